From an optimization exercise on the open Yosys and OpenROAD flow, aimed at small area; shortcuts taken in it are not production practice. RTL that was checked went through simulation tests only; none was proved equivalent to the original. The runs stand in the order in which they began. Some may have run side by side, so a run need not build on the results above it, and the first need not be the original design. The series may have gaps, and a smaller design here may also do less where the tests do not look. Only the layout flow was run in runs 7 and 8; the RTL was not checked for function there. Power is estimated from default activity; no workload was simulated.

## flow/run.sh

```bash
#!/bin/bash
# synth_recipe.tcl (not shown) runs the flow's synth.tcl, then flattens the netlist and writes it again
# the make line also repeats each setting of config.mk as NAME=value (left out here)
make -C /OpenROAD-flow-scripts/flow DESIGN_CONFIG=/design/flow/config.mk WORK_HOME=/design/flow/orfs CLKGATE_MAP_FILE= SYNTH_SCRIPT=/design/flow/synth_recipe.tcl finish
```

## flow/design.v

```verilog
`timescale 1ns/100ps
package pcie_tx_link_pkg;
   localparam int data_w     = 64;
   localparam int rem_w      = 8;
   localparam int word_w     = 32;
   localparam int mem_addr_w = 12;
   typedef enum logic [2:0] {
      merge_none   = 3'd0,
      merge_lo_low = 3'd1,
      merge_hi_low = 3'd2,
      merge_hi_lo  = 3'd3,
      merge_lo_hi  = 3'd4
   } merge_e;
   function automatic logic [word_w-1:0] byte_swap(input logic [word_w-1:0] w);
      byte_swap = {w[7:0], w[15:8], w[23:16], w[31:24]};
   endfunction
endpackage
`timescale 1ns/100ps
package pcie_tx_arb_pkg;
   localparam int num_src      = 3;
   localparam int guard_cycles = 2;
   typedef enum logic [1:0] {
      src_rd = 2'd0,
      src_wr = 2'd1,
      src_cm = 2'd2
   } src_e;
   typedef enum logic [1:0] {
      arb_idle,
      arb_busy,
      arb_guard1,
      arb_guard2
   } arb_state_e;
endpackage
`timescale 1ns/100ps
module tx_arbiter (
   input  logic                                pcie_clk,
   input  logic                                rst_reg,
   input  logic [pcie_tx_arb_pkg::num_src-1:0] tx_buf_av,
   input  logic                                bus_master_en,
   input  logic                                src_wr_req,
   input  logic                                src_rd_req,
   input  logic                                src_cm_req,
   output logic                                src_wr_ack,
   output logic                                src_rd_ack,
   output logic                                src_cm_ack,
   output logic [pcie_tx_arb_pkg::num_src-1:0] done
);
   pcie_tx_arb_pkg::arb_state_e         state;
   pcie_tx_arb_pkg::src_e               ptr;
   pcie_tx_arb_pkg::src_e               pick;
   logic               found;
   logic [pcie_tx_arb_pkg::num_src-1:0] req_vec;
   logic [pcie_tx_arb_pkg::num_src-1:0] elig;
   logic [pcie_tx_arb_pkg::num_src-1:0] ack_vec;
   logic               ack_any;
   function automatic pcie_tx_arb_pkg::src_e next_src(input pcie_tx_arb_pkg::src_e s);
      case (s)
         pcie_tx_arb_pkg::src_wr: next_src = pcie_tx_arb_pkg::src_cm;
         pcie_tx_arb_pkg::src_cm: next_src = pcie_tx_arb_pkg::src_rd;
         default:                 next_src = pcie_tx_arb_pkg::src_wr;
      endcase
   endfunction
   assign req_vec[pcie_tx_arb_pkg::src_wr] = src_wr_req;
   assign req_vec[pcie_tx_arb_pkg::src_rd] = src_rd_req;
   assign req_vec[pcie_tx_arb_pkg::src_cm] = src_cm_req;
   assign src_wr_ack = ack_vec[pcie_tx_arb_pkg::src_wr];
   assign src_rd_ack = ack_vec[pcie_tx_arb_pkg::src_rd];
   assign src_cm_ack = ack_vec[pcie_tx_arb_pkg::src_cm];
   assign ack_any    = |ack_vec;
   always_comb begin
      elig = req_vec & tx_buf_av;
      if (!bus_master_en) begin
         elig[pcie_tx_arb_pkg::src_wr] = 1'b0;
         elig[pcie_tx_arb_pkg::src_rd] = 1'b0;
      end
   end
   always_comb begin
      pcie_tx_arb_pkg::src_e cand;
      cand  = ptr;
      pick  = ptr;
      found = 1'b0;
      for (int i = 0; i < pcie_tx_arb_pkg::num_src; i++) begin
         if (!found && elig[cand]) begin
            pick  = cand;
            found = 1'b1;
         end
         cand = next_src(cand);
      end
   end
   always_ff @(posedge pcie_clk) begin
      if (rst_reg) begin
         state   <= pcie_tx_arb_pkg::arb_idle;
         ptr     <= pcie_tx_arb_pkg::src_wr;
         ack_vec <= '0;
         done    <= '0;
      end else begin
         done <= '0;
         case (state)
            pcie_tx_arb_pkg::arb_idle: begin
               if (found) begin
                  ack_vec[pick] <= 1'b1;
                  ptr           <= next_src(pick);
                  state         <= pcie_tx_arb_pkg::arb_busy;
               end
            end
            pcie_tx_arb_pkg::arb_busy: begin
               if (!(|(req_vec & ack_vec))) begin
                  done    <= ack_vec;
                  ack_vec <= '0;
                  state   <= pcie_tx_arb_pkg::arb_guard1;
               end
            end
            pcie_tx_arb_pkg::arb_guard1: state <= pcie_tx_arb_pkg::arb_guard2;
            default:    state <= pcie_tx_arb_pkg::arb_idle;
         endcase
      end
   end
endmodule
`timescale 1ns/100ps
module tx_beat_select (
   input  logic                                    pcie_clk,
   input  logic                                    rst_reg,
   input  logic                                    stall,
   input  logic                                    src_wr_ack,
   input  logic                                    src_wr_beat_valid,
   input  logic [pcie_tx_link_pkg::data_w-1:0]     src_wr_data,
   input  logic [pcie_tx_link_pkg::rem_w-1:0]      src_wr_rem,
   input  logic                                    src_wr_sof,
   input  logic                                    src_wr_eof,
   input  pcie_tx_link_pkg::merge_e                src_wr_merge,
   input  logic [pcie_tx_link_pkg::mem_addr_w-1:0] src_wr_mem_addr_hi,
   input  logic [pcie_tx_link_pkg::mem_addr_w-1:0] src_wr_mem_addr_lo,
   input  logic                                    src_wr_mem_en_hi,
   input  logic                                    src_wr_mem_en_lo,
   input  logic                                    src_rd_ack,
   input  logic                                    src_rd_beat_valid,
   input  logic [pcie_tx_link_pkg::data_w-1:0]     src_rd_data,
   input  logic [pcie_tx_link_pkg::rem_w-1:0]      src_rd_rem,
   input  logic                                    src_rd_sof,
   input  logic                                    src_rd_eof,
   input  pcie_tx_link_pkg::merge_e                src_rd_merge,
   input  logic [pcie_tx_link_pkg::mem_addr_w-1:0] src_rd_mem_addr_hi,
   input  logic [pcie_tx_link_pkg::mem_addr_w-1:0] src_rd_mem_addr_lo,
   input  logic                                    src_rd_mem_en_hi,
   input  logic                                    src_rd_mem_en_lo,
   input  logic                                    src_cm_ack,
   input  logic                                    src_cm_beat_valid,
   input  logic [pcie_tx_link_pkg::data_w-1:0]     src_cm_data,
   input  logic [pcie_tx_link_pkg::rem_w-1:0]      src_cm_rem,
   input  logic                                    src_cm_sof,
   input  logic                                    src_cm_eof,
   input  pcie_tx_link_pkg::merge_e                src_cm_merge,
   input  logic [pcie_tx_link_pkg::mem_addr_w-1:0] src_cm_mem_addr_hi,
   input  logic [pcie_tx_link_pkg::mem_addr_w-1:0] src_cm_mem_addr_lo,
   input  logic                                    src_cm_mem_en_hi,
   input  logic                                    src_cm_mem_en_lo,
   output logic [pcie_tx_link_pkg::mem_addr_w-1:0] mem_addr_hi,
   output logic [pcie_tx_link_pkg::mem_addr_w-1:0] mem_addr_lo,
   output logic                                    mem_en_hi,
   output logic                                    mem_en_lo,
   output logic                                    beat_valid,
   output logic [pcie_tx_link_pkg::data_w-1:0]     beat_data,
   output logic [pcie_tx_link_pkg::rem_w-1:0]      beat_rem,
   output logic                                    beat_sof,
   output logic                                    beat_eof,
   output pcie_tx_link_pkg::merge_e                beat_merge
);
   logic                  sel_valid;
   logic [pcie_tx_link_pkg::data_w-1:0]     sel_data;
   logic [pcie_tx_link_pkg::rem_w-1:0]      sel_rem;
   logic                  sel_sof;
   logic                  sel_eof;
   pcie_tx_link_pkg::merge_e                sel_merge;
   logic [pcie_tx_link_pkg::mem_addr_w-1:0] sel_addr_hi;
   logic [pcie_tx_link_pkg::mem_addr_w-1:0] sel_addr_lo;
   logic                  sel_en_hi;
   logic                  sel_en_lo;
   always_comb begin
      sel_valid   = 1'b0;
      sel_data    = src_rd_data;
      sel_rem     = src_rd_rem;
      sel_sof     = src_rd_sof;
      sel_eof     = src_rd_eof;
      sel_merge   = pcie_tx_link_pkg::merge_none;
      sel_addr_hi = mem_addr_hi;
      sel_addr_lo = mem_addr_lo;
      sel_en_hi   = 1'b0;
      sel_en_lo   = 1'b0;
      if (src_wr_ack) begin
         sel_valid   = src_wr_beat_valid;
         sel_data    = src_wr_data;
         sel_rem     = src_wr_rem;
         sel_sof     = src_wr_sof;
         sel_eof     = src_wr_eof;
         sel_merge   = src_wr_merge;
         sel_addr_hi = src_wr_mem_addr_hi;
         sel_addr_lo = src_wr_mem_addr_lo;
         sel_en_hi   = src_wr_beat_valid & src_wr_mem_en_hi;
         sel_en_lo   = src_wr_beat_valid & src_wr_mem_en_lo;
      end else if (src_cm_ack) begin
         sel_valid   = src_cm_beat_valid;
         sel_data    = src_cm_data;
         sel_rem     = src_cm_rem;
         sel_sof     = src_cm_sof;
         sel_eof     = src_cm_eof;
         sel_merge   = src_cm_merge;
         sel_addr_hi = src_cm_mem_addr_hi;
         sel_addr_lo = src_cm_mem_addr_lo;
         sel_en_hi   = src_cm_beat_valid & src_cm_mem_en_hi;
         sel_en_lo   = src_cm_beat_valid & src_cm_mem_en_lo;
      end else if (src_rd_ack) begin
         sel_valid   = src_rd_beat_valid;
         sel_merge   = src_rd_merge;
      end
   end
   always_ff @(posedge pcie_clk) begin
      if (!stall) begin
         beat_valid  <= sel_valid;
         beat_data   <= sel_data;
         beat_rem    <= sel_rem;
         beat_sof    <= sel_sof;
         beat_eof    <= sel_eof;
         beat_merge  <= sel_merge;
         mem_addr_hi <= sel_addr_hi;
         mem_addr_lo <= sel_addr_lo;
         mem_en_hi   <= sel_en_hi;
         mem_en_lo   <= sel_en_lo;
      end
      if (rst_reg) begin
         beat_valid <= 1'b0;
         mem_en_hi  <= 1'b0;
         mem_en_lo  <= 1'b0;
      end
   end
endmodule
`timescale 1ns/100ps
module tx_output_stage (
   input  logic                                pcie_clk,
   input  logic                                rst_reg,
   input  logic                                beat_valid,
   input  logic [pcie_tx_link_pkg::data_w-1:0] beat_data,
   input  logic [pcie_tx_link_pkg::rem_w-1:0]  beat_rem,
   input  logic                                beat_sof,
   input  logic                                beat_eof,
   input  pcie_tx_link_pkg::merge_e            beat_merge,
   input  logic [pcie_tx_link_pkg::word_w-1:0] mem_data_hi,
   input  logic [pcie_tx_link_pkg::word_w-1:0] mem_data_lo,
   output logic [pcie_tx_link_pkg::data_w-1:0] tx_data,
   output logic [pcie_tx_link_pkg::rem_w-1:0]  tx_rem,
   output logic                                tx_sof,
   output logic                                tx_eof,
   output logic                                tx_valid,
   input  logic                                tx_ready,
   output logic                                stall
);
   logic              s2_valid;
   logic [pcie_tx_link_pkg::data_w-1:0] s2_data;
   logic [pcie_tx_link_pkg::rem_w-1:0]  s2_rem;
   logic              s2_sof;
   logic              s2_eof;
   pcie_tx_link_pkg::merge_e            s2_merge;
   logic              sk_valid;
   logic [pcie_tx_link_pkg::data_w-1:0] sk_data;
   logic [pcie_tx_link_pkg::rem_w-1:0]  sk_rem;
   logic              sk_sof;
   logic              sk_eof;
   logic [pcie_tx_link_pkg::word_w-1:0] sk_mem_hi;
   logic [pcie_tx_link_pkg::word_w-1:0] sk_mem_lo;
   logic              hold;
   logic              stall_d2;
   logic [pcie_tx_link_pkg::word_w-1:0] swap_hi;
   logic [pcie_tx_link_pkg::word_w-1:0] swap_lo;
   logic [pcie_tx_link_pkg::data_w-1:0] merged;
   assign hold = tx_valid & ~tx_ready;
   always_ff @(posedge pcie_clk) begin
      if (rst_reg) begin
         stall    <= 1'b0;
         stall_d2 <= 1'b0;
      end else begin
         stall    <= hold;
         stall_d2 <= stall;
      end
   end
   always_ff @(posedge pcie_clk) begin
      if (!stall) begin
         s2_valid <= beat_valid;
         s2_data  <= beat_data;
         s2_rem   <= beat_rem;
         s2_sof   <= beat_sof;
         s2_eof   <= beat_eof;
         s2_merge <= beat_merge;
      end
      if (stall && !stall_d2) begin
         sk_mem_hi <= mem_data_hi;
         sk_mem_lo <= mem_data_lo;
      end
      if (rst_reg) begin
         s2_valid <= 1'b0;
      end
   end
   always_comb begin
      swap_hi = pcie_tx_link_pkg::byte_swap(stall_d2 ? sk_mem_hi : mem_data_hi);
      swap_lo = pcie_tx_link_pkg::byte_swap(stall_d2 ? sk_mem_lo : mem_data_lo);
      merged  = s2_data;
      case (s2_merge)
         pcie_tx_link_pkg::merge_lo_low: merged[pcie_tx_link_pkg::word_w-1:0] = swap_lo;
         pcie_tx_link_pkg::merge_hi_low: merged[pcie_tx_link_pkg::word_w-1:0] = swap_hi;
         pcie_tx_link_pkg::merge_hi_lo:  merged = {swap_hi, swap_lo};
         pcie_tx_link_pkg::merge_lo_hi:  merged = {swap_lo, swap_hi};
         default:      merged = s2_data;
      endcase
   end
   always_ff @(posedge pcie_clk) begin
      if (!hold && stall) begin
         tx_valid <= sk_valid;
         tx_data  <= sk_data;
         tx_rem   <= sk_rem;
         tx_sof   <= sk_sof;
         tx_eof   <= sk_eof;
      end else if (!hold) begin
         tx_valid <= s2_valid;
         tx_data  <= merged;
         tx_rem   <= s2_rem;
         tx_sof   <= s2_sof;
         tx_eof   <= s2_eof;
      end else if (!stall) begin
         sk_valid <= s2_valid;
         sk_data  <= merged;
         sk_rem   <= s2_rem;
         sk_sof   <= s2_sof;
         sk_eof   <= s2_eof;
      end
      if (rst_reg) begin
         tx_valid <= 1'b0;
         sk_valid <= 1'b0;
      end
   end
endmodule
`timescale 1ns/100ps
module tx_stats (
   input  logic                                pcie_clk,
   input  logic                                rst_reg,
   input  logic                                beat_accept,
   input  logic [pcie_tx_arb_pkg::num_src-1:0] done,
   output logic [31:0]                         stat_word_cnt,
   output logic [31:0]                         stat_wr_cnt,
   output logic [31:0]                         stat_rd_cnt,
   output logic [31:0]                         stat_cm_cnt
);
   always_ff @(posedge pcie_clk) begin
      if (rst_reg) begin
         stat_word_cnt <= '0;
         stat_wr_cnt   <= '0;
         stat_rd_cnt   <= '0;
         stat_cm_cnt   <= '0;
      end else begin
         if (beat_accept)  stat_word_cnt <= stat_word_cnt + 32'd1;
         if (done[pcie_tx_arb_pkg::src_wr]) stat_wr_cnt   <= stat_wr_cnt + 32'd1;
         if (done[pcie_tx_arb_pkg::src_rd]) stat_rd_cnt   <= stat_rd_cnt + 32'd1;
         if (done[pcie_tx_arb_pkg::src_cm]) stat_cm_cnt   <= stat_cm_cnt + 32'd1;
      end
   end
endmodule
`timescale 1ns/100ps
module pcie_tx (
   input  logic                                    pcie_clk,
   input  logic                                    rst_reg,
   input  logic                                    wr_req,
   output logic                                    wr_ack,
   input  logic                                    wr_beat_valid,
   input  logic [pcie_tx_link_pkg::data_w-1:0]     wr_data,
   input  logic [pcie_tx_link_pkg::rem_w-1:0]      wr_rem,
   input  logic                                    wr_sof,
   input  logic                                    wr_eof,
   input  logic [2:0]                               wr_merge,
   input  logic [pcie_tx_link_pkg::mem_addr_w-1:0] wr_mem_addr_hi,
   input  logic [pcie_tx_link_pkg::mem_addr_w-1:0] wr_mem_addr_lo,
   input  logic                                    wr_mem_en_hi,
   input  logic                                    wr_mem_en_lo,
   input  logic                                    rd_req,
   output logic                                    rd_ack,
   input  logic                                    rd_beat_valid,
   input  logic [pcie_tx_link_pkg::data_w-1:0]     rd_data,
   input  logic [pcie_tx_link_pkg::rem_w-1:0]      rd_rem,
   input  logic                                    rd_sof,
   input  logic                                    rd_eof,
   input  logic                                    cm_req,
   output logic                                    cm_ack,
   input  logic                                    cm_beat_valid,
   input  logic [pcie_tx_link_pkg::data_w-1:0]     cm_data,
   input  logic [pcie_tx_link_pkg::rem_w-1:0]      cm_rem,
   input  logic                                    cm_sof,
   input  logic                                    cm_eof,
   input  logic [2:0]                               cm_merge,
   input  logic [pcie_tx_link_pkg::mem_addr_w-1:0] cm_mem_addr_hi,
   input  logic [pcie_tx_link_pkg::mem_addr_w-1:0] cm_mem_addr_lo,
   input  logic                                    cm_mem_en_hi,
   input  logic                                    cm_mem_en_lo,
   output logic [pcie_tx_link_pkg::mem_addr_w-1:0] mem_addr_hi,
   output logic [pcie_tx_link_pkg::mem_addr_w-1:0] mem_addr_lo,
   output logic                                    mem_en_hi,
   output logic                                    mem_en_lo,
   input  logic [pcie_tx_link_pkg::word_w-1:0]     mem_data_hi,
   input  logic [pcie_tx_link_pkg::word_w-1:0]     mem_data_lo,
   output logic [pcie_tx_link_pkg::data_w-1:0]     tx_data,
   output logic [pcie_tx_link_pkg::rem_w-1:0]      tx_rem,
   output logic                                    tx_sof,
   output logic                                    tx_eof,
   output logic                                    tx_valid,
   input  logic                                    tx_ready,
   input  logic [pcie_tx_arb_pkg::num_src-1:0]     tx_buf_av,
   input  logic                                    bus_master_en,
   output logic                                    tx_stall,
   output logic [31:0]                             stat_word_cnt,
   output logic [31:0]                             stat_wr_cnt,
   output logic [31:0]                             stat_rd_cnt,
   output logic [31:0]                             stat_cm_cnt
);
   logic [pcie_tx_arb_pkg::num_src-1:0]    done;
   logic                  beat_accept;
   logic                  s1_valid;
   logic [pcie_tx_link_pkg::data_w-1:0]     s1_data;
   logic [pcie_tx_link_pkg::rem_w-1:0]      s1_rem;
   logic                  s1_sof;
   logic                  s1_eof;
   pcie_tx_link_pkg::merge_e                s1_merge;
   assign beat_accept = tx_valid & tx_ready;
   tx_arbiter u_arbiter (
      .pcie_clk, .rst_reg, .tx_buf_av, .bus_master_en,
      .src_wr_req (wr_req), .src_rd_req (rd_req), .src_cm_req (cm_req),
      .src_wr_ack (wr_ack), .src_rd_ack (rd_ack), .src_cm_ack (cm_ack),
      .done
   );
   tx_beat_select u_beat_select (
      .pcie_clk, .rst_reg, .stall (tx_stall),
      .src_wr_ack (wr_ack), .src_wr_beat_valid (wr_beat_valid),
      .src_wr_data (wr_data), .src_wr_rem (wr_rem),
      .src_wr_sof (wr_sof), .src_wr_eof (wr_eof),
      .src_wr_merge (pcie_tx_link_pkg::merge_e'(wr_merge)),
      .src_wr_mem_addr_hi (wr_mem_addr_hi), .src_wr_mem_addr_lo (wr_mem_addr_lo),
      .src_wr_mem_en_hi (wr_mem_en_hi), .src_wr_mem_en_lo (wr_mem_en_lo),
      .src_rd_ack (rd_ack), .src_rd_beat_valid (rd_beat_valid),
      .src_rd_data (rd_data), .src_rd_rem (rd_rem),
      .src_rd_sof (rd_sof), .src_rd_eof (rd_eof),
      .src_rd_merge (pcie_tx_link_pkg::merge_none),
      .src_rd_mem_addr_hi ('0), .src_rd_mem_addr_lo ('0),
      .src_rd_mem_en_hi (1'b0), .src_rd_mem_en_lo (1'b0),
      .src_cm_ack (cm_ack), .src_cm_beat_valid (cm_beat_valid),
      .src_cm_data (cm_data), .src_cm_rem (cm_rem),
      .src_cm_sof (cm_sof), .src_cm_eof (cm_eof),
      .src_cm_merge (pcie_tx_link_pkg::merge_e'(cm_merge)),
      .src_cm_mem_addr_hi (cm_mem_addr_hi), .src_cm_mem_addr_lo (cm_mem_addr_lo),
      .src_cm_mem_en_hi (cm_mem_en_hi), .src_cm_mem_en_lo (cm_mem_en_lo),
      .mem_addr_hi, .mem_addr_lo, .mem_en_hi, .mem_en_lo,
      .beat_valid (s1_valid), .beat_data (s1_data), .beat_rem (s1_rem),
      .beat_sof (s1_sof), .beat_eof (s1_eof), .beat_merge (s1_merge)
   );
   tx_output_stage u_output_stage (
      .pcie_clk, .rst_reg,
      .beat_valid (s1_valid), .beat_data (s1_data), .beat_rem (s1_rem),
      .beat_sof (s1_sof), .beat_eof (s1_eof), .beat_merge (s1_merge),
      .mem_data_hi, .mem_data_lo,
      .tx_data, .tx_rem, .tx_sof, .tx_eof, .tx_valid, .tx_ready,
      .stall (tx_stall)
   );
   tx_stats u_stats (
      .pcie_clk, .rst_reg, .beat_accept, .done,
      .stat_word_cnt, .stat_wr_cnt, .stat_rd_cnt, .stat_cm_cnt
   );
endmodule
```

## flow/config.mk

```make
export PLATFORM = sky130hd
export DESIGN_NAME = pcie_tx
export DESIGN_NICKNAME = pcie_tx
export VERILOG_FILES = /design/flow/design.v
export SDC_FILE = /design/flow/constraint.sdc
export NUM_CORES = 4
export LEC_CHECK = 0
export CAP_MARGIN = 20
export CORE_MARGIN = 2
export CORE_UTILIZATION = 40
export SLEW_MARGIN = 20
```

## flow/constraint.sdc

```tcl
create_clock -name core_clock -period 4.0 [get_ports {pcie_clk}]
set_input_delay 0.8000 -clock core_clock [delete_from_list [all_inputs] [get_ports {pcie_clk}]]
set_output_delay 0.8000 -clock core_clock [all_outputs]
set_load 0.01 [all_outputs]
```

==> results of run 1 <==
[registers in the layout (all words and copies together), names as in the netlist, 2 cells and up]
name                       cells
u_output_stage.s2_merge        3
u_output_stage.sk_data        64
u_output_stage.tx_data        64
u_arbiter.state                2
u_stats.stat_word_cnt         32
u_beat_select.beat_rem         8
u_arbiter.done                 3
u_beat_select.beat_data       64
u_stats.stat_cm_cnt           32
u_arbiter.ack_vec              3
u_arbiter.ptr                  2
u_beat_select.mem_addr_hi     12
u_stats.stat_wr_cnt           32
u_beat_select.beat_merge       3
u_output_stage.tx_rem          8
u_output_stage.sk_rem          8
u_output_stage.s2_data        64
u_beat_select.mem_addr_lo     12
u_output_stage.sk_mem_hi      32
u_output_stage.sk_mem_lo      32
u_stats.stat_rd_cnt           32
u_output_stage.s2_rem          8
[area by class of cell]
cell class	count	area, um2
Fill cell	4784	24800
Sequential cell	536	14600
Multi-Input combinational cell	1102	7620
Timing Repair Buffer	609	6080
Clock buffer	76	1620
Tap cell	756	946
Clock inverter	30	415
Inverter	37	143
Antenna cell	4	10.0
[per-stage QoR]
step | setup TNS (ps) | cell area [um2] | std cells | setup slack (ps)
after floorplan | -269590 | 22700 | 1772 | -2290
after global placement | 0 | 29400 | 3040 | 849
after detailed placement | 0 | 29400 | 3040 | 797
after CTS | 0 | 31500 | 3146 | 1060
after global routing | 0 | 31500 | 3147 | 842
final | 0 | 31500 | 3150 | 1120
[Yosys cell counts (9+ instances only)]
| master | instances | area [um2] |
|---|---|---|
| edfxtp_1 | 390 | 11700 |
| nand2_1 | 152 | 571 |
| dfxtp_1 | 146 | 2920 |
| mux2i_1 | 144 | 1440 |
| nor2_1 | 119 | 447 |
| o21ai_0 | 100 | 500 |
| mux2_2 | 98 | 1100 |
| clkbuf_1 | 78 | 293 |
| xnor2_1 | 66 | 578 |
| nand3_1 | 46 | 230 |
| a21oi_1 | 41 | 205 |
| inv_1 | 36 | 135 |
| o221ai_1 | 35 | 307 |
| o22ai_1 | 33 | 206 |
| a21o_1 | 32 | 240 |
| nor3_1 | 30 | 150 |
| xor2_1 | 30 | 263 |
| nand4_1 | 24 | 150 |
| or3_1 | 24 | 150 |
| nor4_1 | 21 | 131 |
| buf_1 | 18 | 67.6 |
| and3_1 | 11 | 68.8 |
| or4_1 | 11 | 82.6 |
| and4_1 | 10 | 87.6 |
| ha_1 | 10 | 125 |
| o31ai_1 | 9 | 67.6 |
[placed cells by master (no fill, tap or decap), drive strengths merged, types with 32 or more instances in the layout]
master / n
nor2: 119
dfxtp: 146
o221ai: 35
inv: 37
a21oi: 41
o21ai: 100
nand3: 47
mux2: 98
clkdlybuf4s50: 588
nand2: 152
mux2i: 144
xnor2: 66
o22ai: 33
edfxtp: 390
a21o: 32
clkbuf: 76
[power groups by stage]
stage | Combinational (uW) | Sequential (uW) | Clock, uW
2_1_floorplan | 2530 | 8660 | 0
3_3_place_gp | 5040 | 8610 | 0
3_5_place_dp | 5110 | 8660 | 0
4_1_cts | 5150 | 8550 | 5820
5_1_grt | 5510 | 8660 | 6030
6_report | 5120 | 8530 | 5680
[cells by family after synthesis]
family | Yosys count
XOR/XNOR | 96
AND/OR/NAND/NOR | 478
adder cells (fa/ha/maj) | 10
buffers and inverters | 134
flip-flops | 536
multiplexers | 242
AO/OA/AOI/OAI | 276
[worst max-delay path, stage by stage (launching register included)]
cell	delay (ps)
dfxtp_1	420
inv_1	110
ha_1	400
nand4b_1	280
a21oi_1	250
o31ai_1	190
a211oi_1	370
ha_1	220
o21ai_0	90
a311o_1	330
a21oi_1	140
[metal layers]
metal / part of all wire [%] / vias up / wire length [um] / global-route usage, %
li1: - / 7780 / - / -
met1: 41 / 7989 / 28400 / 28.5
met2: 48 / 526 / 32600 / 37.7
met3: 8.9 / 102 / 6100 / 8.45
met4: 2.0 / 20 / 1360 / 5.19
met5: 0.16 / - / 107 / 0
[final timing paths]
check / endpoint / depth (start not counted) / slack [ps]
max reg2reg: u_arbiter.ack_vec[2]$_SDFFE_PP0P_ / 10 / 1120
min reg2reg: u_output_stage.s2_data[38]$_DFFE_PN_ / 0 / 400
max: u_arbiter.ack_vec[2]$_SDFFE_PP0P_ / 10 / 1120
min: u_output_stage.s2_data[38]$_DFFE_PN_ / 0 / 400
==> metrics list, run 1 <==
- The longest clock path from root to sink contains 3 buffers.
- A synthesized cell averages 12.8 um2.
- The synthesized netlist devotes 7.68% of its cell area to compound gates.
- In this run the critical register-to-register path is launched from u_arbiter.ptr[0]$_SDFFE_PP1P_.
- Num rows: 87
* Standard cell core area: 56300 um2
* Synth cell types: 61
- Proportion of power drawn by combinational gates: 26.5%
- For this block, the initial DRC count from the detailed router was 1008.
* Transition time at the pin with the least slew margin: 1080 ps
* # setup viols final: 0
- Max_cap viols: 0
* First-pass GRT wire length: 103 mm
- Vias in the first global route: 16.5k
* Total Die Area: 58700 um2
- Clock-pin slew was measured on the worst setup and hold paths at 60 ps.
- Remaining antenna violation count after routing: 0
- Final period demand of the worst path: 2880 ps
* Mapped cell area: 22700 um2
- Outcome: complete, no violations
- Global routing consumed, over all layers together, 22.8% of the routing resources.
* Fraction of final layout cells sized beyond drive strength 1: 9.62%
* Clock tree from TritonCTS: done
- Share of synthesized area occupied by flip-flops and latches: 64.4%
- In this run the power density over the cells is 614 nW/um2.
- Pin placement for this block handled 590 I/O pins.
- Post-Route Utilization: 55.9%
* Number of nets in the finished design: 2711
- Of the total power, the share spent switching nets is 27.6%.
- Sequential share of power: 44.2%
* Combinational family with the most area after synthesis: multiplexers
- Number of pins with negative max-slew slack in the final report: 0
- Portion of netlist area occupied by mux cells: 11.2%
- Simple-gate share of the synthesized area: 10.2%
- The final layout contains routed wiring with a total length of 68.6 mm.
* Leakage power: 0.0106 uW
- Headroom to the max-slew limit came out at 28.2%.
- Setup repair after global routing left no endpoint under its margin.
- The first TritonRoute pass finished after 5 iterations.
- Number of enable-type register cells in the synthesized netlist: 390
- For the worst setup path, the data required time is 4520 ps.
- Initial antenna violation count: 13
- The area growth from synthesis to layout is 38.6%.
- Across all hold checks on the routed design, the worst slack comes to 403 ps.
- Count of clock tree sinks: 536
- Critical path launch point: u_arbiter.ptr[0]$_SDFFE_PP1P_
- After detailed routing, the number of remaining DRC violations is 0.
- Critical path arrival: 3400 ps
- Initial Util: 40.4%
- Summing the areas of all fa, ha and maj instances in the mapped netlist gives 0.551% of the synthesized area.
* RePlAce Congestion: 0.919
- The synthesized netlist devotes 3.70% of its cell area to XOR and XNOR gates.
- Dividing the final minimum period by the clock period gives 72.1%.
- Cell-internal power: 14000 uW
- Prevailing post-synth register cell: edfxtp_1
- Measured along the x axis, the die boundary spans 242 um.
- STA classifies the critical path endpoint as a flop.
* Per-cell routed wire length: 21.8 um
- Crit Path Category: flop to flop
- In this run the vertical extent of the chip is 242 um.
- Number of clock buffers inserted by TritonCTS: 58
* Number of hold buffers added after cts: 0
- After synthesis, the share of flip-flops with an asynchronous set or reset is 0%.
* Maximum clock frequency: 347 MHz
- Worst min path class: flop to flop
- The worst-case IR drop observed on VDD is 0.490 mV.
* Net switching power: 5330 uW
- Buffer type at the clock tree root: clkbuf_16
- Max Fanout on Critical Path: 8
- Pwr Total: 19300 uW
* FF+latch count, synth: 536
- Of the total power, the clock network draws 29.4%.
- In this run the tool buffered the top-level ports with 589 buffer cells.
- Overflow left after global routing: 0
- Gates resized during post-CTS repair numbered 0.
- When the netlist entered floorplanning its net count stood at 2139.
- After clock tree synthesis, the setup repair step added 0 buffers.
* Largest net degree at the start of global routing: 156
* CTS H-tree lvls: 2
* Startpoint of the most critical hold path: u_beat_select.beat_data[38]$_DFFE_PN_
- Post-Route Skew: 22.8 ps
- Dividing the detail-routed via count by the number of cells gives 5.21.
* Detailed placer's ending HPWL: 47.5 mm
* Final hold violation count: 0
- The worst setup path is launched from a flop.
* Count of mapped cells out of synthesis: 1772
* Detailed-route via count: 16.4k
* Total of warnings raised by yosys: 4
* Clock Latency Late Sink: 620 ps
==> run 2, diff against run 1 <==
--- a/flow/design.v
+++ b/flow/design.v
@@ -45,45 +45,40 @@
    output logic                                src_cm_ack,
-   output logic [pcie_tx_arb_pkg::num_src-1:0] done
+   output logic [pcie_tx_arb_pkg::num_src-1:0] done,
+   output logic                                gnt_wr,
+   output logic                                gnt_cm
 );
-   pcie_tx_arb_pkg::arb_state_e         state;
-   pcie_tx_arb_pkg::src_e               ptr;
-   pcie_tx_arb_pkg::src_e               pick;
-   logic               found;
-   logic [pcie_tx_arb_pkg::num_src-1:0] req_vec;
-   logic [pcie_tx_arb_pkg::num_src-1:0] elig;
-   logic [pcie_tx_arb_pkg::num_src-1:0] ack_vec;
-   logic               ack_any;
-   function automatic pcie_tx_arb_pkg::src_e next_src(input pcie_tx_arb_pkg::src_e s);
-      case (s)
-         pcie_tx_arb_pkg::src_wr: next_src = pcie_tx_arb_pkg::src_cm;
-         pcie_tx_arb_pkg::src_cm: next_src = pcie_tx_arb_pkg::src_rd;
-         default:                 next_src = pcie_tx_arb_pkg::src_wr;
-      endcase
-   endfunction
-   assign req_vec[pcie_tx_arb_pkg::src_wr] = src_wr_req;
-   assign req_vec[pcie_tx_arb_pkg::src_rd] = src_rd_req;
-   assign req_vec[pcie_tx_arb_pkg::src_cm] = src_cm_req;
-   assign src_wr_ack = ack_vec[pcie_tx_arb_pkg::src_wr];
-   assign src_rd_ack = ack_vec[pcie_tx_arb_pkg::src_rd];
-   assign src_cm_ack = ack_vec[pcie_tx_arb_pkg::src_cm];
-   assign ack_any    = |ack_vec;
+   pcie_tx_arb_pkg::arb_state_e state;
+   logic [1:0]                  ptr;      
+   logic                        p_wr, p_cm, p_rd;
+   logic                        e_wr, e_rd, e_cm;
+   logic                        busy;
+   logic                        g_wr, g_cm, g_rd;
+   logic                        found;
+   logic [1:0]                  nptr;
+   assign p_wr = (ptr == pcie_tx_arb_pkg::src_wr);
+   assign p_cm = (ptr == pcie_tx_arb_pkg::src_cm);
+   assign p_rd = (ptr == pcie_tx_arb_pkg::src_rd);
+   assign g_wr = p_cm;
+   assign g_cm = p_rd;
+   assign g_rd = p_wr;
+   assign gnt_wr = g_wr;
+   assign gnt_cm = g_cm;
+   assign busy = (state == pcie_tx_arb_pkg::arb_busy);
+   assign src_wr_ack = busy & g_wr;
+   assign src_rd_ack = busy & g_rd;
+   assign src_cm_ack = busy & g_cm;
+   assign done[pcie_tx_arb_pkg::src_wr] = (state == pcie_tx_arb_pkg::arb_guard1) & g_wr;
+   assign done[pcie_tx_arb_pkg::src_rd] = (state == pcie_tx_arb_pkg::arb_guard1) & g_rd;
+   assign done[pcie_tx_arb_pkg::src_cm] = (state == pcie_tx_arb_pkg::arb_guard1) & g_cm;
+   assign e_wr = src_wr_req & tx_buf_av[pcie_tx_arb_pkg::src_wr] & bus_master_en;
+   assign e_rd = src_rd_req & tx_buf_av[pcie_tx_arb_pkg::src_rd] & bus_master_en;
+   assign e_cm = src_cm_req & tx_buf_av[pcie_tx_arb_pkg::src_cm];
    always_comb begin
-      elig = req_vec & tx_buf_av;
-      if (!bus_master_en) begin
-         elig[pcie_tx_arb_pkg::src_wr] = 1'b0;
-         elig[pcie_tx_arb_pkg::src_rd] = 1'b0;
-      end
-   end
-   always_comb begin
-      pcie_tx_arb_pkg::src_e cand;
-      cand  = ptr;
-      pick  = ptr;
-      found = 1'b0;
-      for (int i = 0; i < pcie_tx_arb_pkg::num_src; i++) begin
-         if (!found && elig[cand]) begin
-            pick  = cand;
-            found = 1'b1;
-         end
-         cand = next_src(cand);
-      end
+      found = e_wr | e_rd | e_cm;
+      if (p_wr)
+         nptr = e_wr ? pcie_tx_arb_pkg::src_cm : (e_cm ? pcie_tx_arb_pkg::src_rd : pcie_tx_arb_pkg::src_wr);
+      else if (p_cm)
+         nptr = e_cm ? pcie_tx_arb_pkg::src_rd : (e_rd ? pcie_tx_arb_pkg::src_wr : pcie_tx_arb_pkg::src_cm);
+      else
+         nptr = e_rd ? pcie_tx_arb_pkg::src_wr : (e_wr ? pcie_tx_arb_pkg::src_cm : pcie_tx_arb_pkg::src_rd);
    end
@@ -91,8 +86,5 @@
       if (rst_reg) begin
-         state   <= pcie_tx_arb_pkg::arb_idle;
-         ptr     <= pcie_tx_arb_pkg::src_wr;
-         ack_vec <= '0;
-         done    <= '0;
+         state <= pcie_tx_arb_pkg::arb_idle;
+         ptr   <= pcie_tx_arb_pkg::src_wr;
       end else begin
-         done <= '0;
          case (state)
@@ -100,5 +92,4 @@
                if (found) begin
-                  ack_vec[pick] <= 1'b1;
-                  ptr           <= next_src(pick);
-                  state         <= pcie_tx_arb_pkg::arb_busy;
+                  ptr   <= nptr;
+                  state <= pcie_tx_arb_pkg::arb_busy;
                end
@@ -106,7 +97,4 @@
             pcie_tx_arb_pkg::arb_busy: begin
-               if (!(|(req_vec & ack_vec))) begin
-                  done    <= ack_vec;
-                  ack_vec <= '0;
-                  state   <= pcie_tx_arb_pkg::arb_guard1;
-               end
+               if (!((g_wr & src_wr_req) | (g_rd & src_rd_req) | (g_cm & src_cm_req)))
+                  state <= pcie_tx_arb_pkg::arb_guard1;
             end
@@ -123,3 +111,4 @@
    input  logic                                    stall,
-   input  logic                                    src_wr_ack,
+   input  logic                                    gnt_wr,
+   input  logic                                    gnt_cm,
    input  logic                                    src_wr_beat_valid,
@@ -129,3 +118,3 @@
    input  logic                                    src_wr_eof,
-   input  pcie_tx_link_pkg::merge_e                src_wr_merge,
+   input  logic [2:0]                              src_wr_merge,
    input  logic [pcie_tx_link_pkg::mem_addr_w-1:0] src_wr_mem_addr_hi,
@@ -134,3 +123,2 @@
    input  logic                                    src_wr_mem_en_lo,
-   input  logic                                    src_rd_ack,
    input  logic                                    src_rd_beat_valid,
@@ -140,8 +128,2 @@
    input  logic                                    src_rd_eof,
-   input  pcie_tx_link_pkg::merge_e                src_rd_merge,
-   input  logic [pcie_tx_link_pkg::mem_addr_w-1:0] src_rd_mem_addr_hi,
-   input  logic [pcie_tx_link_pkg::mem_addr_w-1:0] src_rd_mem_addr_lo,
-   input  logic                                    src_rd_mem_en_hi,
-   input  logic                                    src_rd_mem_en_lo,
-   input  logic                                    src_cm_ack,
    input  logic                                    src_cm_beat_valid,
@@ -151,3 +133,3 @@
    input  logic                                    src_cm_eof,
-   input  pcie_tx_link_pkg::merge_e                src_cm_merge,
+   input  logic [2:0]                              src_cm_merge,
    input  logic [pcie_tx_link_pkg::mem_addr_w-1:0] src_cm_mem_addr_hi,
@@ -165,51 +147,33 @@
    output logic                                    beat_eof,
-   output pcie_tx_link_pkg::merge_e                beat_merge
+   output logic                                    beat_lo_mem,
+   output logic                                    beat_hi_mem,
+   output logic                                    beat_cross
 );
-   logic                  sel_valid;
+   logic                                    sel_valid;
    logic [pcie_tx_link_pkg::data_w-1:0]     sel_data;
    logic [pcie_tx_link_pkg::rem_w-1:0]      sel_rem;
-   logic                  sel_sof;
-   logic                  sel_eof;
-   pcie_tx_link_pkg::merge_e                sel_merge;
-   logic [pcie_tx_link_pkg::mem_addr_w-1:0] sel_addr_hi;
-   logic [pcie_tx_link_pkg::mem_addr_w-1:0] sel_addr_lo;
-   logic                  sel_en_hi;
-   logic                  sel_en_lo;
+   logic                                    sel_sof;
+   logic                                    sel_eof;
+   logic [2:0]                              sel_merge;
+   logic                                    sel_memsrc;
    always_comb begin
-      sel_valid   = 1'b0;
-      sel_data    = src_rd_data;
-      sel_rem     = src_rd_rem;
-      sel_sof     = src_rd_sof;
-      sel_eof     = src_rd_eof;
-      sel_merge   = pcie_tx_link_pkg::merge_none;
-      sel_addr_hi = mem_addr_hi;
-      sel_addr_lo = mem_addr_lo;
-      sel_en_hi   = 1'b0;
-      sel_en_lo   = 1'b0;
-      if (src_wr_ack) begin
-         sel_valid   = src_wr_beat_valid;
-         sel_data    = src_wr_data;
-         sel_rem     = src_wr_rem;
-         sel_sof     = src_wr_sof;
-         sel_eof     = src_wr_eof;
-         sel_merge   = src_wr_merge;
-         sel_addr_hi = src_wr_mem_addr_hi;
-         sel_addr_lo = src_wr_mem_addr_lo;
-         sel_en_hi   = src_wr_beat_valid & src_wr_mem_en_hi;
-         sel_en_lo   = src_wr_beat_valid & src_wr_mem_en_lo;
-      end else if (src_cm_ack) begin
-         sel_valid   = src_cm_beat_valid;
-         sel_data    = src_cm_data;
-         sel_rem     = src_cm_rem;
-         sel_sof     = src_cm_sof;
-         sel_eof     = src_cm_eof;
-         sel_merge   = src_cm_merge;
-         sel_addr_hi = src_cm_mem_addr_hi;
-         sel_addr_lo = src_cm_mem_addr_lo;
-         sel_en_hi   = src_cm_beat_valid & src_cm_mem_en_hi;
-         sel_en_lo   = src_cm_beat_valid & src_cm_mem_en_lo;
-      end else if (src_rd_ack) begin
-         sel_valid   = src_rd_beat_valid;
-         sel_merge   = src_rd_merge;
+      sel_valid  = src_wr_beat_valid | src_cm_beat_valid | src_rd_beat_valid;
+      sel_memsrc = gnt_wr | gnt_cm;
+      if (gnt_wr) begin
+         sel_data  = src_wr_data;
+         sel_rem   = src_wr_rem;
+         sel_sof   = src_wr_sof;
+         sel_eof   = src_wr_eof;
+      end else if (gnt_cm) begin
+         sel_data  = src_cm_data;
+         sel_rem   = src_cm_rem;
+         sel_sof   = src_cm_sof;
+         sel_eof   = src_cm_eof;
+      end else begin
+         sel_data  = src_rd_data;
+         sel_rem   = src_rd_rem;
+         sel_sof   = src_rd_sof;
+         sel_eof   = src_rd_eof;
       end
+      sel_merge = gnt_wr ? src_wr_merge : src_cm_merge;
    end
@@ -222,7 +186,9 @@
          beat_eof    <= sel_eof;
-         beat_merge  <= sel_merge;
-         mem_addr_hi <= sel_addr_hi;
-         mem_addr_lo <= sel_addr_lo;
-         mem_en_hi   <= sel_en_hi;
-         mem_en_lo   <= sel_en_lo;
+         beat_lo_mem <= sel_memsrc & (sel_merge != 3'd0);
+         beat_hi_mem <= sel_memsrc & (sel_merge[2] | (sel_merge[1] & sel_merge[0]));
+         beat_cross  <= ~sel_merge[0];
+         mem_addr_hi <= gnt_wr ? src_wr_mem_addr_hi : src_cm_mem_addr_hi;
+         mem_addr_lo <= gnt_wr ? src_wr_mem_addr_lo : src_cm_mem_addr_lo;
+         mem_en_hi   <= (src_wr_beat_valid & src_wr_mem_en_hi) | (src_cm_beat_valid & src_cm_mem_en_hi);
+         mem_en_lo   <= (src_wr_beat_valid & src_wr_mem_en_lo) | (src_cm_beat_valid & src_cm_mem_en_lo);
       end
@@ -244,3 +210,5 @@
    input  logic                                beat_eof,
-   input  pcie_tx_link_pkg::merge_e            beat_merge,
+   input  logic                                beat_lo_mem,
+   input  logic                                beat_hi_mem,
+   input  logic                                beat_cross,
    input  logic [pcie_tx_link_pkg::word_w-1:0] mem_data_hi,
@@ -255,17 +223,16 @@
 );
-   logic              s2_valid;
+   logic                                s2_valid;
    logic [pcie_tx_link_pkg::data_w-1:0] s2_data;
    logic [pcie_tx_link_pkg::rem_w-1:0]  s2_rem;
-   logic              s2_sof;
-   logic              s2_eof;
-   pcie_tx_link_pkg::merge_e            s2_merge;
-   logic              sk_valid;
+   logic                                s2_sof;
+   logic                                s2_eof;
+   logic                                s2_lo_mem;
+   logic                                s2_hi_mem;
+   logic                                s2_cross;
+   logic                                sk_valid;
    logic [pcie_tx_link_pkg::data_w-1:0] sk_data;
    logic [pcie_tx_link_pkg::rem_w-1:0]  sk_rem;
-   logic              sk_sof;
-   logic              sk_eof;
-   logic [pcie_tx_link_pkg::word_w-1:0] sk_mem_hi;
-   logic [pcie_tx_link_pkg::word_w-1:0] sk_mem_lo;
-   logic              hold;
-   logic              stall_d2;
+   logic                                sk_sof;
+   logic                                sk_eof;
+   logic                                hold;
    logic [pcie_tx_link_pkg::word_w-1:0] swap_hi;
@@ -275,22 +242,25 @@
    always_ff @(posedge pcie_clk) begin
-      if (rst_reg) begin
-         stall    <= 1'b0;
-         stall_d2 <= 1'b0;
-      end else begin
-         stall    <= hold;
-         stall_d2 <= stall;
-      end
+      if (rst_reg) stall <= 1'b0;
+      else         stall <= hold;
+   end
+   always_comb begin
+      swap_hi = pcie_tx_link_pkg::byte_swap(mem_data_hi);
+      swap_lo = pcie_tx_link_pkg::byte_swap(mem_data_lo);
+      merged[31:0]  = s2_lo_mem ? (s2_cross ? swap_hi : swap_lo) : s2_data[31:0];
+      merged[63:32] = s2_hi_mem ? (s2_cross ? swap_lo : swap_hi) : s2_data[63:32];
    end
    always_ff @(posedge pcie_clk) begin
+      s2_cross <= beat_cross;
       if (!stall) begin
-         s2_valid <= beat_valid;
-         s2_data  <= beat_data;
-         s2_rem   <= beat_rem;
-         s2_sof   <= beat_sof;
-         s2_eof   <= beat_eof;
-         s2_merge <= beat_merge;
-      end
-      if (stall && !stall_d2) begin
-         sk_mem_hi <= mem_data_hi;
-         sk_mem_lo <= mem_data_lo;
+         s2_valid  <= beat_valid;
+         s2_data   <= beat_data;
+         s2_rem    <= beat_rem;
+         s2_sof    <= beat_sof;
+         s2_eof    <= beat_eof;
+         s2_lo_mem <= beat_lo_mem;
+         s2_hi_mem <= beat_hi_mem;
+      end else begin
+         s2_data   <= merged;
+         s2_lo_mem <= 1'b0;
+         s2_hi_mem <= 1'b0;
       end
@@ -300,14 +270,2 @@
    end
-   always_comb begin
-      swap_hi = pcie_tx_link_pkg::byte_swap(stall_d2 ? sk_mem_hi : mem_data_hi);
-      swap_lo = pcie_tx_link_pkg::byte_swap(stall_d2 ? sk_mem_lo : mem_data_lo);
-      merged  = s2_data;
-      case (s2_merge)
-         pcie_tx_link_pkg::merge_lo_low: merged[pcie_tx_link_pkg::word_w-1:0] = swap_lo;
-         pcie_tx_link_pkg::merge_hi_low: merged[pcie_tx_link_pkg::word_w-1:0] = swap_hi;
-         pcie_tx_link_pkg::merge_hi_lo:  merged = {swap_hi, swap_lo};
-         pcie_tx_link_pkg::merge_lo_hi:  merged = {swap_lo, swap_hi};
-         default:      merged = s2_data;
-      endcase
-   end
    always_ff @(posedge pcie_clk) begin
@@ -334,3 +292,2 @@
          tx_valid <= 1'b0;
-         sk_valid <= 1'b0;
       end
@@ -356,6 +313,6 @@
       end else begin
-         if (beat_accept)  stat_word_cnt <= stat_word_cnt + 32'd1;
-         if (done[pcie_tx_arb_pkg::src_wr]) stat_wr_cnt   <= stat_wr_cnt + 32'd1;
-         if (done[pcie_tx_arb_pkg::src_rd]) stat_rd_cnt   <= stat_rd_cnt + 32'd1;
-         if (done[pcie_tx_arb_pkg::src_cm]) stat_cm_cnt   <= stat_cm_cnt + 32'd1;
+         stat_word_cnt <= stat_word_cnt + {31'd0, beat_accept};
+         stat_wr_cnt   <= stat_wr_cnt + {31'd0, done[pcie_tx_arb_pkg::src_wr]};
+         stat_rd_cnt   <= stat_rd_cnt + {31'd0, done[pcie_tx_arb_pkg::src_rd]};
+         stat_cm_cnt   <= stat_cm_cnt + {31'd0, done[pcie_tx_arb_pkg::src_cm]};
       end
@@ -420,2 +377,4 @@
    logic                  beat_accept;
+   logic                  gnt_wr;
+   logic                  gnt_cm;
    logic                  s1_valid;
@@ -425,3 +384,5 @@
    logic                  s1_eof;
-   pcie_tx_link_pkg::merge_e                s1_merge;
+   logic                  s1_lo_mem;
+   logic                  s1_hi_mem;
+   logic                  s1_cross;
    assign beat_accept = tx_valid & tx_ready;
@@ -431,22 +392,19 @@
       .src_wr_ack (wr_ack), .src_rd_ack (rd_ack), .src_cm_ack (cm_ack),
-      .done
+      .done, .gnt_wr, .gnt_cm
    );
    tx_beat_select u_beat_select (
-      .pcie_clk, .rst_reg, .stall (tx_stall),
-      .src_wr_ack (wr_ack), .src_wr_beat_valid (wr_beat_valid),
+      .pcie_clk, .rst_reg, .stall (tx_stall), .gnt_wr, .gnt_cm,
+      .src_wr_beat_valid (wr_beat_valid),
       .src_wr_data (wr_data), .src_wr_rem (wr_rem),
       .src_wr_sof (wr_sof), .src_wr_eof (wr_eof),
-      .src_wr_merge (pcie_tx_link_pkg::merge_e'(wr_merge)),
+      .src_wr_merge (wr_merge),
       .src_wr_mem_addr_hi (wr_mem_addr_hi), .src_wr_mem_addr_lo (wr_mem_addr_lo),
       .src_wr_mem_en_hi (wr_mem_en_hi), .src_wr_mem_en_lo (wr_mem_en_lo),
-      .src_rd_ack (rd_ack), .src_rd_beat_valid (rd_beat_valid),
+      .src_rd_beat_valid (rd_beat_valid),
       .src_rd_data (rd_data), .src_rd_rem (rd_rem),
       .src_rd_sof (rd_sof), .src_rd_eof (rd_eof),
-      .src_rd_merge (pcie_tx_link_pkg::merge_none),
-      .src_rd_mem_addr_hi ('0), .src_rd_mem_addr_lo ('0),
-      .src_rd_mem_en_hi (1'b0), .src_rd_mem_en_lo (1'b0),
-      .src_cm_ack (cm_ack), .src_cm_beat_valid (cm_beat_valid),
+      .src_cm_beat_valid (cm_beat_valid),
       .src_cm_data (cm_data), .src_cm_rem (cm_rem),
       .src_cm_sof (cm_sof), .src_cm_eof (cm_eof),
-      .src_cm_merge (pcie_tx_link_pkg::merge_e'(cm_merge)),
+      .src_cm_merge (cm_merge),
       .src_cm_mem_addr_hi (cm_mem_addr_hi), .src_cm_mem_addr_lo (cm_mem_addr_lo),
@@ -455,3 +413,4 @@
       .beat_valid (s1_valid), .beat_data (s1_data), .beat_rem (s1_rem),
-      .beat_sof (s1_sof), .beat_eof (s1_eof), .beat_merge (s1_merge)
+      .beat_sof (s1_sof), .beat_eof (s1_eof),
+      .beat_lo_mem (s1_lo_mem), .beat_hi_mem (s1_hi_mem), .beat_cross (s1_cross)
    );
@@ -460,3 +419,4 @@
       .beat_valid (s1_valid), .beat_data (s1_data), .beat_rem (s1_rem),
-      .beat_sof (s1_sof), .beat_eof (s1_eof), .beat_merge (s1_merge),
+      .beat_sof (s1_sof), .beat_eof (s1_eof),
+      .beat_lo_mem (s1_lo_mem), .beat_hi_mem (s1_hi_mem), .beat_cross (s1_cross),
       .mem_data_hi, .mem_data_lo,
==> run 2 against run 1 <==
Sequential cell count down 71. Maximum frequency down 12%. First-iteration DRC count down 18%. Worst hold slack worse by 51 ps. Clock skew down 4.2 ps. Largest power group unchanged.
==> metrics list, run 2 <==
- Outcome: complete, no violations
- By area the synthesized netlist is led by edfxtp_1 (38%), dfxtp_1 (20%), mux2_2 (7.9%), mux2i_1 (7.1%), nand2_1 (3.5%).
* Final period demand of the worst path: 3270 ps
- Num rows: 82
* Total of fill cells in the finished design: 4317
- Area of combinational cells with multiple inputs: 8030 um2
- Standard cell core area: 50300 um2
- At the later pin of the worst-skew pair, clock insertion delay measures 590 ps.
* Detailed placer's ending HPWL: 46.0 mm
* WP data required: 3200 ps
- Count of boundary I/O pins: 590
- The cell sitting at the root of the clock tree is a clkbuf_16.
- After clock tree synthesis, the clock-pin slew on the worst setup and hold paths is 60 ps.
- The commonest cells after synthesis are edfxtp_1 (260), dfxtp_1 (205), nand2_1 (190), mux2i_1 (145), mux2_2 (144).
* Largest net degree at the start of global routing: 106
- STA classifies the critical path startpoint as a flop.
- After synthesis, flip-flops and latches occupy 58.3% of the total area.
- Setup violations remaining at the end of the flow were counted as 0.
* Number of clock buffers inserted by TritonCTS: 50
- Number of enable-type register cells in the synthesized netlist: 260
- Clock tree from TritonCTS: done
- DR pass1 iterations: 5
* Crit Path Category: flop to primary output
- Top-area cell type share of the netlist area: 38.2%
* Horizontal extent of the die: 230 um
- Worst ir drop on vdd: 0.300 mV
* Transition time at the pin with the least slew margin: 1090 ps
* Max_cap viols: 0
* Count of mapped cells out of synthesis: 1786
* Most instantiated library cell after synthesis: edfxtp_1
- Number of pins with negative max-slew slack in the final report: 0
* Maximum clock frequency: 306 MHz
- The initial utilization of the core area, before any placement, comes to 40.7%.
- Initial antenna violation count: 0
- Vias per std cell: 5.22
- Total of warnings raised by yosys: 4
- CTS Buffer Depth: 3
* CTS H-tree lvls: 2
* Layout Cells excl Fill: 3050
* Synth area leader: edfxtp_1
- Summed over all failing endpoints, the final setup total negative slack is 0 ps.
- Registers take 11900 um2.
* CTS resizes: 0
- Number of nets in the finished design: 2706
- The final layout contains routed wiring with a total length of 63.6 mm.
- Most common library cell in the layout ignoring fill and taps: clkdlybuf4s50_1
- Residual DRC: 0
- Kind of end point of the critical path: primary output
- Number of nets produced by synthesis: 2156
- Total Die Area: 52900 um2
- The tightest min-delay check is of the flop to flop type.
- Mapped cell area: 20400 um2
- Yosys mapped the design onto 49 distinct sky130hd cell types.
* Post-CTS setup buffer count: 0
* Detailed-route via count: 15.9k
* Height of the chip: 230 um
- 1st-iter DRT viols: 823
- In this run the tool buffered the top-level ports with 589 buffer cells.
- RePlAce Congestion: 0.907
* Prevailing post-synth register cell: edfxtp_1
- Compared with the post-synthesis result, the final layout area differs by 40.2%.
- Average instance area after synthesis: 11.4 um2
- Count of clock tree sinks: 465
- Top library cells by usage in the layout, fill and taps aside: clkdlybuf4s50_1 (588), edfxtp_1 (260), dfxtp_1 (199), nand2_1 (190), mux2i_1 (145)
- FF+latch count, synth: 465
- Dividing the detail-routed wire length by the instance count gives 20.8 um.
- Summed over all layers, the global routing overflow is 0.
- In this run the tightest slew margin relative to its limit is 27.7%.
- The analysis attributes to cell leakage a power of 0.0103 uW.
* Critical path arrival: 2470 ps
* Final hold violation count: 0
- Including well taps, the total number of placed cells is 2956.
- Max Fanout on Critical Path: 27
- Global routing used 23.3% of the available tracks.
- Post-Route Utilization: 57.0%
* Remaining antenna violation count after routing: 0
- Setup repair after global routing left no endpoint under its margin.
- Number of hold buffers added after cts: 0
- The first global-routing pass estimated 95.2 mm of wire.
- Counting flops with an async set or reset pin after synthesis yields a share of 0%.
* Power density over cell area: 489 nW/um2
- Vias in the first global route: 15.8k
- In the final layout, the share of cells above drive strength 1 is 11.5%.
- The worst path uses 81.8% of the clock period.
- The number of antenna diodes in the final layout is 0.
- For the final database, setup skew stands at 18.7 ps.
[run 2: path summary, 6_finish.rpt]
kind                                                          from                            endpoint  slack, ps  cells after the start
worst max register to register     u_arbiter.state[0]$_SDFFE_PP0P_  u_stats.stat_rd_cnt[23]$_SDFF_PP0_        990                      8
worst max-delay path                 u_arbiter.ptr[1]$_SDFFE_PP0P_                              wr_ack        730                      4
worst min-delay path            u_beat_select.beat_cross$_DFFE_PN_     u_output_stage.s2_cross$_DFF_P_        350                      0
worst min register to register  u_beat_select.beat_cross$_DFFE_PN_     u_output_stage.s2_cross$_DFF_P_        350                      0
[run 2: area by class of cell]
class,instances,area share [%]
inverter,20,0.279
timing repair buffer,611,21.2
clock buffer,72,5.05
sequential,465,41.6
multi-input combinational,1188,28.0
clock inverter,22,0.873
tap,672,2.93
[run 2: metrics by stage]
stage                     instance area, um2  setup slack [ps]  hold slack [ps]  power, uW
after floorplan                        20400               473              323       7770
after global placement                 27000               903              325       9310
after detailed placement               27000               788              339       9380
after CTS                              28700               687              353      14200
after global routing                   28700               643              360      14600
final                                  28700               727              352      14000
[run 2: logic make-up (layout without fill, tap and decap cells)]
family / after synthesis / count (layout) / share of synthesized area (%)
adders and majority gates: 13 / 13 / 0.796
muxes: 289 / 289 / 15.0
DFF: 465 / 465 / 58.3
AOI/OAI and AO/OA: 293 / 293 / 8.31
xor gates and xnor gates: 45 / 45 / 1.93
and+or+nand+nor: 548 / 548 / 13.1
buffers and inverters: 133 / 725 / 2.53
[run 2: worst max-delay path: stages, from the launching register on]
cell and delay (ps):
dfxtp_4 620, nor2b_2 240, buf_4 300, and2_1 190, clkdlybuf4s50_1 540
[run 2: power breakdown]
| group | leakage [uW] | switching (uW) | total (uW) | internal [uW] |
|---|---|---|---|---|
| registers | 0.00432 | 330 | 6360 | 6030 |
| clock network | 0.000834 | 1880 | 4770 | 2890 |
| logic | 0.00514 | 1360 | 2880 | 1520 |
| total | 0.0103 | 3570 | 14000 | 10400 |
[run 2: per-layer routing]
layer  global-route usage (%)  up-vias  wire length (um)
met4                     5.32        0               901
met5                        0        -                 0
met2                     41.6      517             32000
met1                     27.8     7655             25500
li1                         -     7677                 -
met3                     6.70       58              5240
==> run 3, diff against run 2 <==
==> flow/flow/run.sh (new file) <==
#!/bin/bash
# Standard ORFS layout, with the smallest buffer on the ports and no CTS dummy loads.
set -euo pipefail
export BUFFER_PORTS_ARGS="-buffer_cell sky130_fd_sc_hd__buf_1"
bash standard.sh > flow_standard.log 2>&1
==> flow/standard.sh (new file) <==
#!/bin/bash
# synth_recipe.tcl (not shown) runs the flow's synth.tcl, then flattens the netlist and writes it again
# the make line also repeats each setting of config.mk as NAME=value (left out here)
make -C /OpenROAD-flow-scripts/flow DESIGN_CONFIG=/design/flow/config.mk WORK_HOME=/design/flow/orfs CLKGATE_MAP_FILE= SYNTH_SCRIPT=/design/flow/synth_recipe.tcl "${@:-finish}"
--- a/flow/config.mk
+++ b/flow/config.mk
@@ -9,3 +9,4 @@
 export CORE_MARGIN = 2
-export CORE_UTILIZATION = 40
+export CORE_UTILIZATION = 60
+export CTS_BUF_LIST = sky130_fd_sc_hd__clkbuf_4
 export SLEW_MARGIN = 20
removed: flow/run.sh
==> run 3 against run 2 <==
Design area decreased by 14%. Die area decreased by 33%. Sequential cell count unchanged. Synthesized area unchanged. Register-to-register slack improved by 20 ps. Largest power group unchanged. Highest routed layer is now met5.
==> metrics list, run 3 <==
* Residual DRC: 0
* Number of enable-type register cells in the synthesized netlist: 260
* Port-buffer cells: 589
* Clk pin slew, worst setup/hold paths: 70 ps
- Of the post-synthesis cell area, the dominant cell type holds 38.2%.
- Initial Util: 61.0%
- Routed WL: 56.8 mm
* Post-place instance area: 23000 um2
* Cell-internal power: 9230 uW
* Portion of netlist area occupied by mux cells: 15.0%
- Setup repair after global routing left no endpoint under its margin.
* Share of power burned in the clock network: 32.6%
* Sum Neg Setup Slack: 0 ps
- Clock tree from TritonCTS: done
- Synth cell types: 49
- In this run switching power makes up 27.6% of total power.
- Number of clock buffers inserted by TritonCTS: 113
* Detailed-route via count: 16.6k
- Per-cell routed wire length: 19.3 um
* Total Die Area: 35600 um2
- Transition time at the pin with the least slew margin: 1090 ps
- For this design the static power due to leakage is 0.00883 uW.
- Combinational family with the most area after synthesis: multiplexers
- Summing the areas of all and, or, nand and nor instances in the mapped netlist gives 13.1% of the synthesized area.
- Count of boundary I/O pins: 590
- Along the worst hold path, the cell count comes to 3.
- Max_cap viols: 0
- The worst path needs 2990 ps of the cycle, external delays included.
- Kind of end point of the critical path: flop
* Max-slew headroom at the worst pin: 27.2%
- Gates resized during post-CTS repair numbered 0.
* Final hold violation count: 0
- For the worst flop-to-flop path, the logic depth is 6.
- Sorting the synthesized cells by area gives the leading types as edfxtp_1 (38%), dfxtp_1 (20%), mux2_2 (7.9%), mux2i_1 (7.1%), nand2_1 (3.5%).
* DR pass1 iterations: 5
- In the routed layout, each cell is associated on average with a via count of 5.64.
* Post-CTS setup buffer count: 0
- STA classifies the critical path startpoint as a flop.
- In this run, post-CTS hold repair placed 0 buffers.
* Cell count after placement: 2725
* 1st-iter DRT viols: 896
- Combinational logic is responsible for 17.2% of the overall power.
- Critical path arrival: 3670 ps
* Layout Cells excl Fill: 2942
- The top cell types in the final layout, fill and taps aside, are buf_1 (588), edfxtp_1 (260), dfxtp_1 (199), nand2_1 (190), clkbuf_4 (189).
* Share of the synthesized area in compound gates (AO/OA/AOI/OAI): 8.31%
* Initial antenna violation count: 11
- Counting along the longest clock path gives a buffer depth of 3.
- After technology mapping, the gate count stands at 1786.
- Setup slack of the most critical reg-to-reg path: 1010 ps
- Overflow left after global routing: 0
- Adder-cell area share of the yosys netlist: 0.796%
* Fraction of synthesized cell area in xor and xnor cells: 1.93%
- For this run, the register share of the synthesized area comes to 58.3%.
- Setup violations remaining at the end of the flow were counted as 0.
- Standard cell core area: 33500 um2
* Worst min path class: input port to flop
* Number of pins with negative max-slew slack in the final report: 0
- The congestion estimate from routability-driven global placement came to 0.880.
* CTS H-tree lvls: 3
- Summed over all nets, the switching power comes to 3520 uW.
- In this run the remaining antenna-violating nets after routing total 0.
- Most instantiated library cell after synthesis: edfxtp_1
- After layout, the worst path uses 74.8% of the clock period.
- After routing the design area is 24500 um2.
- On the final layout, the worst clock skew is 30.5 ps.
- In the synthesized netlist the async set-or-reset flop fraction comes to 0%.
* Clock Latency Late Sink: 760 ps
* First-pass GRT wire length: 84.4 mm
- Along the worst path, the maximum fanout reaches 56.
* Total of warnings raised by yosys: 4
* Number of nets produced by synthesis: 2156
- Timing would allow up to 334 MHz.
- After legalization and detailed placement, the total HPWL measured 40.2 mm.
* Synth area leader: edfxtp_1
- Crit Path Category: flop to flop
- Buffer type at the clock tree root: clkbuf_4
- By count the netlist is led by edfxtp_1 (260), dfxtp_1 (205), nand2_1 (190), mux2i_1 (145), mux2_2 (144).
- Height of the chip: 189 um
- The area growth from synthesis to layout is 20.1%.
- Count of clock tree sinks: 465
- The run finished with no timing, DRC or antenna violations.
- Power density over cell area: 519 nW/um2
* FF+latch count, synth: 465
* Fraction of final layout cells sized beyond drive strength 1: 15.7%
* Most common library cell in the layout ignoring fill and taps: buf_1
* Average instance area after synthesis: 11.4 um2
* Number of nets in the finished design: 2762
* Combined global-route utilization of all metal layers: 30.7%
- Measured along the x axis, the die boundary spans 189 um.
* Mapped cell area: 20400 um2
- For this run, the leading register cell type out of synthesis is edfxtp_1.
- Across the VDD grid, the largest voltage drop is 0.244 mV.
* Vias in the first global route: 15.6k
- Entering global routing, the biggest net connects 107 pins.
- WP data required: 4680 ps
- Num rows: 67
* Sequential share of power: 50.1%
## run 3: cell types whose count changed in the layout (fill, tap and decap cells not counted), sizes merged
cell           previous run  this run
clkdlybuf4s50           588         0
buf                      23       603
clkbuf                   72       189
diode                     0         9
bufinv                    6         3
clkinv                   16        15
clkinvlp                  0         1
inv                      20        21
## run 3: path summary, 6_finish.rpt
| path | startpoint | to |
|---|---|---|
| min reg2reg | u_beat_select.beat_cross$_DFFE_PN_ | u_output_stage.s2_cross$_DFF_P_ |
| max reg2reg | u_arbiter.ptr[0]$_SDFFE_PP1P_ | u_stats.stat_rd_cnt[31]$_SDFF_PP0_ |
| max | u_arbiter.ptr[0]$_SDFFE_PP1P_ | u_stats.stat_rd_cnt[31]$_SDFF_PP0_ |
| min | wr_mem_addr_hi[2] | u_beat_select.mem_addr_hi[2]$_DFFE_PN_ |
## run 3: routing by layer
metal	track usage, %	wire, um	part of all wire, %
met2	49.6	27100	48
met1	38.7	22900	40
met4	12.5	1670	2.9
met3	9.18	5150	9.1
met5	0	40	0.070
## run 3: kinds of logic after synthesis
logic type | Yosys count
simple gates | 548
xor+xnor | 45
fa+ha+maj | 13
compound gates | 293
flops | 465
mux | 289
buf+inv | 133
## run 3: per-stage QoR
stage               utilization (%)  setup slack (ps)  hold WS, ps  power, uW
floorplan                         -               473          323       7770
global placement               68.4              1160          327       8570
detailed placement             68.4              1090          331       8670
CTS                            73.1               984          246      12800
global route                   73.2               803          254      13400
finish                         73.2              1010          308      12700
## run 3: power by group through the flow
stage | combinational (uW) | clock (uW) | sequential (uW)
6_report | 2190 | 4160 | 6390
3_3_place_gp | 2120 | 0 | 6460
4_1_cts | 2190 | 4250 | 6390
2_1_floorplan | 1310 | 0 | 6460
5_1_grt | 2390 | 4520 | 6460
3_5_place_dp | 2170 | 0 | 6500
## run 3: area by class of cell
class | instances | area (um2)
flip-flops and latches | 465 | 11900
clock buffers | 188 | 1410
fillers | 2555 | 8980
inverters | 20 | 77.6
repair buffers | 604 | 2350
well taps | 448 | 561
diodes | 9 | 22.5
multi-input cells | 1188 | 8030
clock inverters | 20 | 163
## run 3: worst max-delay path, stage by stage (launching register included)
cell	delay (ps)
dfxtp_4	680
and3b_1	260
ha_1	210
and4_1	290
or4b_1	740
or4_1	570
a21oi_1	140
==> run 4, diff against run 3 <==
--- a/flow/design.v
+++ b/flow/design.v
@@ -271,15 +271,10 @@
    always_ff @(posedge pcie_clk) begin
-      if (!hold && stall) begin
-         tx_valid <= sk_valid;
-         tx_data  <= sk_data;
-         tx_rem   <= sk_rem;
-         tx_sof   <= sk_sof;
-         tx_eof   <= sk_eof;
-      end else if (!hold) begin
-         tx_valid <= s2_valid;
-         tx_data  <= merged;
-         tx_rem   <= s2_rem;
-         tx_sof   <= s2_sof;
-         tx_eof   <= s2_eof;
-      end else if (!stall) begin
+      if (!hold) begin
+         tx_valid <= stall ? sk_valid : s2_valid;
+         tx_data  <= stall ? sk_data  : merged;
+         tx_rem   <= stall ? sk_rem   : s2_rem;
+         tx_sof   <= stall ? sk_sof   : s2_sof;
+         tx_eof   <= stall ? sk_eof   : s2_eof;
+      end
+      if (!stall) begin
          sk_valid <= s2_valid;
@@ -296,2 +291,22 @@
 `timescale 1ns/100ps
+module tx_cnt32 (
+   input  logic        pcie_clk,
+   input  logic        rst_reg,
+   input  logic        inc,
+   output logic [31:0] cnt
+);
+   logic [31:0] c;
+   logic [3:0]  blk_ci;
+   assign blk_ci[0] = inc;
+   assign blk_ci[1] = blk_ci[0] & (&cnt[7:0]);
+   assign blk_ci[2] = blk_ci[1] & (&cnt[15:8]);
+   assign blk_ci[3] = blk_ci[2] & (&cnt[23:16]);
+   always_comb
+      for (int i = 0; i < 32; i++)
+         c[i] = (i % 8 == 0) ? blk_ci[i / 8] : (c[i-1] & cnt[i-1]);
+   always_ff @(posedge pcie_clk) begin
+      if (rst_reg) cnt <= '0;
+      else         cnt <= cnt ^ c[31:0];
+   end
+endmodule
 module tx_stats (
@@ -306,15 +321,6 @@
 );
-   always_ff @(posedge pcie_clk) begin
-      if (rst_reg) begin
-         stat_word_cnt <= '0;
-         stat_wr_cnt   <= '0;
-         stat_rd_cnt   <= '0;
-         stat_cm_cnt   <= '0;
-      end else begin
-         stat_word_cnt <= stat_word_cnt + {31'd0, beat_accept};
-         stat_wr_cnt   <= stat_wr_cnt + {31'd0, done[pcie_tx_arb_pkg::src_wr]};
-         stat_rd_cnt   <= stat_rd_cnt + {31'd0, done[pcie_tx_arb_pkg::src_rd]};
-         stat_cm_cnt   <= stat_cm_cnt + {31'd0, done[pcie_tx_arb_pkg::src_cm]};
-      end
-   end
+   tx_cnt32 u_word (.pcie_clk, .rst_reg, .inc (beat_accept), .cnt (stat_word_cnt));
+   tx_cnt32 u_wr (.pcie_clk, .rst_reg, .inc (done[pcie_tx_arb_pkg::src_wr]), .cnt (stat_wr_cnt));
+   tx_cnt32 u_rd (.pcie_clk, .rst_reg, .inc (done[pcie_tx_arb_pkg::src_rd]), .cnt (stat_rd_cnt));
+   tx_cnt32 u_cm (.pcie_clk, .rst_reg, .inc (done[pcie_tx_arb_pkg::src_cm]), .cnt (stat_cm_cnt));
 endmodule
==> flow/flow/run.sh (replaced) <==
#!/bin/bash
# Standard ORFS layout, with the smallest buffer on the ports and a lighter clock tree
# (small clock buffers, no dummy loads). Each tool's output goes to flow_standard.log.
set -euo pipefail
export BUFFER_PORTS_ARGS="-buffer_cell sky130_fd_sc_hd__buf_1"
export CTS_ARGS="-sink_clustering_enable -repair_clock_nets -dont_use_dummy_load -buf_list sky130_fd_sc_hd__clkbuf_2"
bash standard.sh > flow_standard.log 2>&1
--- a/flow/config.mk
+++ b/flow/config.mk
@@ -10,3 +10,2 @@
 export CORE_UTILIZATION = 60
-export CTS_BUF_LIST = sky130_fd_sc_hd__clkbuf_4
 export SLEW_MARGIN = 20
==> run 4 against run 3 <==
Synthesized area is 7.9% lower. Wire length is 12% lower. Still clean on timing, DRC and antenna. Sequential share of layout area is 2.7 points higher. Via count is 13% lower.
==> metrics list, run 4 <==
- At the worst endpoint, the arrival time is 2120 ps.
* Standard cell core area: 30700 um2
- Of all cell types, the one taking the most synthesized area is dfxtp_1.
- The H-tree was split into 3 levels.
- Derived from the worst setup path, the maximum achievable clock frequency is 343 MHz.
- Following the worst setup path forward leads to its endpoint at wr_ack.
- Count of mapped cells out of synthesis: 1636
- 590 I/O pins were placed.
* Startpoint of the most critical hold path: rd_data[10]
- Kind of end point of the critical path: primary output
- Clock Latency Late Sink: 920 ps
- Total Die Area: 32800 um2
- Once placement completed, the tool counted placed cells totaling 2543.
* Pwr Total: 10600 uW
- Crit Path Category: flop to primary output
- Of the total power, the share spent switching nets is 30.1%.
- Post-CTS setup buffer count: 0
* Share of synthesized area occupied by flip-flops and latches: 59.3%
- After synthesis, the largest area contributor takes up 29.8% of total cell area.
* Transition time at the pin with the least slew margin: 865 ps
- Crit start category: flop
- Combined global-route utilization of all metal layers: 30.0%
- Synth cell types: 42
- Delay of the slowest cell on the worst path: 520 ps
- The synthesized netlist occupies a cell area of 18800 um2.
* Worst ir drop on vdd: 0.215 mV
- Per-cell routed wire length: 18.9 um
- Reg2Reg Capture Point: u_stats.u_cm.cnt[30]$_SDFF_PP0_
- Setup slack of the most critical reg-to-reg path: 1210 ps
- Crit path max-delay cell type: nand2b_1
* Number of clock buffers inserted by TritonCTS: 112
* Remaining antenna violation count after routing: 0
- Share of power burned in the clock network: 21.5%
- First-pass GRT wire length: 75.8 mm
- Setup violations remaining at the end of the flow were counted as 0.
- Of the available clock period, the critical path in the final layout requires 72.9%.
* Initial antenna violation count: 2
- Net switching power: 3190 uW
* Clock tree from TritonCTS: done
- Number of nets in the finished design: 2734
* Num rows: 64
- Buffer type at the clock tree root: clkbuf_2
- Most common library cell in the layout ignoring fill and taps: buf_1
* Leakage power: 0.00912 uW
- Detailed-route via count: 14.4k
* Total of warnings raised by yosys: 4
- The final-report hold violation count was 0.
* Async set-or-reset flop fraction in the synthesized netlist: 0%
- The tool flagged a number of max-cap violations equal to 0.
- Outcome: complete, no violations
- Once detailed placement completed, the half-perimeter wirelength came to 37.4 mm.
* CTS Buffer Depth: 3
* Ranking of synthesized cells by instance count: dfxtp_1 (280), nand2_1 (273), o21ai_0 (232), edfxtp_1 (185), mux2i_1 (143)
- Layout area overhead: 15.7%
- The number of global-route vias before repair was 14.0k.
* DR pass1 iterations: 5
* Total of fill cells in the finished design: 2450
- Clock-pin slew was measured on the worst setup and hold paths at 90 ps.
- Number of hold buffers added after cts: 0
- Dominant cells by area after synthesis: dfxtp_1 (30%), edfxtp_1 (30%), ha_1 (7.7%), mux2i_1 (7.6%), o21ai_0 (6.2%)
- In this run the number of cells on the critical path is 3.
- Summed over all failing endpoints, the final setup total negative slack is 0 ps.
- The tree built by TritonCTS fans out to 465 sinks.
- Most instantiated library cell after synthesis: dfxtp_1
- The critical path starts at u_arbiter.ptr[0]$_SDFFE_PP1P_.
* 1st-iter DRT viols: 803
- Routed WL: 50.2 mm
- The average instance in the mapped netlist occupies 11.5 um2.
- Prevailing post-synth register cell: dfxtp_1
- Power density over cell area: 487 nW/um2
* Startpoint of the most critical register-to-register path: u_arbiter.state[0]$_SDFFE_PP0P_
- WP data required: 3200 ps
- Vias per std cell: 5.43
- From bottom edge to top edge, the die measures 181 um.
* Proportion of power drawn by combinational gates: 18.9%
* Number of nets produced by synthesis: 2109
- Initial Util: 61.2%
- RePlAce Congestion: 0.984
- Post-Route Skew: 112 ps
- Cell breakdown of the critical path: nand2b_1, nor2_1, buf_1
* Max Fanout on Critical Path: 24
- Sequential share of power: 59.6%
- Layout Cells excl Fill: 2658
* Top library cells by usage in the layout, fill and taps aside: buf_1 (588), dfxtp_1 (274), nand2_1 (273), o21ai_0 (232), edfxtp_1 (185)
- The number of pins with negative max-slew slack in the final report came to 0.
- Entering global routing, the biggest net connects 136 pins.
- Among cell families on the critical path, the largest total delay comes from simple AND/OR/NAND/NOR gates.
- Port-buffer cells: 589
- The floorplan step set the die width to 181 um.
- Final period demand of the worst path: 2920 ps
- Cell-internal power: 7410 uW
* Worst min path class: input port to flop
- Measured in cells, the most critical reg-to-reg path has a length of 14.
- Overflow left after global routing: 0
* Unrepaired setup endpoints after global routing: false
- Max-slew headroom at the worst pin: 42.3%
- Counting flops with a built-in enable in the synthesized netlist gives 185.
* Fraction of final layout cells sized beyond drive strength 1: 8.28%
* CTS resizes: 0
- In the routed design, unresolved DRC markers number 0.
* FF+latch count, synth: 465
* Count of buffering cells on the critical path with inverters included: 1
-- run 4: cell types whose count changed in the layout (fill, tap and decap cells not counted), moves of 83 or more --
cell / before / now
clkbuf_2: 0 / 112
o21ai_0: 106 / 232
nor2b_1: 15 / 115
ha_1: 13 / 116
a21oi_1: 117 / 4
nand2_1: 190 / 273
clkbuf_4: 189 / 1
mux2_2: 144 / 37
nor2_1: 123 / 31
-- run 4: worst min path at each step --
stage | end | cells past startpoint
2_1_floorplan | u_output_stage.s2_cross$_DFF_P_ | 0
3_3_place_gp | u_output_stage.s2_cross$_DFF_P_ | 0
3_5_place_dp | u_output_stage.s2_cross$_DFF_P_ | 0
4_1_cts | u_beat_select.beat_data[10]$_DFFE_PN_ | 3
5_1_grt | u_beat_select.mem_addr_hi[10]$_DFFE_PN_ | 2
6_report | u_beat_select.beat_data[10]$_DFFE_PN_ | 3
-- run 4: area by class of cell --
cell class	count	area [um2]	area share, %
flip-flops and latches	465	11200	51.3
multi-input cells	1062	7130	32.7
repair buffers	607	2350	10.8
clock buffers	112	561	2.57
well taps	396	495	2.28
inverters	13	56.3	0.259
diodes	3	7.51	0.0345
-- run 4: metrics by stage --
step | cell area, um2 | hold WS (ps) | setup WS (ps) | util [%]
after CTS | 21800 | 58.4 | 936 | 70.8
after floorplan | 18800 | 323 | 915 | -
after global routing | 21800 | 79.8 | 859 | 70.8
final | 21800 | 151 | 1080 | 70.8
after detailed placement | 21200 | 326 | 1080 | 69.0
after global placement | 21200 | 327 | 1120 | 69.0
-- run 4: cells by family (layout without fill, tap and decap cells) --
kind of cell / after synthesis / in the layout / synth area share [%]
AO/OA/AOI/OAI: 280 / 280 / 7.65
XOR/XNOR: 16 / 16 / 0.745
adder cells (fa/ha/maj): 116 / 116 / 7.71
buffers and inverters: 109 / 732 / 2.85
flip-flops: 465 / 465 / 59.3
multiplexers: 181 / 181 / 9.88
other: 0 / 3 / 0
AND/OR/NAND/NOR: 469 / 469 / 11.9
-- run 4: worst register-to-register path: cells and delay by family (launching register included) --
kind | cells | cell delay (ps)
adders and majority gates | 8 | 1420
DFF | 1 | 330
buffers and inverters | 1 | 100
and+or+nand+nor | 5 | 900
-- run 4: power by group through the flow --
stage	registers, uW	logic [uW]	clock network, uW
floorplan	6410	1180	0
global placement	6380	1950	0
detailed placement	6420	2010	0
CTS	6320	2010	2370
global route	6400	2220	2590
finish	6320	2000	2280
-- run 4: per-layer routing --
| metal | vias up | global-route usage, % | wire [um] |
|---|---|---|---|
| li1 | 6951 | - | - |
| met1 | 6819 | 37.1 | 20500 |
| met2 | 582 | 51.6 | 24600 |
| met3 | 79 | 8.12 | 3990 |
| met4 | 0 | 8.72 | 1080 |
| met5 | - | 0 | 0 |
==> run 5, diff against run 4 <==
--- a/flow/config.mk
+++ b/flow/config.mk
@@ -7,2 +7,3 @@
 export LEC_CHECK = 0
+export ABC_AREA = 1
 export CAP_MARGIN = 20
==> run 5 against run 4 <==
Setup slack got worse by 200 ps. Design area is 0.74% lower. Worst hold slack lost 63 ps. First-iteration DRC count is 47% higher. Maximum frequency down 6.4%. Core utilization decreased by 0.16 points. Still clean on timing, DRC and antenna. Highest routed layer is now met5. Combinational power grew 9%. Critical path depth unchanged. Register-to-register slack lost 90 ps. Final cell count grew 12%. Via count increased by 9.7%.
==> metrics list, run 5 <==
- The first global-routing pass estimated 81.0 mm of wire.
- Crit start category: flop
* Clk pin slew, worst setup/hold paths: 100 ps
- STA classifies the critical path endpoint as a primary output.
* Initial antenna violation count: 11
* Post-CTS setup buffer count: 0
* Cell breakdown of the critical path: nand2_2, nor2_1, buf_1
* Net switching power: 3510 uW
- Of the available clock period, the critical path in the final layout requires 77.9%.
- Summing internal, switching and leakage power gives 11100 uW.
* Worst min path class: input port to flop
- The final-report hold violation count was 0.
- Top-area cell type share of the netlist area: 30.0%
* Overflow left after global routing: 0
- After routing the design area is 21600 um2.
- Async set-or-reset flop fraction in the synthesized netlist: 0%
- The placed instances occupy a cell area of 21000 um2.
- DR pass1 iterations: 6
- Clock Latency Late Sink: 970 ps
- Cell-internal power: 7620 uW
- Counting the buffers created by CTS gives 113.
- Synth area leader: dfxtp_1
- The floorplan has 64 rows.
- CTS H-tree lvls: 3
- The critical path crosses 3 cells after its start point.
- 1st-iter DRT viols: 1181
- The worst hold path was traced through 3 stages.
- Cell type group with the largest total delay on the critical path: simple AND/OR/NAND/NOR gates
- Count of mapped cells out of synthesis: 1963
* Sequential share of power: 59.6%
* Critical path arrival: 2320 ps
- RePlAce Congestion: 0.936
* Max_cap viols: 0
- In this run the worst setup path begins at u_arbiter.ptr[1]$_SDFFE_PP0P_.
* Average instance area after synthesis: 9.51 um2
- Share of power burned in the clock network: 20.8%
* Layout area overhead: 15.8%
- Buffers inserted to repair hold after CTS numbered 0.
- In the routed design, unresolved DRC markers number 0.
- The library cells used most frequently in the layout, excluding fill and tap cells, are buf_1 (588), nand2_1 (565), dfxtp_1 (275), edfxtp_1 (185), o21ai_0 (177).
- Summed over all cells, the static leakage comes to 0.00916 uW.
* # setup viols final: 0
- Standard cell core area: 30600 um2
* Worst Hold Slack: 88.2 ps
* Total of warnings raised by yosys: 4
* Outcome: complete, no violations
- In this run the critical register-to-register path is captured at u_stats.u_wr.cnt[31]$_SDFF_PP0_.
- Transition time at the pin with the least slew margin: 1140 ps
- Counting every net in the synthesized netlist gives 2436.
* Port-buffer cells: 589
* Ranking of synthesized cells by instance count: nand2_1 (566), dfxtp_1 (280), edfxtp_1 (185), o21ai_0 (177), nor2_1 (162)
- Synth cell types: 29
* Total Die Area: 32500 um2
- Summing every instance area after synthesis gives 18700 um2.
- Number of pins with negative max-slew slack in the final report: 0
- After clock tree synthesis, the repair step resized 0 gates.
- Setup repair after global routing left no endpoint under its margin.
* Prevailing post-synth register cell: dfxtp_1
- Termination of the worst setup path: wr_ack
* WP data required: 3200 ps
* Most common library cell in the layout ignoring fill and taps: buf_1
- Most instantiated library cell after synthesis: nand2_1
- After synthesis, the largest family of logic cells by area is simple AND/OR/NAND/NOR gates.
- Across every metal layer, demand over resource in global routing totals 31.9%.
* Delay of the slowest cell on the worst path: 530 ps
- The initial utilization of the core area, before any placement, comes to 61.0%.
- For this design, the sink count on the clock tree is 465.
- The die is 180 um wide.
* Remaining antenna violation count after routing: 0
- Detailed-route via count: 15.8k
- Final period demand of the worst path: 3120 ps
* Routed WL: 53.1 mm
- In this run the tightest slew margin relative to its limit is 24.0%.
- Net switching share of the total power: 31.6%
* Buffer type at the clock tree root: clkbuf_2
* Number of enable-type register cells in the synthesized netlist: 185
- In the final timing run, aggregate negative setup slack is 0 ps.
* Simple-gate share of the synthesized area: 18.3%
- Number of nets in the finished design: 3049
- The clock arrives with 156 ps of skew.
- Largest net degree at the start of global routing: 161
- For this design the ratio of total power to cell area is 515 nW/um2.
* Max Fanout on Critical Path: 33
- Share of synthesized area occupied by flip-flops and latches: 59.8%
- Count of buffering cells on the critical path with inverters included: 1
* Count of cells along the worst register-to-register path: 13
- The share of total power dissipated in combinational logic is 19.6%.
- TritonCTS built the clock tree.
- In this run the register-to-register setup slack is 1120 ps.
- In this run, synthesis produced a sequential element count of 465.
- Fraction of final layout cells sized beyond drive strength 1: 5.71%
- Portion of netlist area occupied by mux cells: 0%
- Vias per std cell: 5.32
- Count of boundary I/O pins: 590
- Share of the synthesized area in compound gates (AO/OA/AOI/OAI): 7.91%
- For this run, the top clock speed supported by timing is 321 MHz.
* Vias in the first global route: 15.0k
* Adder-cell area share of the yosys netlist: 7.78%
- Fraction of synthesized cell area in xor and xnor cells: 0.751%
- Post-Route Utilization: 70.7%
* Height of the chip: 180 um
- Startpoint of the most critical register-to-register path: u_arbiter.ptr[1]$_SDFFE_PP0P_
- Per-cell routed wire length: 17.8 um
- Sorting the synthesized cells by area gives the leading types as dfxtp_1 (30%), edfxtp_1 (30%), nand2_1 (11%), ha_1 (7.8%), o21ai_0 (4.7%).
- CTS Buffer Depth: 3
- Crit path max-delay cell type: dfxtp_1
- Detailed placer's ending HPWL: 38.5 mm
- The worst setup path is of the flop to primary output kind.
- Worst ir drop on vdd: 0.226 mV
run 5: cell count changes in the layout (fill, tap and decap cells not counted), sizes merged, moves of 64 or more:
| cell | previous run | this run |
|---|---|---|
| nor2b | 115 | 0 |
| nor2 | 31 | 165 |
| inv | 13 | 137 |
| nand2 | 274 | 567 |
| o21ai | 267 | 203 |
| mux2i | 143 | 0 |
| nand3 | 4 | 103 |
run 5: power by group through the flow:
stage | registers (uW) | clock network, uW | logic (uW)
after floorplan | 6740 | 0 | 1150
after global placement | 6700 | 0 | 2110
after detailed placement | 6740 | 0 | 2170
after CTS | 6630 | 2390 | 2180
after global routing | 6720 | 2610 | 2430
final | 6630 | 2320 | 2180
run 5: through the flow:
stage	std cells	setup WS (ps)
finish	2979	884
global route	2974	679
detailed placement	2857	1150
floorplan	1963	84.9
CTS	2970	800
global placement	2857	1180
run 5: logic make-up (layout without fill, tap and decap cells):
group / Yosys count / count (layout)
and+or+nand+nor: 856 / 856
DFF: 465 / 465
AOI/OAI and AO/OA: 267 / 267
buffers and inverters: 243 / 854
adders and majority gates: 116 / 116
xor gates and xnor gates: 16 / 16
other: 0 / 9
run 5: cell type report:
cell class	instances	area, um2
Sequential cell	465	11200
Clock buffer	113	566
Antenna cell	9	22.5
Multi-Input combinational cell	1255	6500
Inverter	139	532
Timing Repair Buffer	602	2320
Fill cell	2551	8980
Tap cell	396	495
run 5: worst min-delay path by stage:
stage	startpoint	endpoint	slack, ps
2_1_floorplan	u_beat_select.beat_cross$_DFFE_PN_	u_output_stage.s2_cross$_DFF_P_	320
3_5_place_dp	u_beat_select.beat_cross$_DFFE_PN_	u_output_stage.s2_cross$_DFF_P_	340
6_report	cm_mem_en_lo	u_beat_select.mem_en_lo$_SDFFE_PP0N_	90
5_1_grt	cm_mem_en_lo	u_beat_select.mem_en_lo$_SDFFE_PP0N_	40
3_3_place_gp	u_beat_select.beat_cross$_DFFE_PN_	u_output_stage.s2_cross$_DFF_P_	330
4_1_cts	cm_mem_en_lo	u_beat_select.mem_en_lo$_SDFFE_PP0N_	10
run 5: worst min-delay path, stage by stage:
cell	delay (ps)
buf_1	70
nand2_1	60
a21oi_1	60
run 5: per-layer routing:
layer,track usage [%],up-vias,share of wire [%]
li1,-,7690,-
met3,9.32,108,9.0
met5,0,-,0.043
met2,53.5,668,49
met4,11.2,4,2.8
met1,39.3,7366,39
==> run 6, diff against run 5 <==
--- a/flow/design.v
+++ b/flow/design.v
@@ -47,3 +47,4 @@
    output logic                                gnt_wr,
-   output logic                                gnt_cm
+   output logic                                gnt_cm,
+   output logic                                gnt_rd
 );
@@ -65,2 +66,3 @@
    assign gnt_cm = g_cm;
+   assign gnt_rd = g_rd;
    assign busy = (state == pcie_tx_arb_pkg::arb_busy);
@@ -113,2 +115,3 @@
    input  logic                                    gnt_cm,
+   input  logic                                    gnt_rd,
    input  logic                                    src_wr_beat_valid,
@@ -161,18 +164,10 @@
       sel_memsrc = gnt_wr | gnt_cm;
-      if (gnt_wr) begin
-         sel_data  = src_wr_data;
-         sel_rem   = src_wr_rem;
-         sel_sof   = src_wr_sof;
-         sel_eof   = src_wr_eof;
-      end else if (gnt_cm) begin
-         sel_data  = src_cm_data;
-         sel_rem   = src_cm_rem;
-         sel_sof   = src_cm_sof;
-         sel_eof   = src_cm_eof;
-      end else begin
-         sel_data  = src_rd_data;
-         sel_rem   = src_rd_rem;
-         sel_sof   = src_rd_sof;
-         sel_eof   = src_rd_eof;
-      end
+      sel_data = (src_wr_data & {pcie_tx_link_pkg::data_w{gnt_wr}})
+               | (src_cm_data & {pcie_tx_link_pkg::data_w{gnt_cm}})
+               | (src_rd_data & {pcie_tx_link_pkg::data_w{gnt_rd}});
+      sel_rem  = (src_wr_rem & {pcie_tx_link_pkg::rem_w{gnt_wr}})
+               | (src_cm_rem & {pcie_tx_link_pkg::rem_w{gnt_cm}})
+               | (src_rd_rem & {pcie_tx_link_pkg::rem_w{gnt_rd}});
+      sel_sof  = (src_wr_sof & gnt_wr) | (src_cm_sof & gnt_cm) | (src_rd_sof & gnt_rd);
+      sel_eof  = (src_wr_eof & gnt_wr) | (src_cm_eof & gnt_cm) | (src_rd_eof & gnt_rd);
       sel_merge = gnt_wr ? src_wr_merge : src_cm_merge;
@@ -182,3 +177,3 @@
          beat_valid  <= sel_valid;
-         beat_data   <= sel_data;
+         beat_data   <= ~sel_data;
          beat_rem    <= sel_rem;
@@ -255,3 +250,3 @@
          s2_valid  <= beat_valid;
-         s2_data   <= beat_data;
+         s2_data   <= ~beat_data;
          s2_rem    <= beat_rem;
@@ -385,2 +380,3 @@
    logic                  gnt_cm;
+   logic                  gnt_rd;
    logic                  s1_valid;
@@ -398,6 +394,6 @@
       .src_wr_ack (wr_ack), .src_rd_ack (rd_ack), .src_cm_ack (cm_ack),
-      .done, .gnt_wr, .gnt_cm
+      .done, .gnt_wr, .gnt_cm, .gnt_rd
    );
    tx_beat_select u_beat_select (
-      .pcie_clk, .rst_reg, .stall (tx_stall), .gnt_wr, .gnt_cm,
+      .pcie_clk, .rst_reg, .stall (tx_stall), .gnt_wr, .gnt_cm, .gnt_rd,
       .src_wr_beat_valid (wr_beat_valid),
==> flow/flow/run.sh (replaced) <==
#!/bin/bash
# Standard ORFS layout with three changes:
#  - synthesis maps with an area-oriented ABC script (choice network + amap) in place of
#    ORFS's abc_area.script; registers are untouched, only the combinational mapping differs,
#  - the port buffers are the smallest buffer, sky130_fd_sc_hd__buf_1,
#  - the clock tree uses small clock buffers and no dummy loads.
# All of ORFS's output goes to flow_standard.log; each step's own log is under orfs/logs/.
set -euo pipefail
mkdir -p scripts_area
cp -r "$FLOW_HOME"/scripts/. scripts_area/
printf 'strash\ndch -f\namap\ntopo\nstime -c\n' > scripts_area/abc_area.script
export SCRIPTS_DIR="$PWD/scripts_area"
export BUFFER_PORTS_ARGS="-buffer_cell sky130_fd_sc_hd__buf_1"
export CTS_ARGS="-sink_clustering_enable -repair_clock_nets -dont_use_dummy_load -buf_list sky130_fd_sc_hd__clkbuf_2"
bash standard.sh > flow_standard.log 2>&1
==> run 6 against run 5 <==
Critical path depth increased by 12. Register-to-register slack got worse by 180 ps. Synthesized cell count decreased by 32%. Clock power decreased by 2%. Sequential cell count unchanged. Critical path type is now flop to flop.
==> metrics list, run 6 <==
- Once the clock tree was built, the setup fixing pass inserted 0 buffers.
* Total Die Area: 30100 um2
- Once placement finished, the instance area stood at 20100 um2.
- At the end of routability-driven placement, the weighted congestion stood at 0.861.
- Outcome: complete, no violations
- In the routed design, unresolved DRC markers number 0.
- The critical path is of the flop to flop type.
- The H-tree was split into 3 levels.
- Remaining antenna violation count after routing: 0
* Vias per std cell: 5.84
- Setup violations remaining at the end of the flow were counted as 0.
- Delay of the slowest cell on the worst path: 490 ps
- STA puts the critical path data required time at 4790 ps.
- In the post-synthesis netlist, the biggest area contributors are dfxtp_1 (33%), edfxtp_1 (32%), ha_1 (8.4%), o22a_1 (5.0%), a222oi_1 (4.4%).
- TritonCTS built the clock tree.
- The biggest area contributor in the post-synthesis netlist is dfxtp_1.
- Setup total negative slack on the finished layout was measured at 0 ps.
- Port-buffer cells: 589
* Share of power burned in the clock network: 19.3%
- Summed over its instances, the top area cell type makes up 32.5% of the synthesized netlist area.
- For this design the static power due to leakage is 0.00827 uW.
* Final setup margin: 940 ps
- Routed WL: 51.2 mm
* Total of fill cells in the finished design: 2225
- The later pin in the worst-skew pair is clocked with a latency of 950 ps.
- Combined global-route utilization of all metal layers: 32.7%
* Prevailing post-synth register cell: dfxtp_1
- Crit path max-delay cell type: nor4_1
* Max-slew headroom at the worst pin: 26.7%
- In this run, CTS created clock tree buffers numbering 110.
- During I/O placement, the number of pins put on the boundary was 590.
* Worst min path class: input port to flop
- Net switching share of the total power: 30.9%
* Horizontal extent of the die: 174 um
- Share of synthesized area occupied by flip-flops and latches: 64.7%
- For the pin with the worst max-slew slack, the measured transition is 1100 ps.
* Async set-or-reset flop fraction in the synthesized netlist: 0%
* Most common library cell in the layout ignoring fill and taps: buf_1
* Fraction of final layout cells sized beyond drive strength 1: 6.65%
* Crit path top cell by count: ha_1
- Clk pin slew, worst setup/hold paths: 100 ps
- Once layout is done, the placed cells without fillers occupy 20700 um2.
- 1st-iter DRT viols: 1313
- Net switching power: 3660 uW
* Unrepaired setup endpoints after global routing: false
- Data on the critical path arrives at its endpoint at 3860 ps.
* Synth cell types: 23
- Average instance area after synthesis: 12.8 um2
- Across the VDD grid, the largest voltage drop is 0.304 mV.
* Cell-internal power: 8170 uW
- After synthesis, the most frequently instantiated cells are dfxtp_1 (280), edfxtp_1 (185), nor2_1 (165), a21oi_1 (137), ha_1 (116).
- Setup slack after placement: 899 ps
- Counting flops and latches in the post-synthesis netlist gives 465.
- Overflow left after global routing: 0
- The final route contains 14.3k vias.
* Max_cap viols: 0
- Count of buffering cells on the critical path with inverters included: 2
- The root buffer cell chosen for the clock tree is clkbuf_2.
- The net count of the finished layout is 2534.
- Count of clock tree sinks: 465
* Proportion of power drawn by combinational gates: 22.5%
* Final period demand of the worst path: 3060 ps
- Initial antenna violation count: 11
- When the netlist entered floorplanning its net count stood at 1817.
- Cells fill 72.7% of the core in the end.
- The number of pins with negative max-slew slack in the final report came to 0.
- The first global-routing pass estimated 75.4 mm of wire.
* Number of hold buffers added after cts: 0
- Per-cell routed wire length: 20.8 um
- Sequential share of power: 58.2%
- Top library cells by usage in the layout, fill and taps aside: buf_1 (588), dfxtp_1 (276), edfxtp_1 (185), nor2_1 (163), a21oi_1 (137)
* CTS resizes: 0
- The floorplan step set the die height to 174 um.
- Dividing total power by cell area gives a power density of 571 nW/um2.
- Detailed placer's ending HPWL: 36.2 mm
- Cell type group with the largest total delay on the critical path: adder cells
* Final hold violation count: 0
- Most instantiated library cell after synthesis: dfxtp_1
- The clock passes through at most 3 buffers.
- Post-Route Skew: 116 ps
- Count of mapped cells out of synthesis: 1344
* Crit start category: flop
- Kind of end point of the critical path: flop
- Standard cell core area: 28500 um2
- Mapped cell area: 17200 um2
- In the finished design, the share of the clock period the worst path needs comes to 76.5%.
- The first TritonRoute pass finished after 6 iterations.
* Number of enable-type register cells in the synthesized netlist: 185
- Layout area overhead: 20.1%
- Walking the worst path, the cells encountered are clkinv_1, ha_1, clkinv_1, nor4_1, nand2_1, nor3_1, ha_1, ha_1, ha_1, ha_1, ha_1, ha_1, ha_1, nor2_1, a211oi_1.
- Total of warnings raised by yosys: 4
- The number of global-route vias before repair was 13.6k.
* Maximum clock frequency: 327 MHz
- Initial Util: 60.6%
- Along the worst path, the maximum fanout reaches 7.
- Entering global routing, the biggest net connects 173 pins.
* Num rows: 62
run 6: changes by cell type after synthesis, sizes merged, moves of 17 or more:
cell / before / now
a211oi: 0 / 17
a21oi: 8 / 137
a222oi: 0 / 75
a22oi: 55 / 0
buf: 58 / 0
clkbuf: 46 / 0
clkinv: 0 / 31
inv: 139 / 0
nand2: 567 / 10
nand3: 103 / 1
nor2b: 0 / 114
o21ai: 203 / 7
o22a: 0 / 99
o22ai: 0 / 67
run 6: layer usage:
layer	track usage [%]	share of wire (%)
met1	40.1	38
met2	54.3	48
met3	9.36	9.9
met4	14.5	3.6
met5	0	0.031
run 6: worst paths after layout:
check,cells past startpoint,slack (ps),endpoint,start
max,15,940,u_stats.u_wr.cnt[31]$_SDFF_PP0_,u_arbiter.state[0]$_SDFFE_PP0P_
min reg2reg,1,320,u_output_stage.s2_data[46]$_DFF_P_,u_beat_select.beat_data[46]$_DFFE_PN_
max reg2reg,15,940,u_stats.u_wr.cnt[31]$_SDFF_PP0_,u_arbiter.state[0]$_SDFFE_PP0P_
min,2,140,u_beat_select.beat_data[31]$_DFFE_PN_,rd_data[31]
run 6: layout make-up:
class                   instances  area, um2  area share (%)
flip-flops and latches        465      11200            53.9
multi-input cells             848       5980            28.9
repair buffers                605       2360            11.4
clock buffers                 110        551            2.66
well taps                     384        480            2.32
inverters                      31        133           0.641
diodes                         12       30.0           0.145
run 6: cells by family after synthesis:
kind of cell | Yosys count | synth area share (%)
flops | 465 | 64.7
fa+ha+maj | 116 | 8.42
compound gates | 407 | 17.0
simple gates | 325 | 9.21
buf+inv | 31 | 0.675
run 6: power groups by stage:
stage / registers, uW / logic (uW) / clock network (uW)
after floorplan: 7130 / 1350 / 0
after global placement: 6930 / 2570 / 0
after detailed placement: 7000 / 2630 / 0
after CTS: 6890 / 2650 / 2330
after global routing: 7010 / 2880 / 2530
final: 6890 / 2660 / 2280
run 6: metrics by stage:
step | total power (uW) | std cells | hold slack [ps]
2_1_floorplan | 8490 | 1344 | 323
3_3_place_gp | 9500 | 2333 | 330
3_5_place_dp | 9630 | 2333 | 340
4_1_cts | 11900 | 2443 | 65.7
5_1_grt | 12400 | 2450 | 101
6_report | 11800 | 2455 | 141
run 6: worst register-to-register path: stages, from the launching register on:
cell	delay, ps
dfxtp_1	340
clkinv_1	80
ha_1	150
clkinv_1	180
nor4_1	490
nand2_1	150
nor3_1	220
ha_1	210
ha_1	170
ha_1	150
ha_1	140
ha_1	140
ha_1	140
ha_1	160
nor2_1	50
a211oi_1	190
==> run 7, diff against run 6 <==
--- a/flow/design.v
+++ b/flow/design.v
@@ -235,2 +235,4 @@
    logic [pcie_tx_link_pkg::data_w-1:0] merged;
+   logic                                lo_own, lo_lo, lo_hi;
+   logic                                hi_own, hi_hi, hi_lo;
    assign hold = tx_valid & ~tx_ready;
@@ -243,4 +245,14 @@
       swap_lo = pcie_tx_link_pkg::byte_swap(mem_data_lo);
-      merged[31:0]  = s2_lo_mem ? (s2_cross ? swap_hi : swap_lo) : s2_data[31:0];
-      merged[63:32] = s2_hi_mem ? (s2_cross ? swap_lo : swap_hi) : s2_data[63:32];
+      lo_own = ~s2_lo_mem;
+      lo_lo  = s2_lo_mem & ~s2_cross;
+      lo_hi  = s2_lo_mem & s2_cross;
+      hi_own = ~s2_hi_mem;
+      hi_hi  = s2_hi_mem & ~s2_cross;
+      hi_lo  = s2_hi_mem & s2_cross;
+      merged[31:0]  = (s2_data[31:0] & {pcie_tx_link_pkg::word_w{lo_own}})
+                    | (swap_lo & {pcie_tx_link_pkg::word_w{lo_lo}})
+                    | (swap_hi & {pcie_tx_link_pkg::word_w{lo_hi}});
+      merged[63:32] = (s2_data[63:32] & {pcie_tx_link_pkg::word_w{hi_own}})
+                    | (swap_hi & {pcie_tx_link_pkg::word_w{hi_hi}})
+                    | (swap_lo & {pcie_tx_link_pkg::word_w{hi_lo}});
    end
--- a/flow/flow/run.sh
+++ b/flow/flow/run.sh
@@ -13,3 +13,3 @@
 export BUFFER_PORTS_ARGS="-buffer_cell sky130_fd_sc_hd__buf_1"
-export CTS_ARGS="-sink_clustering_enable -repair_clock_nets -dont_use_dummy_load -buf_list sky130_fd_sc_hd__clkbuf_2"
+export CTS_ARGS="-sink_clustering_enable -repair_clock_nets -dont_use_dummy_load -buf_list sky130_fd_sc_hd__clkbuf_4 -sink_clustering_size 10 -sink_clustering_max_diameter 40"
 bash standard.sh > flow_standard.log 2>&1
==> run 7 against run 6 <==
Setup slack got worse by 45 ps. Count of clock-buffer cells in the layout decreased by 54. Sequential power about the same. Combinational power decreased by 3%. Wire length increased by 4.3%. Highest routed layer unchanged. Core utilization increased by 0.11 points. Final cell count decreased by 6.5%. Critical path depth unchanged. Clock power decreased by 9.2%. Design area decreased by 2.5%. Maximum frequency decreased by 1.4%.
==> metrics list, run 7 <==
- Outcome: complete, no violations
- Routed WL: 53.4 mm
- Power density over cell area: 571 nW/um2
- CTS built an H-tree with a depth of 2.
- The wire-length estimate of the detail-placed layout is 37.8 mm.
* Cell count after placement: 2205
- Setup slack after placement: 914 ps
* # setup viols final: 0
* Layout Cells excl Fill: 2296
- Number of nets in the finished design: 2358
* Mapped cell area: 16800 um2
- Kind of end point of the critical path: flop
- Summing all multi-input logic gate instances after layout gives 5550 um2.
- The core region is 27700 um2.
- Each instance of the synthesized netlist takes up on average 13.7 um2.
- Number of enable-type register cells in the synthesized netlist: 185
* Synth area leader: dfxtp_1
- Dominant cells by area after synthesis: dfxtp_1 (33%), edfxtp_1 (33%), ha_1 (8.6%), a222oi_1 (8.3%), nor2b_1 (4.2%)
* Most instantiated library cell after synthesis: dfxtp_1
- Of the available clock period, the critical path in the final layout requires 77.6%.
- Summing all flip-flop and latch instances after layout gives 11200 um2.
- Crit start category: flop
- Across every metal layer, demand over resource in global routing totals 34.6%.
- Buffer type at the clock tree root: clkbuf_4
- Layout area overhead: 20.2%
- In the routed design, unresolved DRC markers number 0.
* CTS resizes: 0
- Yosys printed 4 warnings.
- The worst path needs 3110 ps of the cycle, external delays included.
- Port buffering added 589 buffers.
* Crit Path Category: flop to flop
- Ranking of synthesized cells by instance count: dfxtp_1 (280), edfxtp_1 (185), a222oi_1 (139), ha_1 (116), nor2b_1 (114)
- For the worst setup path, the data required time is 4610 ps.
* Clock Latency Late Sink: 750 ps
* First-pass GRT wire length: 75.1 mm
- The die is 171 um wide.
- Count of boundary I/O pins: 590
- Setup repair after global routing left no endpoint under its margin.
* Critical path arrival: 3720 ps
- Pwr Total: 11500 uW
- Post-Route Skew: 51.2 ps
- Worst Hold Slack: 307 ps
* Post-CTS setup buffer count: 0
- Initial antenna violation count: 40
- TritonCTS built the clock tree.
- Initial Util: 60.6%
* Async set-or-reset flop fraction in the synthesized netlist: 0%
- Number of clock buffers inserted by TritonCTS: 56
- The floorplan step defined a die boundary enclosing 29300 um2.
* Clk pin slew, worst setup/hold paths: 100 ps
- Top-area cell type share of the netlist area: 33.4%
- Overflow left after global routing: 0
- Cells fill 72.8% of the core in the end.
* Maximum clock frequency: 322 MHz
- The number of global-route vias before repair was 12.8k.
- Worst ir drop on vdd: 0.306 mV
- No sink is reached through more buffers than the 3 on the longest clock path.
- Max Fanout on Critical Path: 7
- At the end of routability-driven placement, the weighted congestion stood at 0.886.
* Final setup margin: 895 ps
* Transition time at the pin with the least slew margin: 1130 ps
- The cell count after synthesis came out at 1223.
- Entering global routing, the biggest net connects 166 pins.
- Number of hold buffers added after cts: 0
- In the synthesized netlist the dominant register cell turns out to be dfxtp_1.
- Count of clock tree sinks: 465
* Per-cell routed wire length: 23.3 um
* Height of the chip: 171 um
* Most common library cell in the layout ignoring fill and taps: buf_1
- Max-cap violations in this run came to 0.
* Number of nets produced by synthesis: 1696
- Detailed routing inserted a total of 13.8k vias.
- The tightest min-delay check is of the input port to flop type.
- Fraction of final layout cells sized beyond drive strength 1: 4.35%
- The floorplan has 61 rows.
- The count of nets left with antenna violations once routing finished came out at 0.
- After synthesis the netlist holds a flip-flop and latch count of 465.
- Share of synthesized area occupied by flip-flops and latches: 66.5%
- The final-report hold violation count was 0.
- In the layout the commonest cells are buf_1 (588), dfxtp_1 (279), edfxtp_1 (185), a222oi_1 (139), ha_1 (116).
- Synth cell types: 24
* 1st-iter DRT viols: 1725
- Vias per std cell: 6.01
- The number of pins with negative max-slew slack in the final report came to 0.
* Leakage power: 0.00794 uW
- Max-slew headroom at the worst pin: 24.5%
- The first detailed-routing pass took 6 iterations.
* Total of fill cells in the finished design: 2151
[run 7: final cells by class]
class | count | area share (%)
diodes | 35 | 0.434
clock buffers | 56 | 2.08
well taps | 378 | 2.34
multi-input cells | 724 | 27.5
flip-flops and latches | 465 | 55.3
inverters | 34 | 0.713
repair buffers | 604 | 11.6
[run 7: cells by family after synthesis]
group / Yosys count / share of synthesized area (%)
and+or+nand+nor: 266 / 8.14
DFF: 465 / 66.5
buffers and inverters: 34 / 0.760
AOI/OAI and AO/OA: 342 / 16.0
adders and majority gates: 116 / 8.64
[run 7: worst paths after layout]
check                                                        start  slack (ps)                                    to  depth (start not counted)
worst min-delay path                                  wr_mem_en_hi         310  u_beat_select.mem_en_hi$_SDFFE_PP0N_                          3
worst max register to register     u_arbiter.state[0]$_SDFFE_PP0P_         890       u_stats.u_rd.cnt[31]$_SDFF_PP0_                         15
worst max-delay path               u_arbiter.state[0]$_SDFFE_PP0P_         890       u_stats.u_rd.cnt[31]$_SDFF_PP0_                         15
worst min register to register  u_beat_select.beat_cross$_DFFE_PN_         340       u_output_stage.s2_cross$_DFF_P_                          0
[run 7: layer usage]
metal	wire length, um	GRT usage (%)	vias up	part of all wire [%]
met5	59	0	-	0.11
met4	2780	18.4	10	5.2
met3	5610	9.92	148	11
met2	26400	58.9	760	49
met1	18600	39.7	6582	35
li1	-	-	6307	-
[run 7: per-stage QoR]
stage                     cell area, um2  TNS (ps)
after floorplan                    16800     -1150
after global placement             19700         0
after detailed placement           19700         0
after CTS                          20100         0
after global routing               20100         0
final                              20200         0
[run 7: critical path, cell delays in order (launching register included)]
cell and delay, ps:
dfxtp_1 360, clkinv_1 80, ha_1 140, clkinv_1 220, nor4_1 570, nand2_1 180
nor3_1 190, ha_1 180, ha_1 150, ha_1 140, ha_1 140, ha_1 140
ha_1 140, ha_1 160, nor2_1 50, a211oi_1 190
[run 7: power by group]
part           internal [uW]  switching [uW]
combinational            930            1650
clock                    640            1430
sequential              6480             399
total                   8050            3480
==> run 8, diff against run 7 <==
--- a/flow/flow/run.sh
+++ b/flow/flow/run.sh
@@ -13,3 +13,3 @@
 export BUFFER_PORTS_ARGS="-buffer_cell sky130_fd_sc_hd__buf_1"
-export CTS_ARGS="-sink_clustering_enable -repair_clock_nets -dont_use_dummy_load -buf_list sky130_fd_sc_hd__clkbuf_4 -sink_clustering_size 10 -sink_clustering_max_diameter 40"
+export CTS_ARGS="-sink_clustering_enable -repair_clock_nets -dont_use_dummy_load -buf_list sky130_fd_sc_hd__clkbuf_8 -sink_clustering_size 20 -sink_clustering_max_diameter 50"
 bash standard.sh > flow_standard.log 2>&1
==> run 8 against run 7 <==
Sequential share of layout area down 0.33 points. First-iteration DRC count down 1.3%. Power up 2.1%. Clock skew up 7.5 ps. Synthesized cell count unchanged. Die area unchanged. Register-to-register slack better by 80 ps. Critical path depth unchanged. Wire length about the same. Sequential cell count unchanged. Critical path type unchanged. Critical endpoint is now u_stats.u_cm.cnt[31]$_SDFF_PP0_. Largest power group unchanged.
==> metrics list, run 8 <==
- Outcome: complete, no violations
* Cell count of the worst hold path: 0
- In this run the worst setup path terminates at u_stats.u_cm.cnt[31]$_SDFF_PP0_.
* Most common library cell in the layout ignoring fill and taps: buf_1
* Detailed placer's ending HPWL: 37.8 mm
* Overflow left after global routing: 0
* # setup viols final: 0
- The number of global-route vias before repair is 12.7k.
* Unrepaired setup endpoints after global routing: false
* Sequential share of power: 58.5%
- At the worst endpoint, the required time is 4480 ps.
- Critical path arrival: 3500 ps
- Async set-or-reset flop fraction in the synthesized netlist: 0%
- Crit Path Category: flop to flop
- The routed design has 53.4 mm of wire.
- Post-CTS setup buffer count: 0
* Port-buffer cells: 589
* Number of enable-type register cells in the synthesized netlist: 185
- Proportion of power drawn by combinational gates: 21.9%
- The share of total power dissipated in the clock network is 19.6%.
* Count of cells along the worst register-to-register path: 15
- The final route contains 13.7k vias.
* Number of hold buffers added after cts: 0
- Number of pins with negative max-slew slack in the final report: 0
- Dominant cells by area after synthesis: dfxtp_1 (33%), edfxtp_1 (33%), ha_1 (8.6%), a222oi_1 (8.3%), nor2b_1 (4.2%)
* CTS resizes: 0
- Ranking of synthesized cells by instance count: dfxtp_1 (280), edfxtp_1 (185), a222oi_1 (139), ha_1 (116), nor2b_1 (114)
- Static timing analysis puts the maximum clock frequency at 330 MHz.
* DR pass1 iterations: 7
- Fraction of final layout cells sized beyond drive strength 1: 3.48%
- Worst min path class: flop to flop
- The floorplan has 61 rows.
- The largest total area in the synthesized netlist belongs to dfxtp_1.
- Final hold violation count: 0
- The H-tree generated during clock tree synthesis spans 2 levels.
* Area of combinational cells with multiple inputs: 5550 um2
- Summed over all cells, the static leakage comes to 0.00796 uW.
- Sequential cell area: 11200 um2
- CTS placed an instance of clkbuf_8 at the clock tree root.
* Number of clock buffers inserted by TritonCTS: 39
- For this design the total switching power over the nets is 3480 uW.
* Height of the chip: 171 um
- Power density over cell area: 580 nW/um2
* RePlAce Congestion: 0.886
* Setup slack of the most critical reg-to-reg path: 970 ps
- Reg2Reg Capture Point: u_stats.u_cm.cnt[31]$_SDFF_PP0_
* Total of fill cells in the finished design: 2127
- In the routed design, unresolved DRC markers number 0.
- For this run, global-route usage on met1 was measured as 39.6%.
- Remaining antenna violation count after routing: 0
- IR analysis of the VDD net gives a maximum drop of 0.341 mV.
- After synthesis, the largest area contributor takes up 33.4% of total cell area.
- After synthesis, flip-flops and latches occupy 66.5% of the total area.
* Most instantiated library cell after synthesis: dfxtp_1
- The mapped netlist covers 16800 um2.
* Crit start category: flop
* Met3 track utilization from global routing: 9.76%
- Kind of end point of the critical path: flop
- Total Die Area: 29300 um2
* Max Fanout on Critical Path: 7
* Critical path launch point: u_arbiter.state[0]$_SDFFE_PP0P_
- Largest net degree at the start of global routing: 166
* Count of clock tree sinks: 465
* Post-Route Skew: 58.7 ps
* Clock Latency Late Sink: 580 ps
* Prevailing post-synth register cell: dfxtp_1
- Across the run, the number of max-cap violations was 0.
* Initial antenna violation count: 41
- After routing the design area is 20300 um2.
- Dividing the detail-routed wire length by the instance count gives 23.4 um.
* Startpoint of the most critical register-to-register path: u_arbiter.state[0]$_SDFFE_PP0P_
- Of the total power, the share spent switching nets is 29.6%.
- Number of nets produced by synthesis: 1696
* Sum Neg Setup Slack: 0 ps
- met2 is the most crowded layer.
- Initial Util: 60.6%
- After the last flow step, the layout net total stands at 2341.
- Standard cell core area: 27700 um2
* Post-place instance area: 19700 um2
- After synthesis the netlist holds a flip-flop and latch count of 465.
* Count of mapped cells out of synthesis: 1223
- In the global route stage, met2 resource usage came out at 58.1%.
- CTS Buffer Depth: 3
* Average instance area after synthesis: 13.7 um2
- The worst path in the final design needs a cycle of 3030 ps, including I/O delays and setup.
- After clock tree synthesis, the clock-pin slew on the worst setup and hold paths is 100 ps.
* Max-slew headroom at the worst pin: 26.0%
- First-pass GRT wire length: 74.9 mm
- Horizontal extent of the die: 171 um
- Ratio of final minimum period to clock period: 75.7%
* Cell-internal power: 8290 uW
- In the global route stage, overall resource usage came out at 34.5%.
* Synth cell types: 24
- Transition time at the pin with the least slew margin: 1110 ps
- Count of boundary I/O pins: 590
- After the first detailed-routing iteration, the DRC count stood at 1703.
- TritonCTS built the clock tree.
* Layout area overhead: 20.9%
* Top library cells by usage in the layout, fill and taps aside: buf_1 (588), dfxtp_1 (279), edfxtp_1 (185), a222oi_1 (139), ha_1 (116)
- Vias per std cell: 6.01
- Total of warnings raised by yosys: 4
run 8: cell counts after synthesis:
Identical to the previous run, type by type.
run 8: cell families (layout without fill, tap and decap cells):
logic type | after synthesis | in the layout | share of synthesized area (%)
flip-flops | 465 | 465 | 66.5
AO/OA/AOI/OAI | 342 | 342 | 16.0
AND/OR/NAND/NOR | 266 | 266 | 8.14
adder cells (fa/ha/maj) | 116 | 116 | 8.64
buffers and inverters | 34 | 677 | 0.760
other | 0 | 37 | 0
run 8: worst min-delay path by stage:
stage                                             startpoint                         endpoint  slack (ps)
after floorplan           u_beat_select.beat_cross$_DFFE_PN_  u_output_stage.s2_cross$_DFF_P_         320
after global placement    u_beat_select.beat_cross$_DFFE_PN_  u_output_stage.s2_cross$_DFF_P_         330
after detailed placement  u_beat_select.beat_cross$_DFFE_PN_  u_output_stage.s2_cross$_DFF_P_         330
after CTS                 u_beat_select.beat_cross$_DFFE_PN_  u_output_stage.s2_cross$_DFF_P_         350
after global routing      u_beat_select.beat_cross$_DFFE_PN_  u_output_stage.s2_cross$_DFF_P_         360
final                     u_beat_select.beat_cross$_DFFE_PN_  u_output_stage.s2_cross$_DFF_P_         350
run 8: layout make-up:
cell class                      instances  area share, %
Sequential cell                       465           55.0
Multi-Input combinational cell        724           27.3
Timing Repair Buffer                  604           11.5
Clock buffer                           39           2.64
Tap cell                              378           2.33
Inverter                               34          0.709
Antenna cell                           37          0.456
run 8: metrics by stage:
| step | power [uW] | utilization, % | setup WS [ps] | hold WS [ps] | instances |
|---|---|---|---|---|---|
| 2_1_floorplan | 8380 | - | -283 | 323 | 1223 |
| 3_3_place_gp | 9430 | 71.0 | 1030 | 327 | 2205 |
| 3_5_place_dp | 9540 | 71.0 | 914 | 327 | 2205 |
| 4_1_cts | 11800 | 72.9 | 982 | 352 | 2244 |
| 5_1_grt | 12300 | 73.1 | 767 | 360 | 2266 |
| 6_report | 11800 | 73.3 | 972 | 351 | 2281 |
run 8: metal layers:
metal | wire (um) | part of all wire, %
met3 | 5330 | 10
met1 | 18600 | 35
met4 | 2880 | 5.4
met2 | 26500 | 50
met5 | 82 | 0.15
run 8: critical path, stage by stage, from the launching register on:
cell	delay (ps)
dfxtp_1	350
clkinv_1	80
ha_1	140
clkinv_1	230
nor4_1	520
nand2_1	160
nor3_1	170
ha_1	180
ha_1	150
ha_1	140
ha_1	140
ha_1	140
ha_1	140
ha_1	160
nor2_1	50
a211oi_1	190
run 8: power by group through the flow:
stage	Clock, uW	Sequential [uW]	Combinational [uW]
floorplan	0	7120	1260
global placement	0	6930	2500
detailed placement	0	6980	2560
CTS	2330	6870	2560
global route	2490	7000	2790
finish	2310	6890	2580
==> run 9, diff against run 8 <==
--- a/flow/design.v
+++ b/flow/design.v
@@ -304,14 +304,18 @@
 );
-   logic [31:0] c;
-   logic [3:0]  blk_ci;
-   assign blk_ci[0] = inc;
-   assign blk_ci[1] = blk_ci[0] & (&cnt[7:0]);
-   assign blk_ci[2] = blk_ci[1] & (&cnt[15:8]);
-   assign blk_ci[3] = blk_ci[2] & (&cnt[23:16]);
-   always_comb
+   localparam int G = 4;
+   logic [31:0]     pre;
+   logic [32/G-1:0] grp;
+   logic [31:0]     c;
+   always_comb begin
+      grp[0] = 1'b1;
+      for (int k = 1; k < 32 / G; k++)
+         grp[k] = grp[k-1] & (&cnt[G*(k-1) +: G]);
       for (int i = 0; i < 32; i++)
-         c[i] = (i % 8 == 0) ? blk_ci[i / 8] : (c[i-1] & cnt[i-1]);
+         pre[i] = (i % G == 0) ? grp[i / G] : (pre[i-1] & cnt[i-1]);
+      c = pre & {32{inc}};
+   end
    always_ff @(posedge pcie_clk) begin
       if (rst_reg) cnt <= '0;
-      else         cnt <= cnt ^ c[31:0];
+      else
+         for (int i = 0; i < 32; i++) cnt[i] <= c[i] ? ~cnt[i] : cnt[i];
    end
--- a/flow/flow/run.sh
+++ b/flow/flow/run.sh
@@ -13,3 +13,3 @@
 export BUFFER_PORTS_ARGS="-buffer_cell sky130_fd_sc_hd__buf_1"
-export CTS_ARGS="-sink_clustering_enable -repair_clock_nets -dont_use_dummy_load -buf_list sky130_fd_sc_hd__clkbuf_8 -sink_clustering_size 20 -sink_clustering_max_diameter 50"
+export CTS_ARGS="-sink_clustering_enable -repair_clock_nets -dont_use_dummy_load -buf_list sky130_fd_sc_hd__clkbuf_4 -sink_clustering_size 10 -sink_clustering_max_diameter 40"
 bash standard.sh > flow_standard.log 2>&1
==> run 9 against run 8 <==
Wire length grew 2.3%. Combinational power shrank 19%. Worst hold slack lost 29 ps. Largest cell class unchanged.
==> metrics list, run 9 <==
* Outcome: complete, no violations
* Synth area leader: dfxtp_1
- Power density over cell area: 535 nW/um2
- The number of global-route vias before repair came to 13.6k.
* Number of nets in the finished design: 2375
* CTS H-tree lvls: 2
- The wire-length estimate of the detail-placed layout is 38.8 mm.
- CTS resizes: 0
- The analysis attributes to cell leakage a power of 0.00679 uW.
* Unrepaired setup endpoints after global routing: false
- Dividing the detail-routed via count by the number of cells gives 6.29.
- Number of enable-type register cells in the synthesized netlist: 185
* Largest net degree at the start of global routing: 132
* Transition time at the pin with the least slew margin: 1160 ps
* CTS Buffer Depth: 3
- The worst pin sits at a relative slew slack of 22.2%.
- CTS placed an instance of clkbuf_4 at the clock tree root.
- The number of clock buffers added by TritonCTS is 55.
- The area growth from synthesis to layout is 20.0%.
- In the global route stage, overall resource usage came out at 36.1%.
* Ratio of final minimum period to clock period: 87.0%
- The final-report hold violation count was 0.
- The average instance in the mapped netlist occupies 12.2 um2.
- Post-Route Skew: 46.5 ps
- Port-buffer cells: 589
- The later pin in the worst-skew pair is clocked with a latency of 710 ps.
* DR pass1 iterations: 10
* Number of hold buffers added after cts: 0
- Ranking of synthesized cells by instance count: dfxtp_1 (280), nor2_1 (209), edfxtp_1 (185), a222oi_1 (139), a21oi_1 (80)
- Sequential share of power: 61.1%
- The initial utilization of the core area, before any placement, comes to 61.1%.
* Most common library cell in the layout ignoring fill and taps: buf_1
- After layout, the worst setup slack is 518 ps.
- Count of clock tree sinks: 465
- Cell-internal power: 7500 uW
* Height of the chip: 170 um
* Kind of end point of the critical path: flop
- For this run, the leading register cell type out of synthesis is dfxtp_1.
* RePlAce Congestion: 0.966
* Sum Neg Setup Slack: 0 ps
- Net switching share of the total power: 29.1%
* Crit Path Category: flop to flop
- Count of boundary I/O pins: 590
* Standard cell core area: 27000 um2
* Fraction of final layout cells sized beyond drive strength 1: 3.93%
* Post-CTS setup buffer count: 0
- Yosys instantiated no cell more often than dfxtp_1.
- Measured along the x axis, the die boundary spans 170 um.
- Of all flip-flops after synthesis, the portion carrying an async set or reset was 0%.
- Counting every instance in the synthesized netlist gives 1355.
* Critical path arrival: 4100 ps
- Initial antenna violation count: 25
- Share of power burned in the clock network: 19.3%
- Routed WL: 54.6 mm
- Overflow left after global routing: 0
- Setup slack after placement: 551 ps
- FF+latch count, synth: 465
- For the finished layout, the period the worst path requires is 3480 ps.
* Max Fanout on Critical Path: 4
- Max_cap viols: 0
- Remaining antenna violation count after routing: 0
- Synth cell types: 34
- WP data required: 4620 ps
- The die covers 28800 um2.
- In this run the biggest area consumer among cell types represents 34.0% of the synthesized area.
* Share of synthesized area occupied by flip-flops and latches: 67.8%
- Clock-pin slew was measured on the worst setup and hold paths at 100 ps.
* Net switching power: 3080 uW
* Mapped cell area: 16500 um2
* # setup viols final: 0
- After synthesis, the cell types taking the most area are dfxtp_1 (34%), edfxtp_1 (34%), a222oi_1 (8.4%), nor2_1 (4.8%), o22ai_1 (2.5%).
* Number of nets produced by synthesis: 1716
- Combinational logic burns 19.7% of the power.
- The min-delay analysis places its worst path in the category input port to flop.
- TritonCTS built the clock tree.
- Crit start category: flop
- Number of pins with negative max-slew slack in the final report: 0
- First-pass GRT wire length: 78.7 mm
- The top cell types in the final layout, fill and taps aside, are buf_1 (588), dfxtp_1 (279), nor2_1 (203), edfxtp_1 (185), a222oi_1 (139).
* Detailed-route via count: 14.9k
- Worst ir drop on vdd: 0.256 mV
- Total of warnings raised by yosys: 4
* Maximum clock frequency: 287 MHz
- Residual DRC: 0
- Total of fill cells in the finished design: 2027
- Per-cell routed wire length: 23.0 um
- The floorplan has 60 rows.
- 1st-iter DRT viols: 2120
[run 9: changes by cell type after synthesis, sizes merged, moves of 13 or more]
cell and change:
clkinv +40, o21ai +14, nor2 +102, nor2b -110
and3 +13, nor3 +74, and2 +21, ha -112
nand2 +25, a211oi +26
[run 9: worst max-delay path, cell delays in order, from the launching register on]
cell	delay, ps
dfxtp_1	400
nand4_1	140
or2_0	280
or2_0	280
or4b_1	590
or2_0	270
or3_1	330
or2_0	240
nor4b_1	370
and2_0	230
nor2_1	50
a211oi_1	210
[run 9: routing by layer]
metal	part of all wire, %	vias up	GRT usage (%)
li1	-	6763	-
met1	37	7071	45.2
met2	48	931	57.7
met3	12	150	11.2
met4	3.9	8	16.4
met5	0.11	-	0
[run 9: kinds of logic after synthesis]
family	after synthesis	share of synthesized area, %
buf+inv	74	1.69
flops	465	67.8
simple gates	414	11.6
compound gates	398	18.7
fa+ha+maj	4	0.304
[run 9: power groups by stage]
stage	Clock, uW	Combinational [uW]	Sequential (uW)
after floorplan	0	989	6650
after global placement	0	2000	6510
after detailed placement	0	2050	6560
after CTS	2060	2060	6450
after global routing	2230	2230	6540
final	2040	2080	6460
[run 9: stage by stage]
stage | power, uW | area (um2) | hold WS (ps) | instances | utilization [%]
global route | 11000 | 19800 | 293 | 2365 | 73.3
CTS | 10600 | 19700 | 277 | 2353 | 73.2
detailed placement | 8610 | 19300 | 345 | 2298 | 71.6
global placement | 8510 | 19300 | 327 | 2298 | 71.6
finish | 10600 | 19800 | 322 | 2372 | 73.4
floorplan | 7640 | 16500 | 323 | 1355 | -
[run 9: final timing paths]
kind,cells after the start,start,slack [ps],endpoint
min,3,wr_mem_en_lo,320,u_beat_select.mem_en_lo$_SDFFE_PP0N_
max reg2reg,11,u_stats.u_wr.cnt[2]$_SDFFE_PP0P_,520,u_stats.u_wr.cnt[31]$_SDFFE_PP0P_
max,11,u_stats.u_wr.cnt[2]$_SDFFE_PP0P_,520,u_stats.u_wr.cnt[31]$_SDFFE_PP0P_
min reg2reg,0,u_beat_select.beat_cross$_DFFE_PN_,370,u_output_stage.s2_cross$_DFF_P_
[run 9: cell type report]
type	count	area [um2]	share of cell area [%]
sequential	465	11200	56.5
multi-input combinational	816	5080	25.7
timing repair buffer	602	2350	11.9
tap	341	427	2.16
clock buffer	55	413	2.09
inverter	74	293	1.48
antenna	19	47.5	0.240
==> run 10, diff against run 9 <==
--- a/flow/flow/run.sh
+++ b/flow/flow/run.sh
@@ -13,3 +13,3 @@
 export BUFFER_PORTS_ARGS="-buffer_cell sky130_fd_sc_hd__buf_1"
-export CTS_ARGS="-sink_clustering_enable -repair_clock_nets -dont_use_dummy_load -buf_list sky130_fd_sc_hd__clkbuf_4 -sink_clustering_size 10 -sink_clustering_max_diameter 40"
+export CTS_ARGS="-sink_clustering_enable -repair_clock_nets -dont_use_dummy_load -buf_list sky130_fd_sc_hd__clkbuf_4 -sink_clustering_size 12 -sink_clustering_max_diameter 30"
 bash standard.sh > flow_standard.log 2>&1
==> run 10 against run 9 <==
Final cell count increased by 0.97%. Sequential cell count unchanged. Via count increased by 0.29%. Critical path depth unchanged. Worst hold slack improved by 20 ps. Critical endpoint unchanged. Still clean.
==> metrics list, run 10 <==
- Number of pins with negative max-slew slack in the final report: 0
- Busiest metal layer after global routing: met2
- Synthesis produced a netlist whose cell count is 1355.
* Mapped cell area: 16500 um2
- CTS resizes: 0
* Routed WL: 54.9 mm
- On the critical path, the stage with the largest delay is an instance of or4b_1.
* Crit Path Category: flop to flop
* Combined global-route utilization of all metal layers: 36.5%
* Ratio of final minimum period to clock period: 88.1%
* Most common library cell in the layout ignoring fill and taps: buf_1
* Number of enable-type register cells in the synthesized netlist: 185
- Detailed placer's ending HPWL: 38.8 mm
* Max-slew headroom at the worst pin: 25.3%
- Count of buffering cells on the critical path with inverters included: 0
- Final setup margin: 476 ps
- GR Util met1: 45.4%
- The number of setup buffers added after CTS is 0.
* Number of clock buffers inserted by TritonCTS: 80
- Worst ir drop on vdd: 0.270 mV
* Final hold violation count: 0
- Yosys instantiated no cell more often than dfxtp_1.
* Synth area leader: dfxtp_1
- Sorting the synthesized cells by how often they occur yields dfxtp_1 (280), nor2_1 (209), edfxtp_1 (185), a222oi_1 (139), a21oi_1 (80).
- The pre-antenna-repair detailed-routing pass consisted of 10 iterations.
- Of the synthesized area, sequential elements account for 67.8%.
- Averaged over all synthesized cells, the footprint is 12.2 um2.
* Final period demand of the worst path: 3520 ps
- The cell sitting at the root of the clock tree is a clkbuf_4.
- Number of nets produced by synthesis: 1716
- Kind of end point of the critical path: flop
- From synthesis to final layout, the design area changed by 21.2%.
- Detailed-route via count: 15.0k
- The worst setup path is launched from a flop.
* Transition time at the pin with the least slew margin: 1120 ps
* Cell breakdown of the critical path: nand4_1, or2_0, or2_0, or4b_1, or2_0, or3_1, or2_0, nor4b_1, and2_0, nor2_1, a211oi_1
* Vias per std cell: 6.25
* Top library cells by usage in the layout, fill and taps aside: buf_1 (588), dfxtp_1 (279), nor2_1 (203), edfxtp_1 (185), a222oi_1 (139)
- The largest single stage delay on the critical path is 590 ps.
- Fill cells in the final layout number 2003.
* # setup viols final: 0
- Total of warnings raised by yosys: 4
- In this run, the number of DRC markers left after iteration 0 of detailed routing was 2159.
- In this run, distinct cell masters in the synthesized netlist total 34.
* Initial antenna violation count: 22
* Fraction of final layout cells sized beyond drive strength 1: 5.11%
- Global routing consumed, on the met3 layer, 12.8% of the routing resources.
- Largest net degree at the start of global routing: 132
- Dividing the detail-routed wire length by the instance count gives 22.9 um.
* First-pass GRT wire length: 79.4 mm
- The clock arrives with 85.2 ps of skew.
* Startpoint of the most critical register-to-register path: u_stats.u_wr.cnt[2]$_SDFFE_PP0P_
- Count of clock tree sinks: 465
- Dominant cells by area after synthesis: dfxtp_1 (34%), edfxtp_1 (34%), a222oi_1 (8.4%), nor2_1 (4.8%), o22ai_1 (2.5%)
- Total Die Area: 28800 um2
- Post-place instance area: 19300 um2
- Cell count of the worst hold path: 3
- The worst hold path terminates at u_beat_select.mem_en_lo$_SDFFE_PP0N_.
- Prevailing post-synth register cell: dfxtp_1
- During I/O placement, the number of pins put on the boundary was 590.
* Cell type group with the largest total delay on the critical path: simple AND/OR/NAND/NOR gates
- Standard cell core area: 27000 um2
* Vias in the first global route: 13.8k
- Initial Util: 61.1%
- After the last flow step, the layout net total stands at 2400.
- Max Fanout on Critical Path: 4
* FF+latch count, synth: 465
* Cell area after layout: 20000 um2
- Async set-or-reset flop fraction in the synthesized netlist: 0%
* Count of cells along the worst register-to-register path: 11
- Timing would allow up to 284 MHz.
* Max_cap viols: 0
- The path class of the tightest hold or removal check is input port to flop.
- In this run the most critical hold path is launched from wr_mem_en_lo.
- Setup slack of the most critical reg-to-reg path: 480 ps
* Residual DRC: 0
- The tightest hold path in the finished design has a slack of 342 ps.
* Overflow left after global routing: 0
* Met2 usage in global routing: 57.6%
* Port-buffer cells: 589
- Measured along the y axis, the die boundary spans 170 um.
- Clk pin slew, worst setup/hold paths: 100 ps
- CTS built an H-tree with a depth of 3.
- In this run the biggest area consumer among cell types represents 34.0% of the synthesized area.
* Num rows: 60
- The flow ran to the end and the layout has no timing, DRC or antenna violations.
* CTS Buffer Depth: 3
- Horizontal extent of the die: 170 um
* Crit path top cell by count: or2_0
- For the worst setup path, the data arrival time is 4110 ps.
- TritonCTS built the clock tree.
- Power density over cell area: 548 nW/um2
* Unrepaired setup endpoints after global routing: false
- Timing analysis after detailed placement gives a worst setup slack of 551 ps.
- The worst register-to-register path ends at u_stats.u_wr.cnt[31]$_SDFFE_PP0P_.
- In this run the static leakage power is 0.00691 uW.
* RePlAce Congestion: 0.966
* Pwr Total: 10900 uW
- Buffers inserted to repair hold after CTS numbered 0.
* Remaining antenna violation count after routing: 0
* Post-Route Utilization: 74.0%
- The later pin in the worst-skew pair is clocked with a latency of 720 ps.
- WP data required: 4590 ps
==> run 10: worst max path at each step <==
stage,startpoint,endpoint,slack (ps),cells after the start
floorplan,u_arbiter.ptr[0]$_SDFFE_PP1P_,u_stats.u_rd.cnt[31]$_SDFFE_PP0P_,-110,13
global placement,u_stats.u_wr.cnt[1]$_SDFFE_PP0P_,u_stats.u_wr.cnt[31]$_SDFFE_PP0P_,710,11
global route,u_stats.u_wr.cnt[2]$_SDFFE_PP0P_,u_stats.u_wr.cnt[31]$_SDFFE_PP0P_,200,11
finish,u_stats.u_wr.cnt[2]$_SDFFE_PP0P_,u_stats.u_wr.cnt[31]$_SDFFE_PP0P_,480,11
detailed placement,u_stats.u_wr.cnt[2]$_SDFFE_PP0P_,u_stats.u_wr.cnt[31]$_SDFFE_PP0P_,550,11
CTS,u_stats.u_wr.cnt[2]$_SDFFE_PP0P_,u_stats.u_wr.cnt[31]$_SDFFE_PP0P_,490,11
==> run 10: routing by layer <==
layer / part of all wire, % / vias to the layer above / wire length (um)
met5: 0.11 / - / 60
met4: 4.5 / 8 / 2470
met3: 12 / 155 / 6570
met2: 47 / 908 / 25700
met1: 37 / 7076 / 20100
li1: - / 6820 / -
==> run 10: worst register-to-register path: cells and delay by family, from the launching register on <==
kind / cells / cell delay (ps)
simple gates: 10 / 2790
flops: 1 / 390
compound gates: 1 / 210
==> run 10: power by group <==
group	total (uW)	switching (uW)	internal, uW
Combinational	2080	1340	742
Clock	2400	1490	917
Sequential	6460	329	6130
Total	10900	3150	7790
==> run 10: cells by family after synthesis <==
family | synth area share [%]
buffers and inverters | 1.69
AOI/OAI and AO/OA | 18.7
adders and majority gates | 0.304
and+or+nand+nor | 11.6
DFF | 67.8
==> run 10: layout make-up <==
class	instances	area, um2	area share (%)
well taps	341	427	2.14
inverters	74	293	1.47
repair buffers	602	2350	11.8
multi-input cells	816	5080	25.4
diodes	17	42.5	0.213
clock buffers	80	601	3.01
flip-flops and latches	465	11200	56.0
==> run 10: per-stage QoR <==
stage | setup TNS, ps | cells
4_1_cts | 0 | 2378
2_1_floorplan | -119 | 1355
6_report | 0 | 2395
3_5_place_dp | 0 | 2298
3_3_place_gp | 0 | 2298
5_1_grt | 0 | 2390
==> run 11, diff against run 10 <==
--- a/flow/flow/run.sh
+++ b/flow/flow/run.sh
@@ -13,3 +13,3 @@
 export BUFFER_PORTS_ARGS="-buffer_cell sky130_fd_sc_hd__buf_1"
-export CTS_ARGS="-sink_clustering_enable -repair_clock_nets -dont_use_dummy_load -buf_list sky130_fd_sc_hd__clkbuf_4 -sink_clustering_size 12 -sink_clustering_max_diameter 30"
+export CTS_ARGS="-sink_clustering_enable -repair_clock_nets -dont_use_dummy_load -buf_list sky130_fd_sc_hd__clkbuf_4 -sink_clustering_size 10 -sink_clustering_max_diameter 40"
 bash standard.sh > flow_standard.log 2>&1
--- a/flow/config.mk
+++ b/flow/config.mk
@@ -10,3 +10,3 @@
 export CORE_MARGIN = 2
-export CORE_UTILIZATION = 60
+export CORE_UTILIZATION = 70
 export SLEW_MARGIN = 20
==> run 11 against run 10 <==
The flow now stops in I/O pin placement. Synthesized area unchanged. Synthesized cell count unchanged.
==> metrics list, run 11 <==
* Most instantiated library cell after synthesis: dfxtp_1
* Number of nets produced by synthesis: 1716
- Synth area leader: dfxtp_1
* Top-area cell type share of the netlist area: 34.0%
- Yosys printed 4 warnings.
- Height of the chip: 157 um
* Error that halted the flow: [ERROR PPL-0024] Number of IO pins (590) exceeds maximum number of available positions (562). Increase the die perimeter from 629.56um to 802.40um.
* FF+latch count, synth: 465
- From left edge to right edge, the die measures 157 um.
- The cell count after synthesis came out at 1355.
- Average instance area after synthesis: 12.2 um2
* Ranking of synthesized cells by instance count: dfxtp_1 (280), nor2_1 (209), edfxtp_1 (185), a222oi_1 (139), a21oi_1 (80)
* Mapped cell area: 16500 um2
- Sequential elements use 67.8% of the synthesized area.
* Async set-or-reset flop fraction in the synthesized netlist: 0%
- For this configuration, the core starts out at a cell density of 70.8%.
* Outcome: stopped before the end
* Number of enable-type register cells in the synthesized netlist: 185
- Dominant cells by area after synthesis: dfxtp_1 (34%), edfxtp_1 (34%), a222oi_1 (8.4%), nor2_1 (4.8%), o22ai_1 (2.5%)
* Stage reached: I/O pin placement
- Prevailing post-synth register cell: dfxtp_1
* Synth cell types: 34
- Num rows: 56
[run 11: cell counts after synthesis]
No cell type changed its count.
[run 11: kinds of logic after synthesis]
group	count (synthesis)	share of synthesized area [%]
compound gates	398	18.7
fa+ha+maj	4	0.304
buf+inv	74	1.69
flops	465	67.8
simple gates	414	11.6

## port drivers added, routing unchanged
No port has a modelled driver above. Below, the same layouts with a new extraction and two added sets of constraints.
Step 1, drivers: a clkbuf_16 drives pcie_clk and a buf_2 each remaining input, both assumed.
Step 2 times the ports against the registers' clock, not the clock port: input delays grow and output delays shrink by t, the midpoint of the rising clock arrivals with the driver on.
a / b / c = no drivers / after step 1 / after step 2; a / b = the first two.
run | t (ns) | setup slack, ns | hold WS [ns] | worst slew at a driven data input, ns | pins driven straight from the clock port
run 1 | 0.664 | 1.117 / 1.073 / 0.698 | 0.403 / 0.403 / 0.403 | 0.13 | 1
run 2 | 0.639 | 0.727 / 0.667 / 0.679 | 0.352 / 0.352 / 0.352 | 0.10 | 1
run 3 | 0.802 | 1.007 / 1.002 / 1.007 | 0.308 / 0.286 / 0.358 | 0.11 | 1
run 4 | 0.909 | 1.082 / 1.036 / 1.037 | 0.151 / 0.131 / 0.357 | 0.16 | 1
run 5 | 0.939 | 0.884 / 0.836 / 1.118 | 0.088 / 0.067 / 0.328 | 0.11 | 1
run 6 | 0.933 | 0.940 / 0.940 / 0.848 | 0.141 / 0.126 / 0.324 | 0.12 | 1
run 7 | 0.758 | 0.895 / 0.895 / 0.895 | 0.307 / 0.298 / 0.339 | 0.15 | 1
run 8 | 0.603 | 0.972 / 0.972 / 0.882 | 0.351 / 0.351 / 0.351 | 0.17 | 1
run 9 | 0.738 | 0.518 / 0.518 / 0.518 | 0.322 / 0.355 / 0.370 | 0.15 | 1
run 10 | 0.734 | 0.476 / 0.476 / 0.476 | 0.342 / 0.351 / 0.357 | 0.17 | 1
After both steps every run listed still meets setup and hold. The setup slack of run 1, which loses most, moves by -0.044 ns with the drivers and by -0.419 ns with both steps.
